From an optimization exercise on the open Yosys and OpenROAD flow, aimed at small area, a short achievable clock period and few clock cycles per item; shortcuts taken in it are not production practice.
Function was checked by simulation only, so behaviour that the tests miss may differ from the original.
The runs stand in the order in which they began. Some may have run side by side, so a run need not build on the results above it, and the first need not be the original design.
Not every run is shown, and edits may drop behaviour that the tests do not exercise.
Power and IR drop assume default switching activity.

<file path="flow/design.v">
package tts_pkg;
   localparam int DEF_MAX_ENTRIES = 16;
   localparam logic [63:0] KERNEL_ROOT_RESET = 64'h0;
   localparam logic [63:0] BOOT_STACK_RESET  = 64'h0000_0000_0009_F000;
   localparam int CSR_ADDR_W = 4;
   localparam logic CSR_KERNEL_ROOT = 1'b0;
   localparam logic CSR_BOOT_STACK  = 1'b1;
   localparam logic [2:0] OP_TICK    = 3'd0;
   localparam logic [2:0] OP_IRQ     = 3'd1;
   localparam logic [2:0] OP_BLOCK   = 3'd2;
   localparam logic [2:0] OP_UNBLOCK = 3'd3;
   localparam logic [2:0] OP_EXIT    = 3'd4;
   localparam logic [2:0] OP_ADD     = 3'd5;
   typedef enum logic [1:0] {
      TS_READY      = 2'd0,
      TS_RUNNING    = 2'd1,
      TS_BLOCKED    = 2'd2,
      TS_TERMINATED = 2'd3
   } thr_state_type;
   typedef struct packed {
      logic [2:0]  op;
      logic [63:0] current_context;
      logic [63:0] new_context;
      logic [63:0] new_stack_top;
      logic [63:0] new_space_root;
   } req_item_type;
   typedef struct packed {
      logic        switched;
      logic [3:0]  thread_index;
      logic [63:0] resume_context;
      logic [63:0] kernel_stack;
      logic [63:0] space_root;
      logic        status;
      logic [4:0]  thread_count;
   } rsp_item_type;
   typedef struct packed {
      logic [63:0] kernel_root;
      logic [63:0] boot_stack_top;
   } cfg_type;
   typedef struct packed {
      logic exec;
   } cmd_type;
endpackage
import tts_pkg::*;
module tts_csr
(
   input  logic                  clock,
   input  logic                  reset,
   input  logic                  psel,
   input  logic                  penable,
   input  logic                  pwrite,
   input  logic [tts_pkg::CSR_ADDR_W-1:0] paddr,
   input  logic [63:0]           pwdata,
   output logic [63:0]           prdata,
   output tts_pkg::cfg_type               cfg
);
   logic [63:0] kernel_root_ff;
   logic [63:0] boot_stack_ff;
   logic        wr_en;
   logic        sel;
   assign wr_en = psel & penable & pwrite;
   assign sel   = paddr[3];
   always_ff @(posedge clock) begin
      if (reset) begin
         kernel_root_ff <= KERNEL_ROOT_RESET;
         boot_stack_ff  <= BOOT_STACK_RESET;
      end else if (wr_en) begin
         if (sel == CSR_BOOT_STACK) begin
            boot_stack_ff <= pwdata;
         end else begin
            kernel_root_ff <= pwdata;
         end
      end
   end
   assign prdata = (sel == CSR_KERNEL_ROOT) ? kernel_root_ff : boot_stack_ff;
   assign cfg.kernel_root    = kernel_root_ff;
   assign cfg.boot_stack_top = boot_stack_ff;
endmodule
import tts_pkg::*;
module tts_ctrl
(
   input  logic    clock,
   input  logic    reset,
   input  logic    req_valid,
   output logic    req_stall,
   output logic    rsp_valid,
   input  logic    rsp_stall,
   output tts_pkg::cmd_type cmd
);
   typedef enum logic [1:0] {
      ST_IDLE = 2'b01,
      ST_RESP = 2'b10
   } ctrl_state_type;
   ctrl_state_type state_ff, state_in;
   always_comb begin
      state_in = state_ff;
      case (state_ff)
         ST_IDLE: begin
            if (req_valid) state_in = ST_RESP;
         end
         ST_RESP: begin
            if (!rsp_stall) state_in = ST_IDLE;
         end
         default: state_in = ST_IDLE;
      endcase
   end
   always_ff @(posedge clock) begin
      if (reset) begin
         state_ff <= ST_IDLE;
      end else begin
         state_ff <= state_in;
      end
   end
   assign req_stall = (state_ff != ST_IDLE);
   assign rsp_valid = (state_ff == ST_RESP);
   assign cmd.exec  = (state_ff == ST_IDLE) && req_valid;
endmodule
import tts_pkg::*;
module tts_dp
#(
   parameter int MAX_ENTRIES = tts_pkg::DEF_MAX_ENTRIES
) (
   input  logic         clock,
   input  logic         reset,
   input  tts_pkg::cmd_type      cmd,
   input  tts_pkg::cfg_type      cfg,
   input  tts_pkg::req_item_type req_item,
   output tts_pkg::rsp_item_type rsp_item
);
   localparam int IDX_W = $clog2(MAX_ENTRIES);
   localparam int CNT_W = $clog2(MAX_ENTRIES + 1);
   logic [1:0]       st_ff [0:MAX_ENTRIES-1];
   logic [1:0]       st_in [0:MAX_ENTRIES-1];
   logic [IDX_W-1:0] cur_ff, cur_in;
   logic [CNT_W-1:0] cnt_ff, cnt_in;
   logic             sw_ff, sw_in;
   logic             status_ff, status_in;
   logic [63:0] ctx_mem  [0:MAX_ENTRIES-1];
   logic [63:0] stk_mem  [0:MAX_ENTRIES-1];
   logic [63:0] root_mem [0:MAX_ENTRIES-1];
   logic [63:0] rd_ctx_ff, rd_stk_ff, rd_root_ff;
   logic             ctx_we;
   logic [IDX_W-1:0] ctx_waddr;
   logic [63:0]      ctx_wdata;
   logic             tab_we;
   logic [IDX_W-1:0] add_idx;
   logic             ctx_fwd;
   logic                   multi;
   logic                   cur_run;
   logic [1:0]             tk_mod_st;
   logic [1:0]             tk_cur_st;
   logic [MAX_ENTRIES-1:0] in_rng;
   logic [MAX_ENTRIES-1:0] rdy_base;
   logic [MAX_ENTRIES-1:0] rdy_tick;
   logic [MAX_ENTRIES-1:0] tk_hi;
   logic [MAX_ENTRIES-1:0] mid_rdy;
   logic                   tk_found;
   logic [IDX_W-1:0]       tk_pick;
   logic [IDX_W-1:0]       irq_best;
   logic                   irq_sw;
   function automatic logic [IDX_W-1:0] first_set(input logic [MAX_ENTRIES-1:0] v);
      logic [IDX_W-1:0] r;
      r = '0;
      for (int i = MAX_ENTRIES - 1; i >= 0; i--) begin
         if (v[i]) r = 4'(i);
      end
      first_set = r;
   endfunction
   assign multi   = (cnt_ff > 5'(1));
   assign cur_run = (st_ff[cur_ff] == TS_RUNNING);
   assign add_idx = cnt_ff[IDX_W-1:0];
   always_comb begin
      case (req_item.op)
         OP_BLOCK: tk_mod_st = TS_BLOCKED;
         OP_EXIT:  tk_mod_st = TS_TERMINATED;
         default:  tk_mod_st = st_ff[cur_ff];
      endcase
      tk_cur_st = (tk_mod_st == TS_RUNNING) ? TS_READY : tk_mod_st;
   end
   always_comb begin
      for (int i = 0; i < MAX_ENTRIES; i++) begin
         in_rng[i]   = (5'(i) < cnt_ff);
         rdy_base[i] = in_rng[i] && (st_ff[i] == TS_READY);
         rdy_tick[i] = (4'(i) == cur_ff) ? (in_rng[i] && (tk_cur_st == TS_READY))
                                             : rdy_base[i];
         tk_hi[i]    = rdy_tick[i] && (4'(i) > cur_ff);
         mid_rdy[i]  = rdy_base[i] && (i >= 2);
      end
   end
   assign tk_found = |rdy_tick;
   assign tk_pick  = (|tk_hi) ? first_set(tk_hi) : first_set(rdy_tick);
   always_comb begin
      if (rdy_base[1] && !(cur_run && (cur_ff == 4'(1)))) begin
         irq_best = 4'(1);
      end else if ((|mid_rdy) && !(cur_run && (cur_ff != '0))) begin
         irq_best = first_set(mid_rdy);
      end else if (cur_run) begin
         irq_best = cur_ff;
      end else begin
         irq_best = '0;
      end
   end
   assign irq_sw = (irq_best != cur_ff);
   always_comb begin
      for (int i = 0; i < MAX_ENTRIES; i++) st_in[i] = st_ff[i];
      cur_in    = cur_ff;
      cnt_in    = cnt_ff;
      sw_in     = 1'b0;
      status_in = 1'b0;
      ctx_we    = 1'b0;
      ctx_waddr = cur_ff;
      ctx_wdata = req_item.current_context;
      tab_we    = 1'b0;
      if (cmd.exec) begin
         case (req_item.op)
            OP_TICK, OP_BLOCK, OP_EXIT: begin
               st_in[cur_ff] = tk_mod_st;
               if (multi) begin
                  ctx_we        = 1'b1;
                  st_in[cur_ff] = tk_cur_st;
                  if (tk_found) begin
                     st_in[tk_pick] = TS_RUNNING;
                     cur_in         = tk_pick;
                     sw_in          = 1'b1;
                  end else begin
                     st_in[cur_ff] = TS_RUNNING;
                  end
               end
            end
            OP_IRQ: begin
               if (multi && irq_sw) begin
                  ctx_we = 1'b1;
                  if (cur_run) st_in[cur_ff] = TS_READY;
                  st_in[irq_best] = TS_RUNNING;
                  cur_in          = irq_best;
                  sw_in           = 1'b1;
               end
            end
            OP_UNBLOCK: begin
               for (int i = 0; i < MAX_ENTRIES; i++) begin
                  if (in_rng[i] && (st_ff[i] == TS_BLOCKED)) st_in[i] = TS_READY;
               end
            end
            OP_ADD: begin
               if (cnt_ff >= 5'(MAX_ENTRIES)) begin
                  status_in = 1'b1;
               end else begin
                  ctx_we         = 1'b1;
                  ctx_waddr      = add_idx;
                  ctx_wdata      = req_item.new_context;
                  tab_we         = 1'b1;
                  st_in[add_idx] = TS_READY;
                  cnt_in         = cnt_ff + 5'(1);
               end
            end
            default: ;
         endcase
      end
   end
   assign ctx_fwd = ctx_we && (ctx_waddr == cur_in);
   always_ff @(posedge clock) begin
      if (reset) begin
         for (int i = 0; i < MAX_ENTRIES; i++) begin
            st_ff[i] <= (i == 0) ? TS_RUNNING : TS_READY;
         end
         cur_ff <= '0;
         cnt_ff <= 5'(1);
      end else if (cmd.exec) begin
         for (int i = 0; i < MAX_ENTRIES; i++) st_ff[i] <= st_in[i];
         cur_ff <= cur_in;
         cnt_ff <= cnt_in;
      end
   end
   always_ff @(posedge clock) begin
      if (cmd.exec) begin
         sw_ff     <= sw_in;
         status_ff <= status_in;
      end
   end
   always_ff @(posedge clock) begin
      if (ctx_we) ctx_mem[ctx_waddr] <= ctx_wdata;
      if (cmd.exec) rd_ctx_ff <= ctx_fwd ? ctx_wdata : ctx_mem[cur_in];
   end
   always_ff @(posedge clock) begin
      if (tab_we) begin
         stk_mem[add_idx]  <= req_item.new_stack_top;
         root_mem[add_idx] <= req_item.new_space_root;
      end
      if (cmd.exec) begin
         rd_stk_ff  <= stk_mem[cur_in];
         rd_root_ff <= root_mem[cur_in];
      end
   end
   always_comb begin
      rsp_item.switched       = sw_ff;
      rsp_item.thread_index   = 4'(cur_ff);
      rsp_item.resume_context = sw_ff ? rd_ctx_ff : 64'd0;
      rsp_item.kernel_stack   = (cur_ff == '0) ? cfg.boot_stack_top : rd_stk_ff;
      rsp_item.space_root     = sw_ff ? ((cur_ff == '0) ? cfg.kernel_root : rd_root_ff)
                                      : 64'd0;
      rsp_item.status         = status_ff;
      rsp_item.thread_count   = 5'(cnt_ff);
   end
endmodule
import tts_pkg::*;
module thread_table_scheduler_core
#(
   parameter int MAX_ENTRIES = tts_pkg::DEF_MAX_ENTRIES
) (
   input  logic                  clock,
   input  logic                  reset,
   input  logic                  req_valid,
   output logic                  req_stall,
   input  logic [258:0]          req_item,
   output logic                  rsp_valid,
   input  logic                  rsp_stall,
   output logic [202:0]          rsp_item,
   input  logic                  psel,
   input  logic                  penable,
   input  logic                  pwrite,
   input  logic [tts_pkg::CSR_ADDR_W-1:0] paddr,
   input  logic [63:0]           pwdata,
   output logic [63:0]           prdata,
   output logic                  pready
);
   tts_pkg::cmd_type      cmd;
   tts_pkg::cfg_type      cfg;
   tts_pkg::req_item_type req_s;
   tts_pkg::rsp_item_type rsp_s;
   assign req_s    = req_item;
   assign rsp_item = rsp_s;
   assign pready = 1'b1;
   tts_csr u_csr (
      .clock   (clock),
      .reset   (reset),
      .psel    (psel),
      .penable (penable),
      .pwrite  (pwrite),
      .paddr   (paddr),
      .pwdata  (pwdata),
      .prdata  (prdata),
      .cfg     (cfg)
   );
   tts_ctrl u_ctrl (
      .clock     (clock),
      .reset     (reset),
      .req_valid (req_valid),
      .req_stall (req_stall),
      .rsp_valid (rsp_valid),
      .rsp_stall (rsp_stall),
      .cmd       (cmd)
   );
   tts_dp #(
      .MAX_ENTRIES (MAX_ENTRIES)
   ) u_dp (
      .clock    (clock),
      .reset    (reset),
      .cmd      (cmd),
      .cfg      (cfg),
      .req_item (req_s),
      .rsp_item (rsp_s)
   );
endmodule
</file>
<file path="flow/run.sh">
#!/bin/bash
# synth_recipe.tcl (not shown) runs the flow's synth.tcl, then flattens the netlist and writes it again
# the make line also repeats each setting of config.mk as NAME=value (left out here)
make -C /OpenROAD-flow-scripts/flow DESIGN_CONFIG=/design/flow/config.mk WORK_HOME=/design/flow/orfs CLKGATE_MAP_FILE= SYNTH_SCRIPT=/design/flow/synth_recipe.tcl finish
</file>
<file path="flow/config.mk">
export PLATFORM = sky130hd
export DESIGN_NAME = thread_table_scheduler_core
export DESIGN_NICKNAME = thread_table_scheduler_core
export VERILOG_FILES = /design/flow/design.v
export SDC_FILE = /design/flow/constraint.sdc
export NUM_CORES = 4
export LEC_CHECK = 0
export CAP_MARGIN = 20
export CORE_MARGIN = 2
export CORE_UTILIZATION = 45
export PLACE_DENSITY = 0.6
export SLEW_MARGIN = 20
</file>
<file path="flow/constraint.sdc">
create_clock -name core_clock -period 7.0 [get_ports {clock}]
set_input_delay 1.4000 -clock core_clock [delete_from_list [all_inputs] [get_ports {clock}]]
set_output_delay 1.4000 -clock core_clock [all_outputs]
set_load 0.01 [all_outputs]
</file>
==> flow_summary.ini, run 1 <==
[synth]
syn_area_per_cell_um2 = 16.76
synth-edff-count = 3266
synth_area_leaders = edfxtp_1, mux4_2, nand2_1
syn_nets = 8610
synthArstFlopShare_pct = 0
synth_area_um2 = 138600
synth.largest_area_cell = edfxtp_1
synth_top_area_share_pct = 70.76
synthFlopType = edfxtp_1
synth_cell_types = 103
ys_seq_area_share_pct = 73.23
synth_warnings = 5
postSynthCellCount = 8272
ys_seq_elements = 3437

[sta]
worst_slew_pin_slew_ns = 1.142
rsz0062_at_grt = no
setup_viol = 0
hold_violations = 0
drv_slew = 0
fmax_mhz = 157.6
fin_crit_sh_pct = 90.66
worst_slack_ns = 0.6539
fin_crit_ns = 6.346
finalClockSkew_ns = 0.07177
slew_headroom_pct = 23.63

[placement]
post-place-ws_ns = 0.1420
portBuffers = 599
place.gp.congestion = 0.9333
placed_area_um2 = 153700
hpwl_mm = 261.7

[cells_and_area]
syn_to_final_growth_pct = 19.36
final_cell_area_um2 = 165400
drive_gt1_share_pct = 19.08
layout_commonest_cell = edfxtp_1
layout_common_cells = edfxtp_1, nand2_1, clkdlybuf4s50_1
final_nets = 9484

[drt]
drt-initial-drc-count = 9802
drt-total-wl_mm = 429.5
ant_nets = 0
route.detailed.wl_per_inst_um = 31.68
drc_errors = 0
via_per_inst = 6.092
first_pass_iters = 6
vias = 82580

[floorplanning]
io_pins = 604
die-width_um = 559.0
coreArea_um2 = 306100
die-height_um = 559.0
start_util_pct = 45.29
fp-row-count = 203
die-area_um2 = 312500

[critical_path]
reg2reg_depth = 18
reg2reg_to = u_dp.rd_ctx_ff[18]$_DFFE_PP_
setup.worst_path.end = u_dp.rd_ctx_ff[18]$_DFFE_PP_
critical_path.max_fanout = 16
reg2reg_from = u_dp.cnt_ff[2]$_SDFFE_PP0P_
crit_arrival_ns = 6.97
cp.required_ns = 7.62
critPathLaunchType = register
crit_path_end_kind = register
r2r_setup_slack_ns = 0.65
critical_path_class = reg2reg
crit_path_start = u_dp.cnt_ff[2]$_SDFFE_PP0P_

[cts]
root_buffer = clkbuf_16
htree_levels = 5
cts_setup_buffers = 0
cts_tree = done
cts_resized = 0
cts_sinks = 3437
clockBufferDepth = 4
clk_pin_slew_ns = 0.06
clk_latency_ns = 0.95
cts_buffers = 357
cts_hold_buf = 0

[worst_hold_path]
worstHoldStart = u_csr.boot_stack_ff[35]$_SDFFE_PP0P_
hp-class = reg2reg

[global_routing]
antenna_found_initial = 64
grt_max_degree = 127
grt_pass1_vias = 81750
grtUsageTotal_pct = 26.82
grt_overflow = 0
grt_pass1_wl_mm = 604.4

[outcome]
status = complete, no violations

[power]
p_per_area_nw_per_um2 = 260.0
power.leakage_nw = 55.34
ir_worst_vdd_mv = 0.2233

[flow_run]
max-cap-violations = 0
-- worst min-delay path by stage --
stage	depth (start not counted)	slack, ns	end
after floorplan	2	0.45	u_csr.boot_stack_ff[0]$_SDFFE_PP0P_
after global placement	2	0.45	u_csr.kernel_root_ff[26]$_SDFFE_PP0P_
after detailed placement	2	0.46	u_csr.boot_stack_ff[35]$_SDFFE_PP0P_
after CTS	2	0.47	u_csr.boot_stack_ff[35]$_SDFFE_PP0P_
after global routing	2	0.49	u_csr.boot_stack_ff[39]$_SDFFE_PP0P_
final	2	0.47	u_csr.boot_stack_ff[35]$_SDFFE_PP0P_
-- cell families (layout without fill, tap and decap cells) --
group | count (synthesis) | count (layout) | synth area share [%]
flip-flops | 3437 | 3437 | 73.23
AND/OR/NAND/NOR | 2156 | 2156 | 6.957
AO/OA/AOI/OAI | 1159 | 1159 | 5.824
multiplexers | 914 | 914 | 11.93
buffers and inverters | 595 | 1759 | 1.982
XOR/XNOR | 6 | 6 | 0.03791
adder cells (fa/ha/maj) | 4 | 4 | 0.03611
other | 1 | 20 | 0.002706
-- where the power goes --
group / internal [W] / total (W) / switching, W / leakage [nW]
registers: 0.0227 / 0.0227 / 0.0000955 / 30.9
logic: 0.000418 / 0.00124 / 0.000820 / 18.8
clock network: 0.0111 / 0.0190 / 0.00795 / 5.72
total: 0.0342 / 0.0430 / 0.00886 / 55.3
-- cells in the mapped netlist (62+ instances only) --
library cell	count
edfxtp_1	3266
a31oi_1	125
mux2_2	96
nand2_1	1344
and3_1	137
mux2i_1	237
dfxtp_1	171
a21boi_0	79
o22ai_1	97
and2_1	76
nor3_1	62
a21oi_1	264
nand4_1	132
buf_2	63
o31ai_1	121
mux4_2	581
clkbuf_1	392
nor2_1	221
buf_4	73
a2111oi_0	118
-- sequential cells by signal, summed over array words and instances, names as in the netlist, 32 cells and up --
signal	count
u_dp.ctx_mem	1024
u_dp.root_mem	1024
u_dp.stk_mem	1024
u_csr.boot_stack_ff	64
u_csr.kernel_root_ff	64
u_dp.rd_ctx_ff	64
u_dp.rd_root_ff	64
u_dp.rd_stk_ff	64
u_dp.st_ff	32
-- critical path, cell delays in order, from the launching register on --
cell,delay (ns)
dfxtp_1,0.94
buf_4,0.28
nor2_1,0.07
a2111oi_2,0.70
a32o_1,0.22
o311ai_0,0.27
a21oi_1,0.39
o311ai_1,0.24
a211oi_1,0.24
buf_4,0.18
nor2_2,0.06
and2_1,0.21
nor3_4,0.44
buf_12,0.25
buf_12,0.17
mux4_2,0.51
a211o_1,0.32
nor3_1,0.40
a21oi_1,0.13
-- layer usage --
layer | up-vias | GRT usage, % | wire length [um]
met2 | 4042 | 42.90 | 202700
met1 | 43000 | 35.72 | 168200
met4 | 46 | 10.77 | 18580
li1 | 34730 | - | -
met3 | 755 | 5.968 | 39670
met5 | - | 0 | 291
-- area by class of cell --
cell class / instances / area (um2)
Antenna cell: 19 / 47.55
Clock buffer: 432 / 9519
Clock inverter: 217 / 2165
Fill cell: 24210 / 140600
Inverter: 18 / 78.83
Multi-Input combinational cell: 4240 / 34840
Sequential cell: 3437 / 101500
Tap cell: 4100 / 5130
Timing Repair Buffer: 1092 / 12150
-- per-stage QoR --
step	hold WS, ns	setup TNS, ns	power [W]	cells	utilization [%]
2_1_floorplan	0.4461	-3381.83	0.02356	8272	-
3_3_place_gp	0.4539	0	0.02436	12880	50.19
3_5_place_dp	0.4623	0	0.02440	12890	50.21
4_1_cts	0.4703	0	0.04327	13540	54.03
5_1_grt	0.4856	0	0.04411	13540	54.04
6_report	0.4709	0	0.04302	13560	54.05
Testbench counts, summed over its fixed seeds: cycles 25,600, items 12,800.
==> inputs of run 2 (changes only) <==
--- a/flow/design.v
+++ b/flow/design.v
@@ -88,31 +88,15 @@
    output tts_pkg::cmd_type cmd
 );
-   typedef enum logic [1:0] {
-      ST_IDLE = 2'b01,
-      ST_RESP = 2'b10
-   } ctrl_state_type;
-   ctrl_state_type state_ff, state_in;
-   always_comb begin
-      state_in = state_ff;
-      case (state_ff)
-         ST_IDLE: begin
-            if (req_valid) state_in = ST_RESP;
-         end
-         ST_RESP: begin
-            if (!rsp_stall) state_in = ST_IDLE;
-         end
-         default: state_in = ST_IDLE;
-      endcase
-   end
+   logic rsp_valid_ff;
    always_ff @(posedge clock) begin
       if (reset) begin
-         state_ff <= ST_IDLE;
+         rsp_valid_ff <= 1'b0;
       end else begin
-         state_ff <= state_in;
+         rsp_valid_ff <= cmd.exec | (rsp_valid_ff & rsp_stall);
       end
    end
-   assign req_stall = (state_ff != ST_IDLE);
-   assign rsp_valid = (state_ff == ST_RESP);
-   assign cmd.exec  = (state_ff == ST_IDLE) && req_valid;
+   assign req_stall = rsp_valid_ff & rsp_stall;
+   assign rsp_valid = rsp_valid_ff;
+   assign cmd.exec  = req_valid & ~req_stall;
 endmodule
 import tts_pkg::*;
@@ -139,5 +123,4 @@
    logic [63:0] stk_mem  [0:MAX_ENTRIES-1];
    logic [63:0] root_mem [0:MAX_ENTRIES-1];
-   logic [63:0] rd_ctx_ff, rd_stk_ff, rd_root_ff;
    logic             ctx_we;
    logic [IDX_W-1:0] ctx_waddr;
@@ -145,5 +128,4 @@
    logic             tab_we;
    logic [IDX_W-1:0] add_idx;
-   logic             ctx_fwd;
    logic                   multi;
    logic                   cur_run;
@@ -258,5 +240,4 @@
       end
    end
-   assign ctx_fwd = ctx_we && (ctx_waddr == cur_in);
    always_ff @(posedge clock) begin
       if (reset) begin
@@ -280,5 +261,4 @@
    always_ff @(posedge clock) begin
       if (ctx_we) ctx_mem[ctx_waddr] <= ctx_wdata;
-      if (cmd.exec) rd_ctx_ff <= ctx_fwd ? ctx_wdata : ctx_mem[cur_in];
    end
    always_ff @(posedge clock) begin
@@ -287,15 +267,11 @@
          root_mem[add_idx] <= req_item.new_space_root;
       end
-      if (cmd.exec) begin
-         rd_stk_ff  <= stk_mem[cur_in];
-         rd_root_ff <= root_mem[cur_in];
-      end
    end
    always_comb begin
       rsp_item.switched       = sw_ff;
       rsp_item.thread_index   = 4'(cur_ff);
-      rsp_item.resume_context = sw_ff ? rd_ctx_ff : 64'd0;
-      rsp_item.kernel_stack   = (cur_ff == '0) ? cfg.boot_stack_top : rd_stk_ff;
-      rsp_item.space_root     = sw_ff ? ((cur_ff == '0) ? cfg.kernel_root : rd_root_ff)
+      rsp_item.resume_context = sw_ff ? ctx_mem[cur_ff] : 64'd0;
+      rsp_item.kernel_stack   = (cur_ff == '0) ? cfg.boot_stack_top : stk_mem[cur_ff];
+      rsp_item.space_root     = sw_ff ? ((cur_ff == '0) ? cfg.kernel_root : root_mem[cur_ff])
                                       : 64'd0;
       rsp_item.status         = status_ff;
==> run 2 against run 1 <==
- critical path depth down 12
- critical endpoint is now rsp_item[10]
- power fell by 7.3%
- clock power decreased by 8%
- first-iteration DRC count is 25% lower
- cell count is 17% lower
- global-route usage shrank 2.1 points
- utilization is 0.83 points lower
- worst setup slack gained 0.048 ns
- clock skew decreased by 0.036 ns
- cell area is 8.2% lower
- synthesized area is 7.0% lower
==> flow_summary.ini, run 2 <==
[outcome]
status = complete, no violations

[placement]
portBuffers = 599
post-place-ws_ns = 0.9053
place.gp.congestion = 0.9433
hpwl_mm = 212.1
dp_cells = 10660
placed_area_um2 = 141100

[critical_path]
critPathLaunchType = register
worst_path_most_repeated_cell = buf_4
crit_arrival_ns = 4.90
crit_buf_inv = 3
critical_path.max_fanout = 38
reg2reg_from = u_dp.cur_ff[2]$_SDFFE_PP0P_
slowest_stage = clkdlybuf4s50_1
critical_path_class = reg2out
cp.required_ns = 5.60
r2r_setup_slack_ns = 1.36
reg2reg_to = u_dp.st_ff[9][0]$_SDFFE_PP0P_
cp_cell_sequence = buf_4 > or4_4 > buf_4 > nand2_1 > a21boi_0 > clkdlybuf4s50_1
slowest_delay_ns = 0.89
reg2reg_depth = 13
cpLargestDelayFamily = buffers and inverters
crit_path_end_kind = output port

[cells_and_area]
syn_to_final_growth_pct = 17.73
reg_top3 = u_dp.ctx_mem: 1024 flops, u_dp.root_mem: 1024 flops, u_dp.stk_mem: 1024 flops
seq_area_um2 = 95810
final_nets = 7579
n_fill_cell = 22130
instances_no_fill = 11280
final_cell_area_um2 = 151800
layout_commonest_cell = edfxtp_1
drive_gt1_share_pct = 23.30
layout_common_cells = edfxtp_1, mux4_2, nand2_1
multi_input_area_um2 = 31990

[cts]
cts_sinks = 3248
clockBufferDepth = 4
clk_pin_slew_ns = 0.06
clk_latency_ns = 0.89
cts_resized = 0
cts_setup_buffers = 0
cts_tree = done
root_buffer = clkbuf_16
cts_buffers = 337
htree_levels = 5
cts_hold_buf = 0

[sta]
rsz0062_at_grt = no
finalClockSkew_ns = 0.03606
worst_slack_ns = 0.7024
fin_crit_ns = 6.298
setup_viol = 0
fmax_mhz = 158.8
drv_slew = 0
fin_crit_sh_pct = 89.97
slew_headroom_pct = 19.56
worst_slew_pin_slew_ns = 1.200
hold_violations = 0
tns_ns = 0

[synth]
syn_area_per_cell_um2 = 19.85
synthTopCellsByCount = edfxtp_1, mux4_2, nand2_1
synth_area_um2 = 128900
yosysMostFrequentCell = edfxtp_1
postSynthCellCount = 6496
synth_warnings = 5
synthArstFlopShare_pct = 0
ys_seq_area_share_pct = 74.29
synth_top_area_share_pct = 71.59
synth-edff-count = 3074
ys_seq_elements = 3248
synth_cell_types = 88
synth_area_leaders = edfxtp_1, mux4_2, dfxtp_1
syn_nets = 6834
synth.largest_area_cell = edfxtp_1
synthFlopType = edfxtp_1

[global_routing]
grtUsageTotal_pct = 24.67
grt_pass1_wl_mm = 514.2
antenna_found_initial = 54
grt_max_degree = 115
grt_pass1_vias = 69040
grt_overflow = 0

[power]
p_per_area_nw_per_um2 = 262.7
total_power_w = 0.03988
ir_worst_vdd_mv = 0.2123
power.leakage_nw = 46.20

[drt]
vias = 68260
drt-initial-drc-count = 7366
via_per_inst = 6.050
drt-total-wl_mm = 362.8
first_pass_iters = 5
drc_errors = 0
ant_nets = 0
route.detailed.wl_per_inst_um = 32.16

[floorplanning]
die-height_um = 539.3
start_util_pct = 45.21
fp-row-count = 196
die-area_um2 = 290800
coreArea_um2 = 285200
die-width_um = 539.3
io_pins = 604

[flow_run]
max-cap-violations = 0

[worst_hold_path]
hp-class = reg2reg
worstHoldStart = u_csr.boot_stack_ff[28]$_SDFFE_PP0P_
holdPathEnd = u_csr.boot_stack_ff[28]$_SDFFE_PP0P_
min_path_cells = 2
-- run 2: changes by cell type in the layout (fill, tap and decap cells not counted), moves of 73 or more --
cell       delta
buf_12      -109
nor2_1       -73
o22ai_1      -89
nand4_1     -116
a31oi_1     -106
mux2i_1     -231
a2111oi_0   -106
and3_1      -126
buf_4       -190
edfxtp_1    -192
mux4_2      +377
o31ai_1     -112
nand2_1     -505
-- run 2: worst max path at each step --
stage / startpoint / to / cells past startpoint
floorplan: rsp_stall / u_dp.root_mem[9][0]$_DFFE_PP_ / 7
global placement: req_item[258] / u_dp.st_ff[9][0]$_SDFFE_PP0P_ / 13
detailed placement: req_item[258] / u_dp.st_ff[9][0]$_SDFFE_PP0P_ / 13
CTS: u_dp.cur_ff[2]$_SDFFE_PP0P_ / rsp_item[10] / 6
global route: u_dp.cur_ff[2]$_SDFFE_PP0P_ / rsp_item[10] / 6
finish: u_dp.cur_ff[2]$_SDFFE_PP0P_ / rsp_item[10] / 6
-- run 2: logic make-up after synthesis --
logic type	share of synthesized area, %
compound gates	2.732
xor+xnor	0.02038
fa+ha+maj	0.03882
buf+inv	1.223
flops	74.29
mux	17.35
other cells	0.002908
simple gates	4.346
-- run 2: cell type report --
class | instances | area share [%]
flip-flops and latches | 3248 | 63.11
multi-input cells | 2840 | 21.08
clock buffers | 426 | 5.934
repair buffers | 792 | 5.609
well taps | 3762 | 3.101
clock inverters | 180 | 1.090
inverters | 22 | 0.05440
diodes | 14 | 0.02308
-- run 2: per-stage QoR --
stage	hold WS [ns]	util [%]
final	0.4703	53.22
after global routing	0.4901	53.22
after CTS	0.4691	53.20
after detailed placement	0.4611	49.46
after global placement	0.4517	49.46
after floorplan	0.4461	-
-- run 2: worst min-delay path, delay by kind of cell (launching register included) --
family             cells  cell delay (ns)
DFF                    1             0.32
and+or+nand+nor        1             0.05
AOI/OAI and AO/OA      1             0.05
-- run 2: routing by layer --
| layer | vias up | global-route usage, % | share of wire (%) |
|---|---|---|---|
| met4 | 36 | 7.870 | 3.2 |
| met2 | 2765 | 40.33 | 49 |
| met3 | 573 | 3.856 | 6.9 |
| li1 | 28180 | - | - |
| met5 | - | 0 | 0.062 |
| met1 | 36710 | 34.18 | 41 |
-- run 2: where the power goes --
part	switching, W	total, W	internal [W]
sequential	0.0000534	0.0214	0.0213
clock	0.00745	0.0174	0.00998
combinational	0.000679	0.00106	0.000382
Testbench counts for the RTL of run 2, summed over its fixed seeds: cycles 12,832, items 12,800.
==> inputs of run 3 (changes only) <==
==> flow/design.v (replaced) <==
package tts_pkg;
   localparam int DEF_MAX_ENTRIES = 16;
   localparam logic [63:0] KERNEL_ROOT_RESET = 64'h0;
   localparam logic [63:0] BOOT_STACK_RESET  = 64'h0000_0000_0009_F000;
   localparam int CSR_ADDR_W = 4;
   localparam logic CSR_KERNEL_ROOT = 1'b0;
   localparam logic CSR_BOOT_STACK  = 1'b1;
   localparam logic [2:0] OP_TICK    = 3'd0;
   localparam logic [2:0] OP_IRQ     = 3'd1;
   localparam logic [2:0] OP_BLOCK   = 3'd2;
   localparam logic [2:0] OP_UNBLOCK = 3'd3;
   localparam logic [2:0] OP_EXIT    = 3'd4;
   localparam logic [2:0] OP_ADD     = 3'd5;
   typedef enum logic [1:0] {
      TS_READY      = 2'd0,
      TS_RUNNING    = 2'd1,
      TS_BLOCKED    = 2'd2,
      TS_TERMINATED = 2'd3
   } thr_state_type;
   typedef struct packed {
      logic [2:0]  op;
      logic [63:0] current_context;
      logic [63:0] new_context;
      logic [63:0] new_stack_top;
      logic [63:0] new_space_root;
   } req_item_type;
   typedef struct packed {
      logic        switched;
      logic [3:0]  thread_index;
      logic [63:0] resume_context;
      logic [63:0] kernel_stack;
      logic [63:0] space_root;
      logic        status;
      logic [4:0]  thread_count;
   } rsp_item_type;
   typedef struct packed {
      logic [63:0] kernel_root;
      logic [63:0] boot_stack_top;
   } cfg_type;
   typedef struct packed {
      logic exec;     
      logic load;     
   } cmd_type;
endpackage
import tts_pkg::*;
module tts_csr
(
   input  logic                  clock,
   input  logic                  reset,
   input  logic                  psel,
   input  logic                  penable,
   input  logic                  pwrite,
   input  logic [tts_pkg::CSR_ADDR_W-1:0] paddr,
   input  logic [63:0]           pwdata,
   output logic [63:0]           prdata,
   output tts_pkg::cfg_type               cfg
);
   logic [63:0] kernel_root_ff;
   logic [63:0] boot_stack_ff;
   logic        wr_en;
   logic        sel;
   assign wr_en = psel & penable & pwrite;
   assign sel   = paddr[3];
   always_ff @(posedge clock) begin
      if (reset) begin
         kernel_root_ff <= KERNEL_ROOT_RESET;
         boot_stack_ff  <= BOOT_STACK_RESET;
      end else if (wr_en) begin
         if (sel == CSR_BOOT_STACK) begin
            boot_stack_ff <= pwdata;
         end else begin
            kernel_root_ff <= pwdata;
         end
      end
   end
   assign prdata = (sel == CSR_KERNEL_ROOT) ? kernel_root_ff : boot_stack_ff;
   assign cfg.kernel_root    = kernel_root_ff;
   assign cfg.boot_stack_top = boot_stack_ff;
endmodule
import tts_pkg::*;
module tts_ctrl
(
   input  logic    clock,
   input  logic    reset,
   input  logic    req_valid,
   output logic    req_stall,
   output logic    rsp_valid,
   input  logic    rsp_stall,
   output tts_pkg::cmd_type cmd
);
   logic s_valid_ff;
   logic o_valid_ff;
   assign cmd.load  = ~o_valid_ff | ~rsp_stall;
   assign req_stall = s_valid_ff & ~cmd.load;
   assign cmd.exec  = req_valid & ~req_stall;
   always_ff @(posedge clock) begin
      if (reset) begin
         s_valid_ff <= 1'b0;
         o_valid_ff <= 1'b0;
      end else begin
         s_valid_ff <= cmd.exec | (s_valid_ff & ~cmd.load);
         if (cmd.load) o_valid_ff <= s_valid_ff;
      end
   end
   assign rsp_valid = o_valid_ff;
endmodule
import tts_pkg::*;
module tts_dp
#(
   parameter int MAX_ENTRIES = tts_pkg::DEF_MAX_ENTRIES
) (
   input  logic         clock,
   input  logic         reset,
   input  tts_pkg::cmd_type      cmd,
   input  tts_pkg::cfg_type      cfg,
   input  tts_pkg::req_item_type req_item,
   output tts_pkg::rsp_item_type rsp_item
);
   localparam int N     = MAX_ENTRIES;
   localparam int IDX_W = $clog2(MAX_ENTRIES);
   localparam int CNT_W = $clog2(MAX_ENTRIES + 1);
   localparam logic [N-1:0] OH_0  = 1;
   localparam logic [N-1:0] OH_1  = 2;
   localparam logic [N-1:0] OH_01 = 3;
   logic [1:0]       st_ff [0:N-1];
   logic [1:0]       st_in [0:N-1];
   logic [IDX_W-1:0] cur_ff, cur_in;
   logic [N-1:0]     cur_oh_ff, cur_oh_in;     
   logic [CNT_W-1:0] cnt_ff, cnt_in;
   logic [N-1:0]     rng_ff, rng_in;           
   logic             sw_ff, sw_in;
   logic             status_ff, status_in;
   logic [N-1:0]     sel_sw_ff;                
   logic [63:0] ctx_mem  [0:N-1];
   logic [63:0] stk_mem  [1:N-1];
   logic [63:0] root_mem [1:N-1];
   logic op_tbe, op_irq, op_unb, op_add;
   assign op_tbe = (req_item.op == OP_TICK) || (req_item.op == OP_BLOCK) ||
                   (req_item.op == OP_EXIT);
   assign op_irq = (req_item.op == OP_IRQ);
   assign op_unb = (req_item.op == OP_UNBLOCK);
   assign op_add = (req_item.op == OP_ADD);
   function automatic logic [N-1:0] first_oh(input logic [N-1:0] v);
      logic [N-1:0] r;
      logic         seen;
      seen = 1'b0;
      for (int i = 0; i < N; i++) begin
         r[i] = v[i] & ~seen;
         seen = seen | v[i];
      end
      first_oh = r;
   endfunction
   function automatic logic [IDX_W-1:0] oh_enc(input logic [N-1:0] v);
      logic [IDX_W-1:0] r;
      r = '0;
      for (int i = 0; i < N; i++) begin
         if (v[i]) r = r | 4'(i);
      end
      oh_enc = r;
   endfunction
   logic         multi;
   logic         cur_run;
   logic         cur_live;      
   logic [1:0]   cur_st_tick;   
   logic [N-1:0] rdy_base;
   logic [N-1:0] blk;
   logic [N-1:0] other;
   logic [N-1:0] above;         
   logic [N-1:0] hi;
   logic [N-1:0] pick_oh;
   logic         pick_found;
   logic [N-1:0] mid_rdy;
   logic         c1, c2;
   logic [N-1:0] best_oh;
   logic         irq_sw;
   logic [N-1:0] add_oh;        
   logic       cur0;
   logic [1:0] st0;
   assign cur0     = cur_oh_ff[0];
   assign st0      = st_ff[0];
   assign multi    = rng_ff[1];
   assign cur_run  = !cur0 || (st0 == TS_RUNNING);
   assign cur_live = !cur0 || (st0 == TS_RUNNING) || (st0 == TS_READY);
   assign cur_st_tick = (!cur0 || (st0 == TS_RUNNING)) ? TS_READY : st0;
   always_comb begin
      for (int i = 0; i < N; i++) begin
         rdy_base[i] = rng_ff[i] && (st_ff[i] == TS_READY);
         blk[i]      = rng_ff[i] && (st_ff[i] == TS_BLOCKED);
      end
      above[0] = 1'b0;
      for (int i = 1; i < N; i++) above[i] = above[i-1] | cur_oh_ff[i-1];
      add_oh[0] = 1'b0;
      for (int i = 1; i < N; i++) add_oh[i] = rng_ff[i-1] & ~rng_ff[i];
   end
   assign other      = rdy_base & ~cur_oh_ff;
   assign hi         = other & above;
   assign pick_oh    = (|hi) ? first_oh(hi) : first_oh(other);
   assign pick_found = |other;
   assign mid_rdy = rdy_base & ~OH_01;
   assign c1      = rdy_base[1] && !cur_oh_ff[1];
   assign c2      = !rdy_base[1] && (|mid_rdy) && cur0;
   assign irq_sw  = c1 || c2;
   assign best_oh = c1 ? OH_1 : first_oh(mid_rdy);
   logic save;
   always_comb begin
      for (int i = 0; i < N; i++) st_in[i] = st_ff[i];
      cur_oh_in = cur_oh_ff;
      cnt_in    = cnt_ff;
      rng_in    = rng_ff;
      sw_in     = 1'b0;
      status_in = 1'b0;
      save      = 1'b0;
      if (op_tbe) begin
         if (!multi) begin
            if (req_item.op == OP_BLOCK) st_in[0] = TS_BLOCKED;
            if (req_item.op == OP_EXIT)  st_in[0] = TS_TERMINATED;
         end else begin
            save = 1'b1;
            if (pick_found) begin
               for (int i = 0; i < N; i++) begin
                  if (cur_oh_ff[i]) begin
                     if (req_item.op == OP_BLOCK)     st_in[i] = TS_BLOCKED;
                     else if (req_item.op == OP_EXIT) st_in[i] = TS_TERMINATED;
                     else                             st_in[i] = cur_st_tick;
                  end
                  if (pick_oh[i]) st_in[i] = TS_RUNNING;
               end
               cur_oh_in = pick_oh;
               sw_in     = 1'b1;
            end else begin
               for (int i = 0; i < N; i++) if (cur_oh_ff[i]) st_in[i] = TS_RUNNING;
               sw_in = (req_item.op == OP_TICK) && cur_live;
            end
         end
      end
      if (op_irq) begin
         if (multi && irq_sw) begin
            save = 1'b1;
            for (int i = 0; i < N; i++) begin
               if (cur_oh_ff[i] && cur_run) st_in[i] = TS_READY;
               if (best_oh[i])              st_in[i] = TS_RUNNING;
            end
            cur_oh_in = best_oh;
            sw_in     = 1'b1;
         end
      end
      if (op_unb) begin
         for (int i = 0; i < N; i++) if (blk[i]) st_in[i] = TS_READY;
      end
      if (op_add) begin
         if (rng_ff[N-1]) begin
            status_in = 1'b1;
         end else begin
            cnt_in = cnt_ff + 5'd1;
            rng_in = rng_ff | add_oh;
         end
      end
   end
   assign cur_in = oh_enc(cur_oh_in);
   always_ff @(posedge clock) begin
      if (reset) begin
         for (int i = 0; i < N; i++) begin
            st_ff[i] <= (i == 0) ? TS_RUNNING : TS_READY;
         end
         cur_ff    <= '0;
         cur_oh_ff <= OH_0;
         cnt_ff    <= 5'd1;
         rng_ff    <= OH_0;
      end else if (cmd.exec) begin
         for (int i = 0; i < N; i++) st_ff[i] <= st_in[i];
         cur_ff    <= cur_in;
         cur_oh_ff <= cur_oh_in;
         cnt_ff    <= cnt_in;
         rng_ff    <= rng_in;
      end
   end
   always_ff @(posedge clock) begin
      if (cmd.exec) begin
         sw_ff     <= sw_in;
         status_ff <= status_in;
         sel_sw_ff <= sw_in ? cur_oh_in : '0;
      end
   end
   logic [63:0] ctx_wdata;
   assign ctx_wdata = op_add ? req_item.new_context : req_item.current_context;
   always_ff @(posedge clock) begin
      for (int i = 0; i < N; i++) begin
         if (cmd.exec && ((save && cur_oh_ff[i]) || (op_add && add_oh[i])))
            ctx_mem[i] <= ctx_wdata;
      end
   end
   always_ff @(posedge clock) begin
      for (int i = 1; i < N; i++) begin
         if (cmd.exec && op_add && add_oh[i]) begin
            stk_mem[i]  <= req_item.new_stack_top;
            root_mem[i] <= req_item.new_space_root;
         end
      end
   end
   logic [63:0] rd_ctx, rd_stk, rd_root;
   always_comb begin
      rd_ctx  = '0;
      rd_stk  = cur_oh_ff[0] ? cfg.boot_stack_top : 64'd0;
      rd_root = sel_sw_ff[0] ? cfg.kernel_root    : 64'd0;
      for (int i = 0; i < N; i++) begin
         rd_ctx = rd_ctx | (sel_sw_ff[i] ? ctx_mem[i] : 64'd0);
      end
      for (int i = 1; i < N; i++) begin
         rd_stk  = rd_stk  | (cur_oh_ff[i] ? stk_mem[i]  : 64'd0);
         rd_root = rd_root | (sel_sw_ff[i] ? root_mem[i] : 64'd0);
      end
   end
   tts_pkg::rsp_item_type rsp_ff;
   always_ff @(posedge clock) begin
      if (cmd.load) begin
         rsp_ff.switched       <= sw_ff;
         rsp_ff.thread_index   <= cur_ff;
         rsp_ff.resume_context <= rd_ctx;
         rsp_ff.kernel_stack   <= rd_stk;
         rsp_ff.space_root     <= rd_root;
         rsp_ff.status         <= status_ff;
         rsp_ff.thread_count   <= cnt_ff;
      end
   end
   assign rsp_item = rsp_ff;
endmodule
import tts_pkg::*;
module thread_table_scheduler_core
#(
   parameter int MAX_ENTRIES = tts_pkg::DEF_MAX_ENTRIES
) (
   input  logic                  clock,
   input  logic                  reset,
   input  logic                  req_valid,
   output logic                  req_stall,
   input  logic [258:0]          req_item,
   output logic                  rsp_valid,
   input  logic                  rsp_stall,
   output logic [202:0]          rsp_item,
   input  logic                  psel,
   input  logic                  penable,
   input  logic                  pwrite,
   input  logic [tts_pkg::CSR_ADDR_W-1:0] paddr,
   input  logic [63:0]           pwdata,
   output logic [63:0]           prdata,
   output logic                  pready
);
   tts_pkg::cmd_type      cmd;
   tts_pkg::cfg_type      cfg;
   tts_pkg::req_item_type req_s;
   tts_pkg::rsp_item_type rsp_s;
   assign req_s    = req_item;
   assign rsp_item = rsp_s;
   assign pready = 1'b1;
   tts_csr u_csr (
      .clock   (clock),
      .reset   (reset),
      .psel    (psel),
      .penable (penable),
      .pwrite  (pwrite),
      .paddr   (paddr),
      .pwdata  (pwdata),
      .prdata  (prdata),
      .cfg     (cfg)
   );
   tts_ctrl u_ctrl (
      .clock     (clock),
      .reset     (reset),
      .req_valid (req_valid),
      .req_stall (req_stall),
      .rsp_valid (rsp_valid),
      .rsp_stall (rsp_stall),
      .cmd       (cmd)
   );
   tts_dp #(
      .MAX_ENTRIES (MAX_ENTRIES)
   ) u_dp (
      .clock    (clock),
      .reset    (reset),
      .cmd      (cmd),
      .cfg      (cfg),
      .req_item (req_s),
      .rsp_item (rsp_s)
   );
endmodule
==> flow/flow/run.sh (new file) <==
#!/bin/bash
# Standard layout with two changes:
#  - port buffers use the smallest buffer cell (buffer_ports -buffer_cell)
#  - CTS with clkbuf_8, larger sink clusters and no dummy loads
# Each tool's full output goes to ORFS's own logs under orfs/logs; make's
# output goes to standard.log here.
set -euo pipefail
export BUFFER_PORTS_ARGS="-buffer_cell sky130_fd_sc_hd__buf_1"
export CTS_ARGS="-sink_clustering_enable -repair_clock_nets -buf_list sky130_fd_sc_hd__clkbuf_8 -dont_use_dummy_load -sink_clustering_size 16 -sink_clustering_max_diameter 100"
bash standard.sh > standard.log 2>&1
==> flow/standard.sh (new file) <==
#!/bin/bash
# synth_recipe.tcl (not shown) runs the flow's synth.tcl, then flattens the netlist and writes it again
# the make line also repeats each setting of config.mk as NAME=value (left out here)
make -C /OpenROAD-flow-scripts/flow DESIGN_CONFIG=/design/flow/config.mk WORK_HOME=/design/flow/orfs CLKGATE_MAP_FILE= SYNTH_SCRIPT=/design/flow/synth_recipe.tcl "${@:-finish}"
--- a/flow/config.mk
+++ b/flow/config.mk
@@ -6,7 +6,9 @@
 export NUM_CORES = 4
 export LEC_CHECK = 0
+export ABC_AREA = 1
 export CAP_MARGIN = 20
 export CORE_MARGIN = 2
-export CORE_UTILIZATION = 45
-export PLACE_DENSITY = 0.6
+export CORE_UTILIZATION = 60
+export PLACE_DENSITY = 0.7
+export SETUP_SLACK_MARGIN = 3.3
 export SLEW_MARGIN = 20
removed: flow/run.sh
==> run 3 against run 2 <==
- wire length shrank 3.4%
- register-to-register slack improved by 2.0 ns
- die area fell by 27%
- clock skew is 0.076 ns higher
- still clean on timing, DRC and antenna
- critical path depth shrank 2
- worst setup slack improved by 2.5 ns
- global-route usage grew 8.0 points
- largest cell class unchanged
==> flow_summary.ini, run 3 <==
[drt]
drc_errors = 0
vias = 76860
first_pass_iters = 8
drt-total-wl_mm = 350.6
drt-initial-drc-count = 10310
route.detailed.wl_per_inst_um = 29.53
via_per_inst = 6.473
ant_nets = 0

[sta]
fin_crit_sh_pct = 53.61
worst_slew_pin_slew_ns = 1.236
finalClockSkew_ns = 0.1121
worst_slack_ns = 3.247
hold_violations = 0
drv_slew = 0
fin_hold_ws_ns = 0.4478
slew_headroom_pct = 17.60
setup_viol = 0
tns_ns = 0
fin_crit_ns = 3.753
fmax_mhz = 266.5
rsz0062_at_grt = yes

[synth]
ys_seq_elements = 3367
synth-edff-count = 3165
syn_nets = 8926
synthTopCellsByCount = edfxtp_1, nand2_1, a221oi_1
syn_area_per_cell_um2 = 14.48
synth_area_leaders = edfxtp_1, nand2_1, a221oi_1
ys_seq_area_share_pct = 79.63
synth_warnings = 8
synthArstFlopShare_pct = 0
yosysMostFrequentCell = edfxtp_1
synth_area_um2 = 124400
synth_cell_types = 54
postSynthCellCount = 8591
synth.largest_area_cell = edfxtp_1
synth_top_area_share_pct = 76.38
synthFlopType = edfxtp_1

[critical_path]
cp.required_ns = 5.60
crit_path_end_kind = output port
slowest_delay_ns = 0.28
crit_arrival_ns = 2.35
slowest_stage = o21ai_2
critical_path_class = in2out
cp_cell_sequence = clkbuf_16 > buf_16 > o21ai_2 > buf_1
critical_path.max_fanout = 27
critPathLaunchType = input port

[global_routing]
grt_max_degree = 129
grt_pass1_vias = 73740
grt_pass1_wl_mm = 498.2
grt_overflow = 0
grtUsageTotal_pct = 32.69
antenna_found_initial = 65

[cells_and_area]
instances_no_fill = 11870
final_nets = 9469
final_cell_area_um2 = 134500
largest_register_ffs = 1024
layout_common_cells = edfxtp_1, nand2_1, buf_1
drive_gt1_share_pct = 6.165
regMostFlops = u_dp.ctx_mem
syn_to_final_growth_pct = 8.083
reg_top3 = u_dp.ctx_mem: 1024 flops, u_dp.root_mem: 960 flops, u_dp.stk_mem: 960 flops
layout_commonest_cell = edfxtp_1

[placement]
dp_cells = 11570
hpwl_mm = 193.0
placed_area_um2 = 130600
portBuffers = 599
place.gp.congestion = 0.9352
post-place-ws_ns = 2.066

[floorplanning]
fp-row-count = 167
io_pins = 604
die-width_um = 459.4
die-area_um2 = 211100
coreArea_um2 = 206700
start_util_pct = 60.22
die-height_um = 459.4

[worst_hold_path]
hp-class = reg2reg

[cts]
clk_pin_slew_ns = 0.10
clockBufferDepth = 3
root_buffer = clkbuf_8
clk_latency_ns = 1.08
cts_sinks = 3367
htree_levels = 4
cts_buffers = 229
cts_tree = done

[power]
power.leakage_nw = 42.22
ir_worst_vdd_mv = 0.2289
p_per_area_nw_per_um2 = 244.2

[flow_run]
max-cap-violations = 0

[outcome]
status = complete, no violations
-- run 3: cell types whose count changed after synthesis, sizes merged, moves of 65 or more --
cell    delta
mux4     -958
clkbuf   +128
nand4    +367
o21ai    +215
nor2     +114
a221oi   +539
mux2      -65
edfxtp    +91
nand2   +1619
and2      -73
a21boi    -66
nand3    +272
inv      +169
-- run 3: cell type report --
cell class | instances | area (um2)
antenna | 38 | 95.09
multi-input combinational | 4567 | 23380
clock buffer | 229 | 3152
inverter | 195 | 747.0
tap | 2704 | 3383
sequential | 3367 | 99130
fill | 14440 | 72160
timing repair inverter | 1 | 7.507
timing repair buffer | 773 | 4599
-- run 3: final timing paths --
check	from	slack, ns	cells after the start	endpoint
worst max-delay path	paddr[3]	3.25	4	prdata[1]
worst min-delay path	u_dp.status_ff$_SDFFCE_PN0P_	0.45	0	u_dp.rsp_ff[5]$_DFFE_PP_
worst max register to register	u_dp.sel_sw_ff[0]$_SDFFCE_PN0P_	3.39	9	u_dp.rsp_ff[37]$_DFFE_PP_
worst min register to register	u_dp.status_ff$_SDFFCE_PN0P_	0.45	0	u_dp.rsp_ff[5]$_DFFE_PP_
-- run 3: logic make-up after synthesis --
logic type | after synthesis | synth area share (%)
other | 1 | 0.003014
AOI/OAI and AO/OA | 1132 | 6.622
adders and majority gates | 1 | 0.01005
DFF | 3367 | 79.63
buffers and inverters | 659 | 2.045
and+or+nand+nor | 3431 | 11.69
-- run 3: report_power, final --
part	internal (W)	switching (W)
registers	0.0222	0.000140
logic	0.000444	0.00142
clock network	0.00291	0.00575
-- run 3: timing repair --
| item | 4_1_cts | 5_1_grt |
|---|---|---|
| endpoints found under the setup margin | 578 | 369 |
| resized for setup | 39 | 28 |
| pin swaps | 5 | 5 |
| gates cloned | 6 | 4 |
| setup buffers | 14 | 12 |
| hold buffers | 0 | 0 |
-- run 3: worst max-delay path, delay by kind of cell --
family,cells,cell delay [ns]
buf+inv,3,0.61
compound gates,1,0.28
-- run 3: through the flow --
step,total power (W),utilization [%]
6_report,0.03285,65.08
5_1_grt,0.03372,65.06
4_1_cts,0.03287,64.89
3_5_place_dp,0.02456,63.18
3_3_place_gp,0.02451,63.13
2_1_floorplan,0.02365,-
-- run 3: routing by layer --
metal  vias to the layer above  global-route usage [%]  routed length, um
met1                     38690                   43.83             131500
met5                         -                       0                318
met2                      4377                   51.62             165100
met4                        52                   15.13              16650
met3                       651                   7.198              37010
li1                      33080                       -                  -
Testbench counts for the RTL of run 3, summed over its fixed seeds: cycles 12,864, items 12,800.
==> inputs of run 4 (changes only) <==
--- a/flow/design.v
+++ b/flow/design.v
@@ -62,17 +62,39 @@
    assign wr_en = psel & penable & pwrite;
    assign sel   = paddr[3];
-   always_ff @(posedge clock) begin
-      if (reset) begin
-         kernel_root_ff <= KERNEL_ROOT_RESET;
-         boot_stack_ff  <= BOOT_STACK_RESET;
-      end else if (wr_en) begin
-         if (sel == CSR_BOOT_STACK) begin
-            boot_stack_ff <= pwdata;
-         end else begin
-            kernel_root_ff <= pwdata;
-         end
+   logic we_k, hold_k, we_b, hold_b;
+   assign we_k   = wr_en && (sel == CSR_KERNEL_ROOT) && !reset;
+   assign hold_k = !(wr_en && (sel == CSR_KERNEL_ROOT)) && !reset;
+   assign we_b   = wr_en && (sel == CSR_BOOT_STACK) && !reset;
+   assign hold_b = !(wr_en && (sel == CSR_BOOT_STACK)) && !reset;
+   logic [63:0] kernel_root_d;
+   logic [63:0] boot_stack_d;
+   for (genvar b = 0; b < 64; b++) begin : g_bit
+      if (KERNEL_ROOT_RESET[b]) begin : g_k1
+         tts_ao221 u_k (.a1(pwdata[b]), .a2(we_k), .b1(kernel_root_ff[b]), .b2(hold_k),
+                        .c(reset), .y(kernel_root_d[b]));
+      end else begin : g_k0
+         tts_ao22 u_k (.a1(pwdata[b]), .a2(we_k), .b1(kernel_root_ff[b]), .b2(hold_k),
+                       .y(kernel_root_d[b]));
+      end
+      if (BOOT_STACK_RESET[b]) begin : g_b1
+         tts_ao221 u_b (.a1(pwdata[b]), .a2(we_b), .b1(boot_stack_ff[b]), .b2(hold_b),
+                        .c(reset), .y(boot_stack_d[b]));
+      end else begin : g_b0
+         tts_ao22 u_b (.a1(pwdata[b]), .a2(we_b), .b1(boot_stack_ff[b]), .b2(hold_b),
+                       .y(boot_stack_d[b]));
       end
    end
-   assign prdata = (sel == CSR_KERNEL_ROOT) ? kernel_root_ff : boot_stack_ff;
+   always_ff @(posedge clock) begin
+      kernel_root_ff <= kernel_root_d;
+      boot_stack_ff  <= boot_stack_d;
+   end
+   logic sel_n;
+   assign sel_n = !sel;
+   for (genvar b = 0; b < 64; b++) begin : g_rd
+      logic nb, nk;
+      tts_nand2b u_nb (.a(boot_stack_ff[b]),  .b(sel),   .y(nb));
+      tts_nand2b u_nk (.a(kernel_root_ff[b]), .b(sel_n), .y(nk));
+      tts_nand2b u_o  (.a(nb), .b(nk), .y(prdata[b]));
+   end
    assign cfg.kernel_root    = kernel_root_ff;
    assign cfg.boot_stack_top = boot_stack_ff;
@@ -284,45 +306,170 @@
    logic [63:0] ctx_wdata;
    assign ctx_wdata = op_add ? req_item.new_context : req_item.current_context;
-   always_ff @(posedge clock) begin
+   logic [N-1:0] ctx_we, tab_we;
+   always_comb begin
       for (int i = 0; i < N; i++) begin
-         if (cmd.exec && ((save && cur_oh_ff[i]) || (op_add && add_oh[i])))
-            ctx_mem[i] <= ctx_wdata;
+         ctx_we[i] = cmd.exec && ((save && cur_oh_ff[i]) || (op_add && add_oh[i]));
+         tab_we[i] = cmd.exec && op_add && add_oh[i];
       end
    end
+   logic [63:0] ctx_d  [0:N-1];
+   logic [63:0] stk_d  [1:N-1];
+   logic [63:0] root_d [1:N-1];
+   for (genvar i = 0; i < N; i++) begin : g_ctx
+      tts_hold u_hold (.we(ctx_we[i]), .we_n(~ctx_we[i]), .wd(ctx_wdata),
+                       .q(ctx_mem[i]), .d(ctx_d[i]));
+   end
+   for (genvar i = 1; i < N; i++) begin : g_tab
+      tts_hold u_hold_stk  (.we(tab_we[i]), .we_n(~tab_we[i]), .wd(req_item.new_stack_top),
+                            .q(stk_mem[i]), .d(stk_d[i]));
+      tts_hold u_hold_root (.we(tab_we[i]), .we_n(~tab_we[i]), .wd(req_item.new_space_root),
+                            .q(root_mem[i]), .d(root_d[i]));
+   end
    always_ff @(posedge clock) begin
+      for (int i = 0; i < N; i++) ctx_mem[i] <= ctx_d[i];
       for (int i = 1; i < N; i++) begin
-         if (cmd.exec && op_add && add_oh[i]) begin
-            stk_mem[i]  <= req_item.new_stack_top;
-            root_mem[i] <= req_item.new_space_root;
-         end
+         stk_mem[i]  <= stk_d[i];
+         root_mem[i] <= root_d[i];
       end
    end
-   logic [63:0] rd_ctx, rd_stk, rd_root;
+   logic [64*N-1:0] ctx_rows, stk_rows, root_rows;
    always_comb begin
-      rd_ctx  = '0;
-      rd_stk  = cur_oh_ff[0] ? cfg.boot_stack_top : 64'd0;
-      rd_root = sel_sw_ff[0] ? cfg.kernel_root    : 64'd0;
-      for (int i = 0; i < N; i++) begin
-         rd_ctx = rd_ctx | (sel_sw_ff[i] ? ctx_mem[i] : 64'd0);
-      end
+      for (int i = 0; i < N; i++) ctx_rows[64*i +: 64] = ctx_mem[i];
+      stk_rows[63:0]  = cfg.boot_stack_top;
+      root_rows[63:0] = cfg.kernel_root;
       for (int i = 1; i < N; i++) begin
-         rd_stk  = rd_stk  | (cur_oh_ff[i] ? stk_mem[i]  : 64'd0);
-         rd_root = rd_root | (sel_sw_ff[i] ? root_mem[i] : 64'd0);
+         stk_rows[64*i +: 64]  = stk_mem[i];
+         root_rows[64*i +: 64] = root_mem[i];
       end
    end
-   tts_pkg::rsp_item_type rsp_ff;
+   logic [63:0] rd_ctx, rd_stk, rd_root;
+   tts_rdmux u_rd_ctx  (.sel(sel_sw_ff), .rows(ctx_rows),  .q(rd_ctx));
+   tts_rdmux u_rd_stk  (.sel(cur_oh_ff), .rows(stk_rows),  .q(rd_stk));
+   tts_rdmux u_rd_root (.sel(sel_sw_ff), .rows(root_rows), .q(rd_root));
+   tts_pkg::rsp_item_type rsp_ff, rsp_new, rsp_d;
+   assign rsp_new.switched       = sw_ff;
+   assign rsp_new.thread_index   = cur_ff;
+   assign rsp_new.resume_context = rd_ctx;
+   assign rsp_new.kernel_stack   = rd_stk;
+   assign rsp_new.space_root     = rd_root;
+   assign rsp_new.status         = status_ff;
+   assign rsp_new.thread_count   = cnt_ff;
+   tts_hold #(.W(203)) u_hold_rsp (
+      .we(cmd.load), .we_n(~cmd.load), .wd(rsp_new), .q(rsp_ff), .d(rsp_d)
+   );
    always_ff @(posedge clock) begin
-      if (cmd.load) begin
-         rsp_ff.switched       <= sw_ff;
-         rsp_ff.thread_index   <= cur_ff;
-         rsp_ff.resume_context <= rd_ctx;
-         rsp_ff.kernel_stack   <= rd_stk;
-         rsp_ff.space_root     <= rd_root;
-         rsp_ff.status         <= status_ff;
-         rsp_ff.thread_count   <= cnt_ff;
-      end
+      rsp_ff <= rsp_d;
    end
    assign rsp_item = rsp_ff;
 endmodule
+module tts_rdmux
+(
+   input  logic [15:0] sel,
+   input  logic [1023:0] rows,
+   output logic [63:0]   q
+);
+   logic [63:0] n [0:5];
+   for (genvar g = 0; g < 5; g++) begin : g_aoi
+      tts_aoi222 u_aoi (
+         .a  (rows[64*(3*g)   +: 64]), .sa (sel[3*g]),
+         .b  (rows[64*(3*g+1) +: 64]), .sb (sel[3*g+1]),
+         .c  (rows[64*(3*g+2) +: 64]), .sc (sel[3*g+2]),
+         .y  (n[g])
+      );
+   end
+   tts_nand2v u_last (.a(rows[64*15 +: 64]), .sa(sel[15]), .y(n[5]));
+   tts_nand6v u_out  (.a(n[0]), .b(n[1]), .c(n[2]), .d(n[3]), .e(n[4]), .f(n[5]), .y(q));
+endmodule
+module tts_aoi222
+(
+   input  logic [63:0] a,
+   input  logic        sa,
+   input  logic [63:0] b,
+   input  logic        sb,
+   input  logic [63:0] c,
+   input  logic        sc,
+   output logic [63:0] y
+);
+   for (genvar k = 0; k < 64; k++) begin : g_bit
+      tts_aoi222b u_bit (.a(a[k]), .sa(sa), .b(b[k]), .sb(sb), .c(c[k]), .sc(sc), .y(y[k]));
+   end
+endmodule
+module tts_aoi222b
+(
+   input  logic a,
+   input  logic sa,
+   input  logic b,
+   input  logic sb,
+   input  logic c,
+   input  logic sc,
+   output logic y
+);
+   assign y = ~((a & sa) | (b & sb) | (c & sc));
+endmodule
+module tts_nand2v
+(
+   input  logic [63:0] a,
+   input  logic        sa,
+   output logic [63:0] y
+);
+   for (genvar k = 0; k < 64; k++) begin : g_bit
+      tts_nand2b u_bit (.a(a[k]), .b(sa), .y(y[k]));
+   end
+endmodule
+module tts_nand2b
+(
+   input  logic a,
+   input  logic b,
+   output logic y
+);
+   assign y = ~(a & b);
+endmodule
+module tts_nand6v
+(
+   input  logic [63:0] a,
+   input  logic [63:0] b,
+   input  logic [63:0] c,
+   input  logic [63:0] d,
+   input  logic [63:0] e,
+   input  logic [63:0] f,
+   output logic [63:0] y
+);
+   assign y = ~(a & b & c & d & e & f);
+endmodule
+module tts_hold
+#(
+   parameter int W = 64
+) (
+   input  logic         we,
+   input  logic         we_n,
+   input  logic [W-1:0] wd,
+   input  logic [W-1:0] q,
+   output logic [W-1:0] d
+);
+   for (genvar b = 0; b < W; b++) begin : g_bit
+      tts_ao22 u_bit (.a1(wd[b]), .a2(we), .b1(q[b]), .b2(we_n), .y(d[b]));
+   end
+endmodule
+module tts_ao22
+(
+   input  logic a1,
+   input  logic a2,
+   input  logic b1,
+   input  logic b2,
+   output logic y
+);
+   assign y = (a1 & a2) | (b1 & b2);
+endmodule
+module tts_ao221
+(
+   input  logic a1,
+   input  logic a2,
+   input  logic b1,
+   input  logic b2,
+   input  logic c,
+   output logic y
+);
+   assign y = (a1 & a2) | (b1 & b2) | c;
+endmodule
 import tts_pkg::*;
 module thread_table_scheduler_core
--- a/flow/flow/run.sh
+++ b/flow/flow/run.sh
@@ -7,4 +7,4 @@
 set -euo pipefail
 export BUFFER_PORTS_ARGS="-buffer_cell sky130_fd_sc_hd__buf_1"
-export CTS_ARGS="-sink_clustering_enable -repair_clock_nets -buf_list sky130_fd_sc_hd__clkbuf_8 -dont_use_dummy_load -sink_clustering_size 16 -sink_clustering_max_diameter 100"
+export CTS_ARGS="-sink_clustering_enable -repair_clock_nets -buf_list sky130_fd_sc_hd__clkbuf_8 -dont_use_dummy_load -sink_clustering_size 12 -sink_clustering_max_diameter 80"
 bash standard.sh > standard.log 2>&1
--- a/flow/config.mk
+++ b/flow/config.mk
@@ -6,9 +6,9 @@
 export NUM_CORES = 4
 export LEC_CHECK = 0
-export ABC_AREA = 1
 export CAP_MARGIN = 20
 export CORE_MARGIN = 2
 export CORE_UTILIZATION = 60
 export PLACE_DENSITY = 0.7
-export SETUP_SLACK_MARGIN = 3.3
+export SETUP_SLACK_MARGIN = 3.6
 export SLEW_MARGIN = 20
+export SYNTH_HIERARCHICAL = 1
==> run 4 against run 3 <==
- still clean on timing, DRC and antenna
- power is 5.6% higher
- fmax increased by 2.2%
- register-to-register slack better by 0.18 ns
- utilization increased by 3.3 points
- non-clock buffer count is 106 higher
- synthesized area down 7.6%
- sequential share of layout area fell by 22 points
- global-route usage increased by 15 points
- hold slack better by 0.025 ns
- clock-buffer cell count grew 102
- sequential cell count unchanged
- first-iteration DRC count increased by 130%
- critical endpoint is now prdata[46]
- largest power group unchanged
==> flow_summary.ini, run 4 <==
[outcome]
status = complete, no violations

[synth]
synth-edff-count = 18
synth_area_leaders = dfxtp_1, a22o_1, a222oi_1
ys_seq_elements = 3367
postSynthCellCount = 9324
synth_area_um2 = 115000
synthFlopType = dfxtp_1
synth_top_area_share_pct = 58.29
yosysMostFrequentCell = dfxtp_1
synth_cell_types = 85
synth.largest_area_cell = dfxtp_1
synthArstFlopShare_pct = 0
synthTopCellsByCount = dfxtp_1, a22o_1, a222oi_1
synth_warnings = 24
ys_seq_area_share_pct = 58.76
syn_area_per_cell_um2 = 12.34
syn_nets = 9659

[cells_and_area]
regMostFlops = u_dp.ctx_mem
layout_commonest_cell = dfxtp_1
layout_common_cells = dfxtp_1, a22o_1, a222oi_1
largest_register_ffs = 1024
final_nets = 10800
n_fill_cell = 14180
drive_gt1_share_pct = 8.839
syn_to_final_growth_pct = 13.12
reg_top3 = u_dp.ctx_mem: 1024 flops, u_dp.root_mem: 960 flops, u_dp.stk_mem: 960 flops
final_core_util_pct = 68.34

[critical_path]
slowest_stage = clkbuf_16
r2r_setup_slack_ns = 3.57
cpLargestDelayFamily = buffers and inverters
critPathLaunchType = input port
reg2reg_depth = 10
crit_path_start = paddr[3]
crit_arrival_ns = 2.27
crit_path_end_kind = output port
cp.depth = 6
cp_cell_sequence = clkbuf_16 > clkinv_16 > clkbuf_16 > nand2_1 > nand2_1 > buf_2
crit_buf_inv = 4
reg2reg_from = u_dp.cur_oh_ff[8]$_SDFFE_PP0P_
critical_path.max_fanout = 7
cp.required_ns = 5.60
slowest_delay_ns = 0.22
critical_path_class = in2out

[drt]
drc_errors = 0
drt-total-wl_mm = 495.4
first_pass_iters = 14
drt-initial-drc-count = 24240
route.detailed.wl_per_inst_um = 38.03
vias = 106800
ant_nets = 0
via_per_inst = 8.195

[floorplanning]
fp-row-count = 160
die-area_um2 = 195200
coreArea_um2 = 190400
io_pins = 604
die-width_um = 441.8
die-height_um = 441.8
start_util_pct = 60.41

[power]
power.leakage_nw = 49.35
ir_worst_vdd_mv = 0.2071
p_per_area_nw_per_um2 = 266.7
total_power_w = 0.03469

[global_routing]
antenna_found_initial = 60
grtUsageTotal_pct = 47.52
grt_overflow = 0
grt_max_degree = 129
use_met3_pct = 16.12
grt_pass1_vias = 102400
met1_usage_pct = 61.42
use_met2_pct = 67.24
grt_pass1_wl_mm = 702.0
gr-max-usage-layer = met2

[flow_run]
max-cap-violations = 0

[sta]
tns_ns = 0
hold_violations = 0
finalClockSkew_ns = 0.09360
rsz0062_at_grt = yes
fmax_mhz = 272.2
drv_slew = 0
worst_slew_pin_slew_ns = 1.312
fin_crit_ns = 3.673
fin_crit_sh_pct = 52.47
slew_headroom_pct = 12.56
setup_viol = 0

[placement]
portBuffers = 599
hpwl_mm = 235.2
place.gp.congestion = 0.8944

[cts]
clockBufferDepth = 4
root_buffer = clkbuf_8
cts_tree = done
clk_pin_slew_ns = 0.08
clk_latency_ns = 1.14
cts_sinks = 3367
htree_levels = 5
cts_buffers = 331
cts_hold_buf = 0

[worst_hold_path]
hp-class = reg2reg
min_path_cells = 1
worstHoldStart = u_dp.rsp_ff[171]$_DFF_P_
[run 4: cell types whose count changed in the layout (fill, tap and decap cells not counted), moves of 112 or more]
| cell | previous run | this run |
|---|---|---|
| nand4_1 | 379 | 14 |
| nand2_1 | 2439 | 544 |
| nor2_1 | 210 | 98 |
| a22o_1 | 29 | 3272 |
| edfxtp_1 | 3165 | 18 |
| a221oi_1 | 552 | 4 |
| inv_1 | 173 | 14 |
| dfxtp_1 | 184 | 3329 |
| o21ai_0 | 231 | 39 |
| a222oi_1 | 0 | 960 |
| and4_1 | 0 | 197 |
[run 4: worst reg2reg max path, delay by kind of cell (launching register included)]
| family | cells | cell delay [ns] |
|---|---|---|
| AO/OA/AOI/OAI | 5 | 1.15 |
| buffers and inverters | 2 | 0.39 |
| flip-flops | 1 | 0.47 |
| AND/OR/NAND/NOR | 3 | 1.34 |
[run 4: layer usage]
layer  wire length (um)  vias to the layer above
met3              77750                     1939
met5                185                        -
met1             177200                    52200
met2             203500                    10520
met4              36870                       24
li1                   -                    42070
[run 4: worst paths after layout]
kind,end
hold / removal,u_dp.rsp_ff[171]$_DFF_P_
hold reg to reg,u_dp.rsp_ff[171]$_DFF_P_
setup / recovery,prdata[46]
setup reg to reg,u_dp.cur_ff[1]$_SDFFE_PP0P_
[run 4: power breakdown]
| group | total [W] | leakage (nW) | switching (W) | internal, W |
|---|---|---|---|---|
| Sequential | 0.0208 | 27.4 | 0.000666 | 0.0201 |
| Combinational | 0.00318 | 19.6 | 0.00194 | 0.00124 |
| Clock | 0.0107 | 2.38 | 0.00649 | 0.00423 |
[run 4: cell type report]
cell class                 instances  area (um2)  area share [%]
tap                             2511        3142           2.415
clock buffer                     331        4556           3.502
antenna                           50       125.1         0.09617
inverter                          48       429.2          0.3299
multi-input combinational       5833       48060           36.94
timing repair buffer             879        5932           4.559
timing repair inverter             7       210.2          0.1616
sequential                      3367       67650           52.00
[run 4: per-module statistics from Yosys (local to each module, per instance), a selection]
| module | times used | cells | flops+latches |
|---|---|---|---|
| thread_table_scheduler_core | 1 | 2 | 0 |
| tts_ao22 | 3269 | 1 | 0 |
| tts_ao221 | 6 | 1 | 0 |
| tts_aoi222b | 960 | 1 | 0 |
| tts_csr | 1 | 135 | 128 |
| tts_ctrl | 1 | 10 | 2 |
| tts_nand2b | 384 | 1 | 0 |
| tts_nand6v | 3 | 128 | 0 |
[run 4: timing repair]
item | in CTS | in global routing
endpoints found under the setup margin | 1749 | 1376
pin swaps | 32 | 26
cloned | 17 | 4
gates resized for setup | 240 | 204
setup buffers | 57 | 33
[run 4: metrics by stage]
step	std cells	hold WS (ns)	setup slack, ns	instance area, um2
after floorplan	9324	0.4418	-1.561	115200
after global placement	12530	0.4533	1.642	122300
after detailed placement	12530	0.4521	1.526	122300
after CTS	12940	0.4735	3.360	128800
after global routing	13020	0.4871	3.336	130100
final	13030	0.4731	3.327	130100
[run 4: logic make-up (layout without fill, tap and decap cells)]
| group | count (synthesis) | count (layout) | share of synthesized area (%) |
|---|---|---|---|
| xor gates and xnor gates | 5 | 5 | 0.03808 |
| DFF | 3367 | 3367 | 58.76 |
| buffers and inverters | 124 | 1265 | 0.4166 |
| AOI/OAI and AO/OA | 4493 | 4493 | 34.81 |
| and+or+nand+nor | 1333 | 1333 | 5.961 |
| other | 1 | 51 | 0.003260 |
| adders and majority gates | 1 | 1 | 0.01088 |
Testbench counts for the RTL of run 4, summed over its fixed seeds: cycles 12,864, items 12,800.
==> inputs of run 5 (changes only) <==
--- a/flow/design.v
+++ b/flow/design.v
@@ -344,18 +344,24 @@
    end
    logic [63:0] rd_ctx, rd_stk, rd_root;
-   tts_rdmux u_rd_ctx  (.sel(sel_sw_ff), .rows(ctx_rows),  .q(rd_ctx));
-   tts_rdmux u_rd_stk  (.sel(cur_oh_ff), .rows(stk_rows),  .q(rd_stk));
-   tts_rdmux u_rd_root (.sel(sel_sw_ff), .rows(root_rows), .q(rd_root));
-   tts_pkg::rsp_item_type rsp_ff, rsp_new, rsp_d;
-   assign rsp_new.switched       = sw_ff;
-   assign rsp_new.thread_index   = cur_ff;
-   assign rsp_new.resume_context = rd_ctx;
-   assign rsp_new.kernel_stack   = rd_stk;
-   assign rsp_new.space_root     = rd_root;
-   assign rsp_new.status         = status_ff;
-   assign rsp_new.thread_count   = cnt_ff;
-   tts_hold #(.W(203)) u_hold_rsp (
-      .we(cmd.load), .we_n(~cmd.load), .wd(rsp_new), .q(rsp_ff), .d(rsp_d)
+   tts_pkg::rsp_item_type rsp_ff, rsp_d;
+   logic [N-1:0] rsel_sw, rsel_cur;
+   logic         hold_rsp;
+   assign rsel_sw  = sel_sw_ff & {N{cmd.load}};
+   assign rsel_cur = cur_oh_ff & {N{cmd.load}};
+   assign hold_rsp = ~cmd.load;
+   tts_rdmux u_rd_ctx  (.sel(rsel_sw),  .rows(ctx_rows),  .hold(hold_rsp),
+                        .qold(rsp_ff.resume_context), .q(rsp_d.resume_context));
+   tts_rdmux u_rd_stk  (.sel(rsel_cur), .rows(stk_rows),  .hold(hold_rsp),
+                        .qold(rsp_ff.kernel_stack),   .q(rsp_d.kernel_stack));
+   tts_rdmux u_rd_root (.sel(rsel_sw),  .rows(root_rows), .hold(hold_rsp),
+                        .qold(rsp_ff.space_root),     .q(rsp_d.space_root));
+   logic [10:0] meta_new, meta_ff, meta_d;
+   assign meta_new = {sw_ff, cur_ff, status_ff, cnt_ff};
+   assign meta_ff  = {rsp_ff.switched, rsp_ff.thread_index, rsp_ff.status,
+                      rsp_ff.thread_count};
+   tts_hold #(.W(11)) u_hold_meta (
+      .we(cmd.load), .we_n(hold_rsp), .wd(meta_new), .q(meta_ff), .d(meta_d)
    );
+   assign {rsp_d.switched, rsp_d.thread_index, rsp_d.status, rsp_d.thread_count} = meta_d;
    always_ff @(posedge clock) begin
       rsp_ff <= rsp_d;
@@ -365,6 +371,8 @@
 module tts_rdmux
 (
-   input  logic [15:0] sel,
+   input  logic [15:0]   sel,
    input  logic [1023:0] rows,
+   input  logic          hold,
+   input  logic [63:0]   qold,
    output logic [63:0]   q
 );
@@ -379,5 +387,8 @@
    end
    tts_nand2v u_last (.a(rows[64*15 +: 64]), .sa(sel[15]), .y(n[5]));
-   tts_nand6v u_out  (.a(n[0]), .b(n[1]), .c(n[2]), .d(n[3]), .e(n[4]), .f(n[5]), .y(q));
+   for (genvar k = 0; k < 64; k++) begin : g_out
+      tts_fin u_fin (.a(n[0][k]), .b(n[1][k]), .c(n[2][k]), .d(n[3][k]), .e(n[4][k]),
+                     .f(n[5][k]), .q(qold[k]), .h(hold), .y(q[k]));
+   end
 endmodule
 module tts_aoi222
@@ -425,15 +436,17 @@
    assign y = ~(a & b);
 endmodule
-module tts_nand6v
+module tts_fin
 (
-   input  logic [63:0] a,
-   input  logic [63:0] b,
-   input  logic [63:0] c,
-   input  logic [63:0] d,
-   input  logic [63:0] e,
-   input  logic [63:0] f,
-   output logic [63:0] y
+   input  logic a,
+   input  logic b,
+   input  logic c,
+   input  logic d,
+   input  logic e,
+   input  logic f,
+   input  logic q,
+   input  logic h,
+   output logic y
 );
-   assign y = ~(a & b & c & d & e & f);
+   assign y = ~(a & b & c & d & e & f) | (q & h);
 endmodule
 module tts_hold
--- a/flow/flow/run.sh
+++ b/flow/flow/run.sh
@@ -7,4 +7,4 @@
 set -euo pipefail
 export BUFFER_PORTS_ARGS="-buffer_cell sky130_fd_sc_hd__buf_1"
-export CTS_ARGS="-sink_clustering_enable -repair_clock_nets -buf_list sky130_fd_sc_hd__clkbuf_8 -dont_use_dummy_load -sink_clustering_size 12 -sink_clustering_max_diameter 80"
+export CTS_ARGS="-sink_clustering_enable -repair_clock_nets -buf_list sky130_fd_sc_hd__clkbuf_8 -dont_use_dummy_load -sink_clustering_size 14 -sink_clustering_max_diameter 90"
 bash standard.sh > standard.log 2>&1
--- a/flow/config.mk
+++ b/flow/config.mk
@@ -8,6 +8,6 @@
 export CAP_MARGIN = 20
 export CORE_MARGIN = 2
-export CORE_UTILIZATION = 60
-export PLACE_DENSITY = 0.7
+export CORE_UTILIZATION = 50
+export PLACE_DENSITY = 0.6
 export SETUP_SLACK_MARGIN = 3.6
 export SLEW_MARGIN = 20
==> run 5 against run 4 <==
- via count is 4.3% lower
- clock skew fell by 0.018 ns
- utilization shrank 12 points
- worst setup slack worse by 0.0096 ns
- power down 2.6%
- wire length decreased by 1.1%
- synthesized cell count is 1.8% lower
==> flow_summary.ini, run 5 <==
[drt]
ant_nets = 0
route.detailed.wl_per_inst_um = 36.91
wl_met3_mm = 66.53
first_pass_iters = 17
wl_met1_mm = 194.4
vias = 102200
drc_errors = 0
topRoutingLayerUsed = met5
met2_wirelength_mm = 204.1
drt-initial-drc-count = 20200
drt-total-wl_mm = 489.8
via_per_inst = 7.698

[sta]
drv_slew = 0
worst_slew_pin_slew_ns = 1.305
setup_viol = 0
rsz0062_at_grt = yes
finalClockSkew_ns = 0.07602
fin_crit_ns = 3.683
tns_ns = 0
fmax_mhz = 271.5
slew_headroom_pct = 12.90
hold_violations = 0
fin_crit_sh_pct = 52.61

[placement]
portBuffers = 599
placed_area_um2 = 122600
place.gp.congestion = 0.8951
hpwl_mm = 248.8

[cts]
root_buffer = clkbuf_8
clockBufferDepth = 4
cts_sinks = 3367
htree_levels = 5
cts_hold_buf = 0
clk_pin_slew_ns = 0.10
clk_latency_ns = 1.10
cts_tree = done
cts_buffers = 290

[critical_path]
critical_path.max_fanout = 6
cp.required_ns = 5.60
crit_arrival_ns = 2.28
critical_path_class = in2out
reg2reg_from = u_dp.rng_ff[4]$_SDFFE_PP0P_
crit_path_end_kind = output port
crit_path_start = paddr[3]
critPathLaunchType = input port

[synth]
synthFlopType = dfxtp_1
synth-compound-area-share_pct = 33.55
synth_area_leaders = dfxtp_1, a22o_1, a222oi_1
postSynthCellCount = 9159
ys_seq_elements = 3367
synthTopCellsByCount = dfxtp_1, a22o_1, a222oi_1
synth-simple-area-share_pct = 6.155
synthAdderAreaFrac_pct = 0.01095
synth_xor_xnor_area_share_pct = 0.03834
synth_top_area_share_pct = 58.70
ys_seq_area_share_pct = 59.17
synthMuxAreaShare_pct = 0.6485
synth-edff-count = 18
synth.largest_area_cell = dfxtp_1
synthArstFlopShare_pct = 0
syn_nets = 9494
synth_warnings = 24
synth_cell_types = 84
synth_comb_area_leader = compound AO/OA/AOI/OAI gates
syn_area_per_cell_um2 = 12.47
synth_area_um2 = 114200
yosysMostFrequentCell = dfxtp_1

[power]
ir_worst_vdd_mv = 0.1577
power.leakage_nw = 47.63
total_power_w = 0.03378
p_per_area_nw_per_um2 = 261.9

[global_routing]
grt_pass1_vias = 97360
grt_max_degree = 129
grtUsageTotal_pct = 39.48
grt_overflow = 0
grt_pass1_wl_mm = 688.3
antenna_found_initial = 64

[worst_hold_path]
hp-class = reg2reg
worstHoldStart = u_dp.stk_mem[4][40]$_DFF_P_

[cells_and_area]
regMostFlops = u_dp.ctx_mem
reg_top3 = u_dp.ctx_mem: 1024 flops, u_dp.root_mem: 960 flops, u_dp.stk_mem: 960 flops
final_cell_area_um2 = 129000
syn_to_final_growth_pct = 12.92
final_nets = 10560
layout_commonest_cell = dfxtp_1
largest_register_ffs = 1024
drive_gt1_share_pct = 8.978
layout_common_cells = dfxtp_1, a22o_1, a222oi_1

[floorplanning]
io_pins = 604
coreArea_um2 = 227300
fp-row-count = 175
die-width_um = 482.0
start_util_pct = 50.26
die-area_um2 = 232300
die-height_um = 482.0

[flow_run]
max-cap-violations = 0

[outcome]
status = complete, no violations
run 5: changes by cell type after synthesis, sizes merged, moves of 9 or more:
cell    before   now
nand3      219    16
a22o      3272  3077
nand4       14   199
mux2         0    64
nand2      641   616
and2         7    31
clkbuf      69    47
buf          7    18
nor2       102   113
a21oi       87    96
inv         48    57
run 5: stage by stage:
| step | util [%] | hold slack [ns] | setup WS, ns | cells |
|---|---|---|---|---|
| detailed placement | 53.93 | 0.4538 | 1.578 | 12880 |
| finish | 56.75 | 0.4765 | 3.317 | 13270 |
| global placement | 53.93 | 0.4549 | 1.630 | 12880 |
| floorplan | - | 0.4418 | -1.652 | 9159 |
| global route | 56.74 | 0.4888 | 3.338 | 13270 |
| CTS | 56.14 | 0.4675 | 3.311 | 13210 |
run 5: metal layers:
layer,up-vias,track usage (%)
met1,51160,54.86
met5,-,0.3881
li1,41250,-
met4,56,19.49
met3,1327,10.81
met2,8373,56.29
run 5: power by group:
part	leakage, nW	switching [W]	internal, W
combinational	18.2	0.00186	0.00110
sequential	27.4	0.000631	0.0201
clock	2.09	0.00636	0.00373
run 5: kinds of logic after synthesis:
family                   after synthesis
flip-flops                          3367
other                                  1
AO/OA/AOI/OAI                       4296
buffers and inverters                122
XOR/XNOR                               5
multiplexers                          66
adder cells (fa/ha/maj)                1
AND/OR/NAND/NOR                     1301
run 5: final timing paths:
kind	end	slack [ns]	cells after the start
worst min register to register	u_dp.rsp_ff[110]$_DFF_P_	0.48	2
worst min-delay path	u_dp.rsp_ff[110]$_DFF_P_	0.48	2
worst max-delay path	prdata[1]	3.32	6
worst max register to register	u_dp.ctx_mem[13][17]$_DFF_P_	3.60	11
run 5: cell type report:
class / instances / area [um2]
inverter: 57 / 386.6
timing repair buffer: 835 / 5655
tap: 3009 / 3765
antenna: 37 / 92.59
sequential: 3367 / 67620
fill: 18850 / 98300
clock buffer: 290 / 3991
multi-input combinational: 5671 / 47370
timing repair inverter: 5 / 103.9
run 5: critical path: stages:
cell and delay [ns]:
clkbuf_16 0.19, buf_16 0.19, clkbuf_16 0.21, nand2_2 0.05, nand2_1 0.07, buf_2 0.13
run 5: per-module statistics from Yosys (local to each module, per instance), a selection:
module | cells | copies in the design
thread_table_scheduler_core | 2 | 1
tts_ao22 | 1 | 3077
tts_ao221 | 1 | 6
tts_aoi222b | 1 | 960
tts_csr | 135 | 1
tts_ctrl | 10 | 1
tts_fin | 3 | 192
tts_nand2b | 1 | 384
run 5: repair_timing:
item                                     CTS  global route
setup buffers                             31            12
pin swaps                                 12            40
endpoints found under the setup margin  1782          1419
gates cloned                               7            15
gates resized for setup                  176           246
Testbench counts for the RTL of run 5, summed over its fixed seeds: cycles 12,864, items 12,800.
==> inputs of run 6 (changes only) <==
--- a/flow/config.mk
+++ b/flow/config.mk
@@ -8,6 +8,6 @@
 export CAP_MARGIN = 20
 export CORE_MARGIN = 2
-export CORE_UTILIZATION = 50
-export PLACE_DENSITY = 0.6
+export CORE_UTILIZATION = 60
+export PLACE_DENSITY = 0.7
 export SETUP_SLACK_MARGIN = 3.6
 export SLEW_MARGIN = 20
==> run 6 against run 5 <==
- still clean on timing, DRC and antenna
- utilization is 11 points higher
- clock power about the same
- synthesized area unchanged
- combinational power about the same
- fmax is 0.80% lower
- sequential power is essentially flat
- power shrank 0.20%
==> flow_summary.ini, run 6 <==
[worst_hold_path]
hp-class = reg2reg

[cts]
cts_tree = done
cts_hold_buf = 0
clk_pin_slew_ns = 0.08
clk_latency_ns = 1.14
cts_sinks = 3367
cts_buffers = 290
root_buffer = clkbuf_8
clockBufferDepth = 4
htree_levels = 5

[cells_and_area]
final_nets = 10540
layout_common_cells = dfxtp_1, a22o_1, a222oi_1
layout_commonest_cell = dfxtp_1
drive_gt1_share_pct = 9.514
syn_to_final_growth_pct = 12.81
final_cell_area_um2 = 128900
reg_top3 = u_dp.ctx_mem: 1024 flops, u_dp.root_mem: 960 flops, u_dp.stk_mem: 960 flops
n_fill_cell = 14030
largest_register_ffs = 1024
regMostFlops = u_dp.ctx_mem

[synth]
synth_warnings = 24
synthTopCellsByCount = dfxtp_1, a22o_1, a222oi_1
postSynthCellCount = 9159
synth_cell_types = 84
synth-simple-area-share_pct = 6.155
yosysMostFrequentCell = dfxtp_1
synthArstFlopShare_pct = 0
ys_seq_elements = 3367
syn_area_per_cell_um2 = 12.47
synthFlopType = dfxtp_1
synth_top_area_share_pct = 58.70
ys_seq_area_share_pct = 59.17
synth.largest_area_cell = dfxtp_1
synthAdderAreaFrac_pct = 0.01095
synth_area_um2 = 114200
syn_nets = 9494
synth-edff-count = 18
synth_area_leaders = dfxtp_1, a22o_1, a222oi_1
synth_xor_xnor_area_share_pct = 0.03834
synth-compound-area-share_pct = 33.55
synth_comb_area_leader = compound AO/OA/AOI/OAI gates
synthMuxAreaShare_pct = 0.6485

[sta]
tns_ns = 0
worst_slew_pin_slew_ns = 1.277
worst_slack_ns = 3.288
finalClockSkew_ns = 0.06934
slew_headroom_pct = 14.87
setup_viol = 0
fin_hold_ws_ns = 0.4799
fmax_mhz = 269.4
hold_violations = 0
drv_slew = 0
fin_crit_ns = 3.712
rsz0062_at_grt = yes
fin_crit_sh_pct = 53.03

[global_routing]
grtUsageTotal_pct = 46.14
grt_max_degree = 129
grt_pass1_wl_mm = 674.0
grt_pass1_vias = 98860
grt_overflow = 0
antenna_found_initial = 59

[placement]
hpwl_mm = 232.9
place.gp.congestion = 0.9025
post-place-ws_ns = 1.542
placed_area_um2 = 121800
portBuffers = 599

[drt]
ant_nets = 0
drt-initial-drc-count = 22450
drt-total-wl_mm = 473.5
via_per_inst = 8.129
drc_errors = 0
first_pass_iters = 14
vias = 103800
route.detailed.wl_per_inst_um = 37.08

[critical_path]
critical_path.max_fanout = 7
critical_path_class = in2out
cp.required_ns = 5.60
critPathLaunchType = input port
crit_arrival_ns = 2.31
crit_path_end_kind = output port

[floorplanning]
die-width_um = 440.3
coreArea_um2 = 189600
start_util_pct = 60.25
die-height_um = 440.3
die-area_um2 = 193900
io_pins = 604
fp-row-count = 160

[power]
total_power_w = 0.03371
p_per_area_nw_per_um2 = 261.6
power.leakage_nw = 47.94
ir_worst_vdd_mv = 0.1841

[outcome]
status = complete, no violations

[flow_run]
max-cap-violations = 0
run 6: cell counts after synthesis:
Identical to the previous run, type by type.
run 6: metrics by stage:
step,util [%],instances
3_5_place_dp,64.23,12360
4_1_cts,67.51,12710
3_3_place_gp,64.23,12360
2_1_floorplan,-,9159
5_1_grt,67.96,12760
6_report,67.97,12770
run 6: repair_timing:
| item | in CTS | in global routing |
|---|---|---|
| gates resized for setup | 419 | 149 |
| gates cloned | 21 | 2 |
| pin swaps | 57 | 41 |
| setup buffers | 34 | 7 |
| endpoints found under the setup margin | 1586 | 1535 |
run 6: routing by layer:
layer  track usage [%]  wire length, um
met1             62.65           174900
met2             64.26           193700
met3             13.17            72320
met4             29.34            32450
met5                 0              101
run 6: logic make-up (layout without fill, tap and decap cells):
family / after synthesis / after routing
xor gates and xnor gates: 5 / 5
AOI/OAI and AO/OA: 4296 / 4298
and+or+nand+nor: 1301 / 1302
buffers and inverters: 122 / 1166
muxes: 66 / 66
other: 1 / 54
DFF: 3367 / 3367
adders and majority gates: 1 / 1
run 6: Yosys stat by module (local to each module, per instance), excerpt:
| module | cells inside | copies in the design | flip-flops and latches |
|---|---|---|---|
| tts_ctrl | 10 | 1 | 2 |
| tts_aoi222b | 1 | 960 | 0 |
| tts_fin | 3 | 192 | 0 |
| tts_csr | 135 | 1 | 128 |
| thread_table_scheduler_core | 2 | 1 | 0 |
| tts_ao221 | 1 | 6 | 0 |
| tts_ao22 | 1 | 3077 | 0 |
| tts_nand2b | 1 | 384 | 0 |
run 6: power breakdown:
| part | internal, W | leakage (nW) | switching, W |
|---|---|---|---|
| logic | 0.00110 | 18.5 | 0.00186 |
| clock network | 0.00373 | 2.09 | 0.00630 |
| registers | 0.0201 | 27.4 | 0.000622 |
run 6: area by class of cell:
class	instances	area, um2	area share (%)
repair inverters	6	118.9	0.09225
clock buffers	290	3991	3.098
well taps	2511	3142	2.438
inverters	57	387.9	0.3010
diodes	53	132.6	0.1029
multi-input cells	5673	47840	37.13
repair buffers	813	5615	4.358
flip-flops and latches	3367	67620	52.48
run 6: path summary, 6_finish.rpt:
| check | from | end | slack [ns] | depth (start not counted) |
|---|---|---|---|---|
| worst max-delay path | paddr[3] | prdata[11] | 3.29 | 7 |
| worst min-delay path | u_dp.ctx_mem[0][60]$_DFF_P_ | u_dp.ctx_mem[0][60]$_DFF_P_ | 0.48 | 1 |
| worst max register to register | u_dp.rng_ff[5]$_SDFFE_PP0P_ | u_dp.ctx_mem[0][34]$_DFF_P_ | 3.61 | 10 |
| worst min register to register | u_dp.ctx_mem[0][60]$_DFF_P_ | u_dp.ctx_mem[0][60]$_DFF_P_ | 0.48 | 1 |
run 6: critical path, cell delays in order:
cell and delay [ns]:
clkbuf_16 0.18, buf_4 0.16, buf_12 0.15, inv_12 0.10, nand2_1 0.06, nand2_1 0.10, buf_2 0.14

[static timing again, ports no longer ideal]
No port has a modelled driver above. Below, the same layouts with a new extraction and two added sets of constraints.
Step 1, drivers: a clkbuf_16 drives clock and a buf_2 each remaining input, both assumed.
Step 2 adds t to the input delays and takes it off the output delays; t is the mean of the earliest and latest rising clock arrival at the registers after step 1. Input paths then give back, and output paths get back, about the clock's delay inside the block.
Slacks: no drivers / after step 1 / after step 2; pairs: no drivers / after step 1.
run | shift t [ns] | setup slack, ns | worst setup path after step 2
run 1 | 1.024 | 0.654 / 0.577 / -0.105 | input to register
run 2 | 0.987 | 0.702 / 0.598 / 0.639 | input to register
run 3 | 1.114 | 3.247 / 3.133 / 2.377 | input to register
run 4 | 1.183 | 3.327 / 3.065 / 2.417 | input to register
run 5 | 1.154 | 3.317 / 3.069 / 2.380 | input to register
run 6 | 1.204 | 3.288 / 3.158 / 2.450 | input to register
With both steps, setup timing fails in run 1, where it was met with ideal ports. For run 5, which loses most, drivers alone change the setup slack by -0.248 ns; drivers and shift together by -0.937 ns.
